Background: an optimization exercise with open tools, aiming at small area and a short achievable clock period. Do not read the settings as production practice.
Where RTL was checked, it was by simulation tests only, not by an equivalence proof against the original.
Runs are listed by start time; runs that overlapped did not see each other's results, and the first one shown may already differ from the original design.
The series may have gaps, and a smaller design here may also do less where the tests do not look.
Only the layout flow was run in run 2; the RTL was not checked for function there.
Power is estimated from default activity; no workload was simulated.

File: design.v
package mips_pkg;
    localparam int XLEN   = 32;
    localparam int REG_AW = 5;
    typedef union packed {
        struct packed {
            logic [5:0]        opcode;
            logic [REG_AW-1:0] rs;
            logic [REG_AW-1:0] rt;
            logic [REG_AW-1:0] rd;
            logic [4:0]        sa;
            logic [5:0]        funct;
        } r;
        struct packed {
            logic [5:0]        opcode;
            logic [REG_AW-1:0] rs;
            logic [REG_AW-1:0] rt;
            logic [15:0]       imm;
        } i;
        struct packed {
            logic [5:0]  opcode;
            logic [25:0] target;
        } j;
    } instr_t;
    localparam logic [5:0] OP_SPECIAL = 6'h00;
    localparam logic [5:0] OP_REGIMM  = 6'h01;
    localparam logic [5:0] OP_J       = 6'h02;
    localparam logic [5:0] OP_JAL     = 6'h03;
    localparam logic [5:0] OP_BEQ     = 6'h04;
    localparam logic [5:0] OP_BNE     = 6'h05;
    localparam logic [5:0] OP_BLEZ    = 6'h06;
    localparam logic [5:0] OP_BGTZ    = 6'h07;
    localparam logic [5:0] OP_ANDI    = 6'h0c;
    localparam logic [5:0] OP_ORI     = 6'h0d;
    localparam logic [5:0] OP_XORI    = 6'h0e;
    localparam logic [5:0] OP_LUI     = 6'h0f;
    localparam logic [5:0] FUNCT_SLL  = 6'h00;
    localparam logic [5:0] FUNCT_SRL  = 6'h02;
    localparam logic [5:0] FUNCT_SRA  = 6'h03;
    localparam logic [5:0] FUNCT_SLLV = 6'h04;
    localparam logic [5:0] FUNCT_SRLV = 6'h06;
    localparam logic [5:0] FUNCT_SRAV = 6'h07;
    localparam logic [5:0] FUNCT_JR   = 6'h08;
    localparam logic [5:0] FUNCT_JALR = 6'h09;
    localparam logic [5:0] FUNCT_MOVZ = 6'h0a;
    localparam logic [5:0] FUNCT_MOVN = 6'h0b;
    localparam logic [5:0] FUNCT_AND  = 6'h24;
    localparam logic [5:0] FUNCT_OR   = 6'h25;
    localparam logic [5:0] FUNCT_XOR  = 6'h26;
    localparam logic [5:0] FUNCT_NOR  = 6'h27;
    localparam logic [REG_AW-1:0] RT_BLTZ   = 5'h00;
    localparam logic [REG_AW-1:0] RT_BGEZ   = 5'h01;
    localparam logic [REG_AW-1:0] RT_BLTZAL = 5'h10;
    localparam logic [REG_AW-1:0] RT_BGEZAL = 5'h11;
    localparam logic [3:0] ALU_OR  = 4'd0;
    localparam logic [3:0] ALU_AND = 4'd1;
    localparam logic [3:0] ALU_XOR = 4'd2;
    localparam logic [3:0] ALU_NOR = 4'd3;
    localparam logic [3:0] ALU_SLL = 4'd4;
    localparam logic [3:0] ALU_SRL = 4'd5;
    localparam logic [3:0] ALU_SRA = 4'd6;
    localparam logic [3:0] ALU_ADD = 4'd7;
    localparam logic [1:0] SRC_RT  = 2'd0;
    localparam logic [1:0] SRC_IMM = 2'd1;
    localparam logic [1:0] SRC_SA  = 2'd2;
    localparam logic [1:0] SRC_PC  = 2'd3;  
    localparam logic [3:0] BR_NONE = 4'd0;
    localparam logic [3:0] BR_EQ   = 4'd1;
    localparam logic [3:0] BR_NE   = 4'd2;
    localparam logic [3:0] BR_GTZ  = 4'd3;
    localparam logic [3:0] BR_LEZ  = 4'd4;
    localparam logic [3:0] BR_LTZ  = 4'd5;
    localparam logic [3:0] BR_GEZ  = 4'd6;
    localparam logic [3:0] BR_JUMP = 4'd7;
    localparam logic [3:0] BR_JREG = 4'd8;
    localparam logic [REG_AW-1:0] LINK_REG = 5'd31;
endpackage
import mips_pkg::*;
module instr_decoder (
    input  mips_pkg::instr_t                i_instr,
    input  logic [mips_pkg::XLEN-1:0]       i_rt_value,
    output logic [mips_pkg::REG_AW-1:0]     o_raddr1,
    output logic [mips_pkg::REG_AW-1:0]     o_raddr2,
    output logic [mips_pkg::REG_AW-1:0]     o_waddr,
    output logic [mips_pkg::XLEN-1:0]       o_imm,
    output logic [3:0]                      o_alu_op,
    output logic [1:0]                      o_alu_src,
    output logic                            o_reg_wr,
    output logic [3:0]                      o_br_kind
);
    logic              wr;
    logic              link;
    logic [XLEN-1:0]   imm_zx;
    assign imm_zx = {16'h0000, i_instr.i.imm};  
    always_comb begin
        o_raddr1  = i_instr.r.rs;
        o_raddr2  = i_instr.r.rt;
        o_waddr   = i_instr.i.rt;
        o_imm     = '0;
        o_alu_op  = ALU_OR;
        o_alu_src = SRC_IMM;
        o_br_kind = BR_NONE;
        wr        = 1'b0;
        link      = 1'b0;
        case (i_instr.r.opcode)
            OP_ORI: begin
                wr    = 1'b1;
                o_imm = imm_zx;
            end
            OP_ANDI: begin
                wr       = 1'b1;
                o_imm    = imm_zx;
                o_alu_op = ALU_AND;
            end
            OP_XORI: begin
                wr       = 1'b1;
                o_imm    = imm_zx;
                o_alu_op = ALU_XOR;
            end
            OP_LUI: begin
                wr       = 1'b1;
                o_raddr1 = '0;  
                o_imm    = {i_instr.i.imm, 16'h0000};
            end
            OP_J:    o_br_kind = BR_JUMP;
            OP_JAL: begin
                o_br_kind = BR_JUMP;
                link      = 1'b1;
            end
            OP_BEQ:  o_br_kind = BR_EQ;
            OP_BNE:  o_br_kind = BR_NE;
            OP_BGTZ: o_br_kind = BR_GTZ;
            OP_BLEZ: o_br_kind = BR_LEZ;
            OP_REGIMM: begin
                case (i_instr.i.rt)
                    RT_BLTZ: o_br_kind = BR_LTZ;
                    RT_BGEZ: o_br_kind = BR_GEZ;
                    RT_BLTZAL: begin
                        o_br_kind = BR_LTZ;
                        link      = 1'b1;
                    end
                    RT_BGEZAL: begin
                        o_br_kind = BR_GEZ;
                        link      = 1'b1;
                    end
                    default: o_br_kind = BR_NONE;
                endcase
            end
            OP_SPECIAL: begin
                o_waddr = i_instr.r.rd;
                case (i_instr.r.funct)
                    FUNCT_AND, FUNCT_OR, FUNCT_XOR, FUNCT_NOR: begin
                        wr        = 1'b1;
                        o_alu_src = SRC_RT;
                        case (i_instr.r.funct)
                            FUNCT_AND: o_alu_op = ALU_AND;
                            FUNCT_XOR: o_alu_op = ALU_XOR;
                            FUNCT_NOR: o_alu_op = ALU_NOR;
                            default:   o_alu_op = ALU_OR;
                        endcase
                    end
                    FUNCT_SLL, FUNCT_SRL, FUNCT_SRA: begin
                        wr        = 1'b1;
                        o_alu_src = SRC_SA;
                        o_alu_op  = ALU_SLL + {2'b00, i_instr.r.funct[1:0]} -
                                    {3'b000, i_instr.r.funct[1]};
                    end
                    FUNCT_SLLV, FUNCT_SRLV, FUNCT_SRAV: begin
                        wr        = 1'b1;
                        o_alu_src = SRC_RT;
                        o_alu_op  = ALU_SLL + {2'b00, i_instr.r.funct[1:0]} -
                                    {3'b000, i_instr.r.funct[1]};
                    end
                    FUNCT_MOVN: wr = (i_rt_value != '0);  
                    FUNCT_MOVZ: wr = (i_rt_value == '0);
                    FUNCT_JR:   o_br_kind = BR_JREG;
                    FUNCT_JALR: begin
                        o_br_kind = BR_JREG;
                        wr        = 1'b1;
                        o_alu_src = SRC_PC;
                        o_alu_op  = ALU_ADD;
                    end
                    default: wr = 1'b0;
                endcase
            end
            default: wr = 1'b0;
        endcase
        if (link) begin
            wr        = 1'b1;
            o_waddr   = LINK_REG;
            o_alu_src = SRC_PC;
            o_alu_op  = ALU_ADD;
        end
        o_reg_wr = wr && (o_waddr != '0);  
    end
endmodule
import mips_pkg::*;
module reg_file (
    input  logic                            i_clk,
    input  logic                            i_reset,
    input  logic [mips_pkg::REG_AW-1:0]     i_raddr1,
    input  logic [mips_pkg::REG_AW-1:0]     i_raddr2,
    output logic [mips_pkg::XLEN-1:0]       o_rdata1,
    output logic [mips_pkg::XLEN-1:0]       o_rdata2,
    input  logic                            i_wb_en,
    input  logic [mips_pkg::REG_AW-1:0]     i_wb_addr,
    input  logic [mips_pkg::XLEN-1:0]       i_wb_data,
    input  logic                            i_wb_commit
);
    logic [XLEN-1:0] regs [1:31];
    always_comb begin
        if (i_raddr1 == '0)
            o_rdata1 = '0;
        else if (i_wb_en && (i_wb_addr == i_raddr1))
            o_rdata1 = i_wb_data;
        else
            o_rdata1 = regs[i_raddr1];
        if (i_raddr2 == '0)
            o_rdata2 = '0;
        else if (i_wb_en && (i_wb_addr == i_raddr2))
            o_rdata2 = i_wb_data;
        else
            o_rdata2 = regs[i_raddr2];
    end
    always_ff @(posedge i_clk) begin
        if (i_reset) begin
            for (int k = 1; k < 32; k++) begin
                regs[k] <= '0;
            end
        end else if (i_wb_commit && (i_wb_addr != '0)) begin
            regs[i_wb_addr] <= i_wb_data;
        end
    end
endmodule
import mips_pkg::*;
module next_pc_unit #(
    parameter logic [mips_pkg::XLEN-1:0] P_RESET_PC = '0
) (
    input  logic                            i_clk,
    input  logic                            i_reset,
    input  logic                            i_advance,
    input  logic [3:0]                      i_br_kind,
    input  logic [mips_pkg::XLEN-1:0]       i_rs_value,
    input  logic [mips_pkg::XLEN-1:0]       i_rt_value,
    input  logic [15:0]                     i_imm_field,
    input  logic [25:0]                     i_target_field,
    output logic [mips_pkg::XLEN-1:0]       o_pc,
    output logic [mips_pkg::XLEN-1:0]       o_next_pc
);
    logic [XLEN-1:0] pc_plus4;
    logic [XLEN-1:0] br_target;
    logic            rs_zero;
    logic            taken;
    assign pc_plus4  = o_pc + 32'd4;
    assign br_target = pc_plus4 + {{14{i_imm_field[15]}}, i_imm_field, 2'b00};
    assign rs_zero   = (i_rs_value == '0);
    always_comb begin
        taken     = 1'b0;
        o_next_pc = pc_plus4;
        case (i_br_kind)
            BR_EQ:   taken = (i_rs_value == i_rt_value);
            BR_NE:   taken = (i_rs_value != i_rt_value);
            BR_GTZ:  taken = !i_rs_value[XLEN-1] && !rs_zero;
            BR_LEZ:  taken = i_rs_value[XLEN-1] || rs_zero;
            BR_LTZ:  taken = i_rs_value[XLEN-1];
            BR_GEZ:  taken = !i_rs_value[XLEN-1];
            BR_JUMP: o_next_pc = {pc_plus4[XLEN-1:28], i_target_field, 2'b00};
            BR_JREG: o_next_pc = i_rs_value;
            default: taken = 1'b0;
        endcase
        if (taken)
            o_next_pc = br_target;
    end
    always_ff @(posedge i_clk) begin
        if (i_reset)
            o_pc <= P_RESET_PC;
        else if (i_advance)
            o_pc <= o_next_pc;  
    end
endmodule
import mips_pkg::*;
module alu (
    input  logic [3:0]                      i_op,
    input  logic [1:0]                      i_src,
    input  logic [mips_pkg::XLEN-1:0]       i_rs_value,
    input  logic [mips_pkg::XLEN-1:0]       i_rt_value,
    input  logic [mips_pkg::XLEN-1:0]       i_imm,
    input  logic [4:0]                      i_sa,
    input  logic [mips_pkg::XLEN-1:0]       i_pc,
    output logic [mips_pkg::XLEN-1:0]       o_result
);
    logic [XLEN-1:0] op_a;
    logic [XLEN-1:0] op_b;
    logic [4:0]      shamt;
    always_comb begin
        op_a  = (i_src == SRC_PC) ? i_pc : i_rs_value;
        shamt = (i_src == SRC_SA) ? i_sa : i_rs_value[4:0];  
        case (i_src)
            SRC_IMM: op_b = i_imm;
            SRC_PC:  op_b = 32'd4;
            default: op_b = i_rt_value;
        endcase
    end
    always_comb begin
        case (i_op)
            ALU_AND: o_result = op_a & op_b;
            ALU_XOR: o_result = op_a ^ op_b;
            ALU_NOR: o_result = ~(op_a | op_b);
            ALU_SLL: o_result = i_rt_value << shamt;
            ALU_SRL: o_result = i_rt_value >> shamt;
            ALU_SRA: o_result = $signed(i_rt_value) >>> shamt;
            ALU_ADD: o_result = op_a + op_b;
            default: o_result = op_a | op_b;
        endcase
    end
endmodule
module exec_stage (
    input  logic                            i_clk,
    input  logic                            i_reset,
    input  logic                            i_load,
    input  logic [mips_pkg::XLEN-1:0]       i_pc,
    input  logic [mips_pkg::XLEN-1:0]       i_next_pc,
    input  logic [mips_pkg::XLEN-1:0]       i_rs_value,
    input  logic [mips_pkg::XLEN-1:0]       i_rt_value,
    input  logic [mips_pkg::XLEN-1:0]       i_imm,
    input  logic [4:0]                      i_sa,
    input  logic [3:0]                      i_alu_op,
    input  logic [1:0]                      i_alu_src,
    input  logic                            i_reg_wr,
    input  logic [mips_pkg::REG_AW-1:0]     i_waddr,
    output logic [mips_pkg::XLEN-1:0]       o_rs_value,
    output logic [mips_pkg::XLEN-1:0]       o_rt_value,
    output logic [mips_pkg::XLEN-1:0]       o_imm,
    output logic [4:0]                      o_sa,
    output logic [3:0]                      o_alu_op,
    output logic [1:0]                      o_alu_src,
    input  logic [mips_pkg::XLEN-1:0]       i_alu_result,
    input  logic                            i_ret_ready,
    output logic                            o_accept_ok,
    output logic                            o_wb_en,
    output logic [mips_pkg::REG_AW-1:0]     o_wb_addr,
    output logic [mips_pkg::XLEN-1:0]       o_wb_data,
    output logic                            o_wb_commit,
    output logic                            o_ret_valid,
    output logic [mips_pkg::XLEN-1:0]       o_ret_pc,
    output logic                            o_ret_wr,
    output logic [mips_pkg::REG_AW-1:0]     o_ret_waddr,
    output logic [mips_pkg::XLEN-1:0]       o_ret_wdata,
    output logic [mips_pkg::XLEN-1:0]       o_ret_next_pc
);
    always_ff @(posedge i_clk) begin
        if (i_reset)
            o_ret_valid <= 1'b0;
        else if (i_load)
            o_ret_valid <= 1'b1;
        else if (i_ret_ready)
            o_ret_valid <= 1'b0;
    end
    always_ff @(posedge i_clk) begin
        if (i_load) begin
            o_ret_pc      <= i_pc;
            o_ret_next_pc <= i_next_pc;
            o_rs_value    <= i_rs_value;
            o_rt_value    <= i_rt_value;
            o_imm         <= i_imm;
            o_sa          <= i_sa;
            o_alu_op      <= i_alu_op;
            o_alu_src     <= i_alu_src;
            o_ret_wr      <= i_reg_wr;
            o_ret_waddr   <= i_waddr;
        end
    end
    assign o_accept_ok = !o_ret_valid || i_ret_ready;  
    assign o_ret_wdata = i_alu_result;
    assign o_wb_en     = o_ret_valid && o_ret_wr;
    assign o_wb_addr   = o_ret_waddr;
    assign o_wb_data   = i_alu_result;
    assign o_wb_commit = o_wb_en && i_ret_ready;
endmodule
import mips_pkg::*;
module mips_core #(
    parameter logic [mips_pkg::XLEN-1:0] P_RESET_PC = '0
) (
    input  logic                            i_clk,
    input  logic                            i_reset,
    input  logic                            i_instr_valid,
    input  mips_pkg::instr_t                i_instr,
    output logic                            o_instr_ready,
    input  logic                            i_ret_ready,
    output logic                            o_ret_valid,
    output logic                            o_ret_wr,
    output logic [mips_pkg::XLEN-1:0]       o_ret_pc,
    output logic [mips_pkg::XLEN-1:0]       o_ret_wdata,
    output logic [mips_pkg::XLEN-1:0]       o_ret_next_pc,
    output logic [mips_pkg::REG_AW-1:0]     o_ret_waddr
);
    logic [REG_AW-1:0] raddr1, raddr2, waddr, wb_addr;
    logic [XLEN-1:0]   rdata1, rdata2, imm, pc, next_pc, wb_data, alu_result;
    logic [XLEN-1:0]   ex_rs, ex_rt, ex_imm;
    logic [3:0]        alu_op, ex_alu_op, br_kind;
    logic [1:0]        alu_src, ex_alu_src;
    logic [4:0]        ex_sa;
    logic              reg_wr, accept_ok, load, wb_en, wb_commit;
    assign o_instr_ready = accept_ok;
    assign load          = i_instr_valid && accept_ok;
    instr_decoder instr_decoder_i (
        .i_instr(i_instr), .i_rt_value(rdata2), .o_raddr1(raddr1), .o_raddr2(raddr2),
        .o_waddr(waddr), .o_imm(imm), .o_alu_op(alu_op), .o_alu_src(alu_src),
        .o_reg_wr(reg_wr), .o_br_kind(br_kind)
    );
    reg_file reg_file_i (
        .i_clk(i_clk), .i_reset(i_reset), .i_raddr1(raddr1), .i_raddr2(raddr2),
        .o_rdata1(rdata1), .o_rdata2(rdata2), .i_wb_en(wb_en), .i_wb_addr(wb_addr),
        .i_wb_data(wb_data), .i_wb_commit(wb_commit)
    );
    next_pc_unit #(.P_RESET_PC(P_RESET_PC)) next_pc_unit_i (
        .i_clk(i_clk), .i_reset(i_reset), .i_advance(load), .i_br_kind(br_kind),
        .i_rs_value(rdata1), .i_rt_value(rdata2), .i_imm_field(i_instr.i.imm),
        .i_target_field(i_instr.j.target), .o_pc(pc), .o_next_pc(next_pc)
    );
    exec_stage exec_stage_i (
        .i_clk(i_clk), .i_reset(i_reset), .i_load(load), .i_pc(pc), .i_next_pc(next_pc),
        .i_rs_value(rdata1), .i_rt_value(rdata2), .i_imm(imm), .i_sa(i_instr.r.sa),
        .i_alu_op(alu_op), .i_alu_src(alu_src), .i_reg_wr(reg_wr), .i_waddr(waddr),
        .o_rs_value(ex_rs), .o_rt_value(ex_rt), .o_imm(ex_imm), .o_sa(ex_sa),
        .o_alu_op(ex_alu_op), .o_alu_src(ex_alu_src), .i_alu_result(alu_result),
        .i_ret_ready(i_ret_ready), .o_accept_ok(accept_ok), .o_wb_en(wb_en),
        .o_wb_addr(wb_addr), .o_wb_data(wb_data), .o_wb_commit(wb_commit),
        .o_ret_valid(o_ret_valid), .o_ret_pc(o_ret_pc), .o_ret_wr(o_ret_wr),
        .o_ret_waddr(o_ret_waddr), .o_ret_wdata(o_ret_wdata), .o_ret_next_pc(o_ret_next_pc)
    );
    alu alu_i (
        .i_op(ex_alu_op), .i_src(ex_alu_src), .i_rs_value(ex_rs), .i_rt_value(ex_rt),
        .i_imm(ex_imm), .i_sa(ex_sa), .i_pc(o_ret_pc), .o_result(alu_result)
    );
endmodule
File: run.sh
#!/bin/bash
# synth_recipe.tcl (not shown) runs the flow's synth.tcl, then flattens the netlist and writes it again
# the make line also repeats each setting of config.mk as NAME=value (left out here)
make -C /OpenROAD-flow-scripts/flow DESIGN_CONFIG=/design/flow/config.mk WORK_HOME=/design/flow/orfs CLKGATE_MAP_FILE= SYNTH_SCRIPT=/design/flow/synth_recipe.tcl finish
File: config.mk
export PLATFORM = sky130hd
export DESIGN_NAME = mips_core
export DESIGN_NICKNAME = mips_core
export VERILOG_FILES = /design/flow/design.v
export SDC_FILE = /design/flow/constraint.sdc
export NUM_CORES = 4
export LEC_CHECK = 0
export CAP_MARGIN = 20
export CORE_MARGIN = 2
export CORE_UTILIZATION = 30
export SLEW_MARGIN = 20
File: constraint.sdc
create_clock -name core_clock -period 10.0 [get_ports {i_clk}]
set_input_delay 2.0000 -clock core_clock [delete_from_list [all_inputs] [get_ports {i_clk}]]
set_output_delay 2.0000 -clock core_clock [all_outputs]
set_load 0.01 [all_outputs]
==> impl_metrics.ini, run 1 <==
[finish]
multiInputGateArea_um2 = 35000
drive_gt1_share_pct = 18.0
nets = 6770
nFillCells = 24253
area_growth_pct = 13.9
final_area_um2 = 84600
regArea_um2 = 36700

[die]
dieArea_um2 = 252000
rows = 182
die_x_um = 502
die_h_um = 502
core_area_um2 = 246000
io_pins = 140
initial_core_util_pct = 30.2

[clocking]
cts_hold_buf = 0
htreeDepth = 4
clk_pin_slew_worst_paths_ps = 60
root_buffer = clkbuf_16
postCtsSetupBuffers = 0
cts_resized = 0
clkLatencyLatePin_ps = 850
clockBufferDepth = 3
cts_made_buffers = 139
cts_tree = built
clock-sinks = 1233

[synth]
yosys_warnings = 5
ys_types = 108
post-synth-top-count-cell = nor2_1
yosysTopAreaCell = edfxtp_1
ys.flop_type = edfxtp_1
async_reset_ff_share_pct = 0
netlist_instances = 6639
seq_area_frac_synth_pct = 49.4
ys_top_cells_by_count = 1302 x nor2_1, 1200 x edfxtp_1, 429 x clkbuf_1
ys_ff_latch = 1233
ys_top_cells_by_area = edfxtp_1 49%, mux4_2 12%, nor2_1 6.6%
synth_edf_count = 1200
postSynthAreaPerCell_um2 = 11.2
synth_area_um2 = 74300
yosysTopAreaCellShare_pct = 48.5

[timing]
rsz0062_at_grt = false
max_freq_mhz = 109
drv_slew = 0
finalSetupTns_ps = 0
min_period_ps = 9210
max_slew.worst_pin.slew_ps = 1260
fin_skew_ps = 72.5
setup_viol = 0
fin_ws_ps = 794
final-hold-violation-count = 0
slew_headroom_pct = 15.6
finalCritPeriodShare_pct = 92.1

[pwr]
power_density_nw_per_um2 = 171
leakage_nw = 30.6
ir_drop_mv = 0.163

[placement]
dp_hpwl_um = 244000
globalplace.congestion = 1.01
portBuffers = 139
place_ws_ps = 1060
placed_area_um2 = 80200

[grt]
track_usage_pct = 27.7
first_global_vias = 59972
grt_max_degree = 111
grt.overflow.total = 0
grt_pass1_wl_um = 491000
grt_antenna_before_repair = 33

[drt]
wl_um = 361000
vias = 64288
drtPass1Iterations = 6
drc = 0
drtIter0Drc = 11946
via_per_inst = 6.45
post_drt_wl_per_cell_um = 36.2
antenna_left = 0

[setup_path]
worstSetupPathType = flip-flop to primary output
worstPathMaxFanout = 31
cp.required_ps = 8000
start_kind = flip-flop
cp-end-kind = primary output
crit_arrival_ps = 7210
r2r_setup_slack_ps = 1340

[min_path]
min_path_type = flip-flop to flip-flop

[outcome]
status = finished clean

[job]
maxCapViolations = 0
[placed cells by master, fill, tap and decap left out, drive strengths merged, types with 73 or more instances in the layout]
cell type      count
xnor2             76
a211oi           129
nand2            407
o22ai             83
mux2i            241
clkdlybuf4s50    128
mux2             157
edfxtp          1200
clkbuf           170
buf              312
o21ai            233
nand2b            73
nand3            105
nor3              84
nor2            1304
a21oi            285
inv              168
mux4             383
ha                98
[report_power, final]
part | internal (mW) | leakage, nW | switching, mW
Sequential | 5.92 | 12.6 | 0.251
Combinational | 0.999 | 15.9 | 2.22
Clock | 2.75 | 2.11 | 2.30
[layer usage]
metal | GRT usage [%] | up-vias | share of wire [%]
met1 | 35.0 | 32148 | 36
met3 | 9.50 | 1210 | 14
met5 | 0 | - | 0.065
met4 | 16.4 | 34 | 7.2
li1 | - | 25162 | -
met2 | 41.0 | 5734 | 43
[flip-flops by register name, summed over array words and instances (netlist names)]
register / cells
exec_stage_i.o_rt_value: 32
exec_stage_i.o_sa: 5
reg_file_i.regs: 1024
exec_stage_i.o_ret_wr: 1
exec_stage_i.o_ret_pc: 32
exec_stage_i.o_ret_next_pc: 32
exec_stage_i.o_alu_op: 3
exec_stage_i.o_ret_valid: 1
exec_stage_i.o_alu_src: 2
exec_stage_i.o_imm: 32
exec_stage_i.o_rs_value: 32
exec_stage_i.o_ret_waddr: 5
next_pc_unit_i.o_pc: 32
[area by class of cell]
| cell class | count | share of cell area [%] |
|---|---|---|
| multi-input combinational | 4654 | 41.4 |
| tap | 3220 | 4.76 |
| antenna | 9 | 0.0266 |
| sequential | 1233 | 43.4 |
| clock buffer | 170 | 4.25 |
| timing repair buffer | 440 | 4.50 |
| clock inverter | 74 | 0.912 |
| inverter | 166 | 0.745 |
[cell families after synthesis]
| group | Yosys count | synth area share (%) |
|---|---|---|
| AOI/OAI and AO/OA | 1386 | 13.0 |
| xor gates and xnor gates | 100 | 1.18 |
| adders and majority gates | 100 | 1.71 |
| buffers and inverters | 783 | 4.28 |
| DFF | 1233 | 49.4 |
| muxes | 781 | 17.3 |
| other | 1 | 0.00505 |
| and+or+nand+nor | 2255 | 13.2 |
[worst paths after layout]
kind,depth (start not counted),start,endpoint
max reg2reg,23,exec_stage_i.o_alu_src[0],exec_stage_i.o_ret_next_pc[3]
min,0,next_pc_unit_i.o_pc[31],exec_stage_i.o_ret_pc[31]
min reg2reg,0,next_pc_unit_i.o_pc[31],exec_stage_i.o_ret_pc[31]
max,14,exec_stage_i.o_alu_src[0],o_ret_wdata[18]
[metrics by stage]
step | hold slack [ps] | total power [mW] | util, % | cells
after floorplan | 430 | 7.87 | - | 6670
after global placement | 465 | 9.32 | 32.6 | 9713
after detailed placement | 475 | 9.32 | 32.6 | 9713
after CTS | 489 | 14.3 | 34.4 | 9957
after global routing | 503 | 14.7 | 34.4 | 9960
final | 491 | 14.4 | 34.4 | 9966
[critical path, cell delays in order, from the launching register on]
cell and delay (ps):
edfxtp_1 580, nand2_1 200, buf_4 470, mux2_2 460, ha_1 430, a2111oi_0 410, o21ai_0 340, a2bb2oi_1 470
nor3_1 80, o21ai_0 810, o21ai_0 360, o31ai_4 900, inv_1 150, buf_4 210, clkdlybuf4s50_1 480
==> run 2: changes to the inputs <==
==> design.v (replaced) <==
package mips_pkg;
    localparam int XLEN   = 32;
    localparam int REG_AW = 5;
    typedef union packed {
        struct packed {
            logic [5:0]        opcode;
            logic [REG_AW-1:0] rs;
            logic [REG_AW-1:0] rt;
            logic [REG_AW-1:0] rd;
            logic [4:0]        sa;
            logic [5:0]        funct;
        } r;
        struct packed {
            logic [5:0]        opcode;
            logic [REG_AW-1:0] rs;
            logic [REG_AW-1:0] rt;
            logic [15:0]       imm;
        } i;
        struct packed {
            logic [5:0]  opcode;
            logic [25:0] target;
        } j;
    } instr_t;
    localparam logic [5:0] OP_SPECIAL = 6'h00;
    localparam logic [5:0] OP_REGIMM  = 6'h01;
    localparam logic [5:0] OP_J       = 6'h02;
    localparam logic [5:0] OP_JAL     = 6'h03;
    localparam logic [5:0] OP_BEQ     = 6'h04;
    localparam logic [5:0] OP_BNE     = 6'h05;
    localparam logic [5:0] OP_BLEZ    = 6'h06;
    localparam logic [5:0] OP_BGTZ    = 6'h07;
    localparam logic [5:0] OP_ANDI    = 6'h0c;
    localparam logic [5:0] OP_ORI     = 6'h0d;
    localparam logic [5:0] OP_XORI    = 6'h0e;
    localparam logic [5:0] OP_LUI     = 6'h0f;
    localparam logic [5:0] FUNCT_SLL  = 6'h00;
    localparam logic [5:0] FUNCT_SRL  = 6'h02;
    localparam logic [5:0] FUNCT_SRA  = 6'h03;
    localparam logic [5:0] FUNCT_SLLV = 6'h04;
    localparam logic [5:0] FUNCT_SRLV = 6'h06;
    localparam logic [5:0] FUNCT_SRAV = 6'h07;
    localparam logic [5:0] FUNCT_JR   = 6'h08;
    localparam logic [5:0] FUNCT_JALR = 6'h09;
    localparam logic [5:0] FUNCT_MOVZ = 6'h0a;
    localparam logic [5:0] FUNCT_MOVN = 6'h0b;
    localparam logic [5:0] FUNCT_AND  = 6'h24;
    localparam logic [5:0] FUNCT_OR   = 6'h25;
    localparam logic [5:0] FUNCT_XOR  = 6'h26;
    localparam logic [5:0] FUNCT_NOR  = 6'h27;
    localparam logic [REG_AW-1:0] RT_BLTZ   = 5'h00;
    localparam logic [REG_AW-1:0] RT_BGEZ   = 5'h01;
    localparam logic [REG_AW-1:0] RT_BLTZAL = 5'h10;
    localparam logic [REG_AW-1:0] RT_BGEZAL = 5'h11;
    localparam logic [3:0] ALU_OR  = 4'd0;
    localparam logic [3:0] ALU_AND = 4'd1;
    localparam logic [3:0] ALU_XOR = 4'd2;
    localparam logic [3:0] ALU_NOR = 4'd3;
    localparam logic [3:0] ALU_SLL = 4'd4;
    localparam logic [3:0] ALU_SRL = 4'd5;
    localparam logic [3:0] ALU_SRA = 4'd6;
    localparam logic [3:0] ALU_ADD = 4'd7;
    localparam logic [1:0] SRC_RT  = 2'd0;
    localparam logic [1:0] SRC_IMM = 2'd1;
    localparam logic [1:0] SRC_SA  = 2'd2;
    localparam logic [1:0] SRC_PC  = 2'd3;  
    localparam logic [3:0] BR_NONE = 4'd0;
    localparam logic [3:0] BR_EQ   = 4'd1;
    localparam logic [3:0] BR_NE   = 4'd2;
    localparam logic [3:0] BR_GTZ  = 4'd3;
    localparam logic [3:0] BR_LEZ  = 4'd4;
    localparam logic [3:0] BR_LTZ  = 4'd5;
    localparam logic [3:0] BR_GEZ  = 4'd6;
    localparam logic [3:0] BR_JUMP = 4'd7;
    localparam logic [3:0] BR_JREG = 4'd8;
    localparam logic [REG_AW-1:0] LINK_REG = 5'd31;
endpackage
import mips_pkg::*;
module mips_core #(
    parameter logic [mips_pkg::XLEN-1:0] P_RESET_PC = '0
) (
    input  logic                            i_clk,
    input  logic                            i_reset,
    input  logic                            i_instr_valid,
    input  mips_pkg::instr_t                i_instr,
    output logic                            o_instr_ready,
    input  logic                            i_ret_ready,
    output logic                            o_ret_valid,
    output logic                            o_ret_wr,
    output logic [mips_pkg::XLEN-1:0]       o_ret_pc,
    output logic [mips_pkg::XLEN-1:0]       o_ret_wdata,
    output logic [mips_pkg::XLEN-1:0]       o_ret_next_pc,
    output logic [mips_pkg::REG_AW-1:0]     o_ret_waddr
);
    logic            valid;    
    logic [31:0]     pc_q;     
    logic [31:0]     ir;       
    logic [31:0]     a;        
    logic [31:0]     b;        
    logic [31:0]     regs [1:31];
    logic            load, retire;
    logic [31:0]     next_pc, result;
    assign o_instr_ready = !valid || i_ret_ready;
    assign load          = i_instr_valid && o_instr_ready;
    assign retire        = valid && i_ret_ready;
    logic [5:0]  opc, fn;
    logic [4:0]  rt_f, rd_f, sa_f;
    logic [15:0] imm;
    logic        special, regimm;
    assign opc     = ir[31:26];
    assign rt_f    = ir[20:16];
    assign rd_f    = ir[15:11];
    assign sa_f    = ir[10:6];
    assign fn      = ir[5:0];
    assign imm     = ir[15:0];
    assign special = (opc == 6'h00);
    assign regimm  = (opc == 6'h01);
    logic [31:0] pc4;
    assign pc4 = {pc_q[31:2] + 30'd1, pc_q[1:0]};
    logic wr_raw, link;
    logic [4:0] waddr;
    always_comb begin
        link   = (opc == 6'h03) || (regimm && rt_f[4]);
        wr_raw = 1'b0;
        if (special) begin
            case (fn)
                6'h00, 6'h02, 6'h03, 6'h04, 6'h06, 6'h07,
                6'h24, 6'h25, 6'h26, 6'h27, 6'h09: wr_raw = 1'b1;
                6'h0a: wr_raw = (b == 32'd0);
                6'h0b: wr_raw = (b != 32'd0);
                default: wr_raw = 1'b0;
            endcase
        end else if (opc[5:2] == 4'b0011) begin
            wr_raw = 1'b1;
        end else if (opc == 6'h03) begin
            wr_raw = 1'b1;
        end else if (regimm) begin
            wr_raw = (rt_f[3:1] == 3'b000) && rt_f[4];
        end
        if (special)
            waddr = rd_f;
        else if (link)
            waddr = 5'd31;
        else
            waddr = rt_f;
    end
    logic [1:0]  lop;
    logic [31:0] op_b, logic_r, shift_r, sh_in, sh_out;
    logic [4:0]  shamt;
    logic        sh_left, sh_fill;
    always_comb begin
        lop  = special ? fn[1:0] : opc[1:0];
        op_b = special ? b : {16'h0000, imm};
        case (lop)
            2'b00: logic_r = a & op_b;
            2'b01: logic_r = a | op_b;
            2'b10: logic_r = a ^ op_b;
            default: logic_r = special ? ~(a | b) : {imm, 16'h0000};
        endcase
    end
    always_comb begin
        shamt   = fn[2] ? a[4:0] : sa_f;
        sh_left = !fn[1];
        sh_fill = fn[0] && b[31];
        for (int k = 0; k < 32; k++)
            sh_in[k] = sh_left ? b[31-k] : b[k];
        shift_r = 32'($signed({sh_fill, sh_in}) >>> shamt);
        for (int k = 0; k < 32; k++)
            sh_out[k] = sh_left ? shift_r[31-k] : shift_r[k];
    end
    always_comb begin
        if (special) begin
            if (fn[5])
                result = logic_r;
            else if (!fn[3])
                result = sh_out;
            else if (fn[1])
                result = a;
            else
                result = pc4;
        end else if (opc[3]) begin
            result = logic_r;
        end else begin
            result = pc4;
        end
    end
    logic        taken, a_zero;
    logic [31:0] br_target;
    logic [30:0] br_sum;
    assign a_zero    = (a == 32'd0);
    assign br_sum    = {pc_q[31:2], 1'b1} + {{14{imm[15]}}, imm, 1'b1};
    assign br_target = {br_sum[30:1], pc_q[1:0]};
    always_comb begin
        case (opc)
            6'h01:   taken = (rt_f[3:1] == 3'b000) && (a[31] ^ rt_f[0]);
            6'h04:   taken = (a == b);
            6'h05:   taken = (a != b);
            6'h06:   taken = a[31] || a_zero;
            6'h07:   taken = !a[31] && !a_zero;
            default: taken = 1'b0;
        endcase
        if (special && (fn[5:1] == 5'b00100))
            next_pc = a;
        else if (opc[5:1] == 5'b00001)
            next_pc = {pc4[31:28], ir[25:0], 2'b00};
        else if (taken)
            next_pc = br_target;
        else
            next_pc = pc4;
    end
    assign o_ret_valid   = valid;
    assign o_ret_pc      = pc_q;
    assign o_ret_wr      = wr_raw && (waddr != 5'd0);
    assign o_ret_waddr   = waddr;
    assign o_ret_wdata   = result;
    assign o_ret_next_pc = next_pc;
    logic [4:0]  rs_a, rt_a;
    logic [31:0] rs_raw, rt_raw, rs_v, rt_v;
    logic        fwd_ok;
    assign rs_a   = i_instr.r.rs;
    assign rt_a   = i_instr.r.rt;
    assign fwd_ok = valid && o_ret_wr;
    always_comb begin
        rs_raw = '0;
        rt_raw = '0;
        for (int k = 1; k < 32; k++) begin
            rs_raw = rs_raw | ({32{rs_a == 5'(k)}} & regs[k]);
            rt_raw = rt_raw | ({32{rt_a == 5'(k)}} & regs[k]);
        end
        rs_v = (fwd_ok && (waddr == rs_a)) ? result : rs_raw;
        rt_v = (fwd_ok && (waddr == rt_a)) ? result : rt_raw;
    end
    always_ff @(posedge i_clk) begin
        if (i_reset)
            valid <= 1'b0;
        else if (load)
            valid <= 1'b1;
        else if (i_ret_ready)
            valid <= 1'b0;
    end
    always_ff @(posedge i_clk) begin
        if (i_reset)
            pc_q <= P_RESET_PC;
        else if (retire)
            pc_q <= next_pc;
    end
    always_ff @(posedge i_clk) begin
        if (load) begin
            ir <= i_instr;
            a  <= rs_v;
            b  <= rt_v;
        end
    end
    logic        commit;
    logic [31:0] wb_data;
    assign commit  = retire && o_ret_wr;
    assign wb_data = result & {32{!i_reset}};
    always_ff @(posedge i_clk) begin
        for (int k = 1; k < 32; k++) begin
            if (i_reset || (commit && (waddr == 5'(k))))
                regs[k] <= wb_data;
        end
    end
endmodule
==> impl_metrics.ini, run 2 <==
[clocking]
clockBufferDepth = 3
cts_resized = 0
clkLatencyLatePin_ps = 790
cts_hold_buf = 0
clock-sinks = 1121
postCtsSetupBuffers = 0
htreeDepth = 3
cts_tree = built
cts_made_buffers = 110
root_buffer = clkbuf_16
clk_pin_slew_worst_paths_ps = 60

[job]
maxCapViolations = 0

[outcome]
status = finished clean

[grt]
grt_pass1_wl_um = 388000
track_usage_pct = 29.0
first_global_vias = 46503
grt.overflow.total = 0
grt_antenna_before_repair = 20
grt_max_degree = 68

[setup_path]
cp.required_ps = 8000
start_kind = flip-flop
worstSetupPathType = flip-flop to primary output
worstPathMaxFanout = 30
crit_arrival_ps = 6280
cp-end-kind = primary output

[timing]
fin_skew_ps = 85.3
finalCritPeriodShare_pct = 82.8
rsz0062_at_grt = false
max_slew.worst_pin.slew_ps = 1380
max_freq_mhz = 121
finalSetupTns_ps = 0
min_period_ps = 8280
slew_headroom_pct = 8.09
setup_viol = 0
final-hold-violation-count = 0
drv_slew = 0

[min_path]
min_path_type = flip-flop to flip-flop

[drt]
drtIter0Drc = 12683
drc = 0
wl_um = 289000
vias = 50509
via_per_inst = 7.07
antenna_left = 0
drtPass1Iterations = 13
post_drt_wl_per_cell_um = 40.4

[synth]
synth_comb_area_leader = compound AO/OA/AOI/OAI gates
synth_area_um2 = 56100
synth_xor_area_share_pct = 1.01
synth_compound_area_share_pct = 21.6
ys.flop_type = edfxtp_1
seq_area_frac_synth_pct = 59.4
yosysTopAreaCell = edfxtp_1
netlist_instances = 4461
yosys_warnings = 2
postSynthAreaPerCell_um2 = 12.6
ys_top_cells_by_count = 1088 x edfxtp_1, 332 x a22oi_1, 311 x a221oi_1
ys_top_cells_by_area = edfxtp_1 58%, a221oi_1 4.9%, a22o_1 4.5%
synth.mux.area_fraction_pct = 3.65
async_reset_ff_share_pct = 0
post-synth-top-count-cell = edfxtp_1
yosysTopAreaCellShare_pct = 58.2
synth_edf_count = 1088
synth_fa_ha_area_share_pct = 2.85
yosys.area_share.simple_pct = 8.21
ys_types = 86
ys_ff_latch = 1121

[finish]
utilization_pct = 35.2
drive_gt1_share_pct = 12.6
regArea_um2 = 33300
nFillCells = 17889
nets = 4729
regMostFlops = regs
largest_reg_flops = 992
multiInputGateArea_um2 = 21800
final_cell_mix = 1088 x edfxtp_1, 332 x a22oi_1, 311 x a221oi_1
final_common_cell = edfxtp_1
area_growth_pct = 16.5

[die]
rows = 158
dieArea_um2 = 190000
die_h_um = 436
core_area_um2 = 186000
die_x_um = 436
initial_core_util_pct = 30.2
io_pins = 140

[placement]
globalplace.congestion = 1.01
portBuffers = 139
dp_hpwl_um = 165000

[pwr]
p_sw_share_pct = 28.7
pwr-share-clk_pct = 36.7
p_seq_share_pct = 49.1
switchingPower_mw = 3.46
power_density_nw_per_um2 = 185
ir_drop_mv = 0.172
intPower_mw = 8.61
power.share.combinational_pct = 14.2
leakage_nw = 22.6
==> run 2: cell families after synthesis <==
| kind of cell | after synthesis |
|---|---|
| buffers and inverters | 463 |
| DFF | 1121 |
| muxes | 184 |
| AOI/OAI and AO/OA | 1558 |
| xor gates and xnor gates | 65 |
| adders and majority gates | 127 |
| and+or+nand+nor | 943 |
==> run 2: final cells by class <==
cell class                 instances  area share (%)
sequential                      1121            51.0
multi-input combinational       2877            33.4
tap                             2480            4.75
clock buffer                     127            4.34
timing repair buffer             321            4.25
clock inverter                    76            1.47
inverter                         135           0.775
antenna                           11          0.0421
==> run 2: worst paths after layout <==
check	cells past startpoint	slack, ps	end	startpoint
worst max register to register	11	4320	regs[20][9]	ir[1]
worst min register to register	2	570	pc_q[1]	pc_q[1]
worst max-delay path	10	1720	o_ret_wdata[31]	ir[2]
worst min-delay path	2	570	pc_q[1]	pc_q[1]
==> run 2: power groups by stage <==
stage	registers, mW	logic, mW	clock network (mW)
2_1_floorplan	5.85	0.835	0
4_1_cts	5.90	1.60	4.43
3_3_place_gp	5.99	1.59	0
3_5_place_dp	5.99	1.60	0
6_report	5.93	1.71	4.44
5_1_grt	5.94	1.74	4.61
==> run 2: stage by stage <==
step	power [mW]	instances	area, µm²	hold slack [ps]	worst slack (ps)
after detailed placement	7.59	6934	61500	546	2690
after global placement	7.58	6932	61400	540	2670
final	12.1	7148	65400	569	1720
after floorplan	6.68	4461	56100	511	4130
after CTS	11.9	7137	65300	555	1860
after global routing	12.3	7137	65300	586	1650
==> run 2: per-layer routing <==
metal | global-route usage [%] | vias to the layer above | share of wire (%)
li1 | - | 18673 | -
met1 | 35.8 | 24454 | 34
met2 | 40.5 | 5763 | 40
met3 | 13.6 | 1587 | 18
met4 | 17.7 | 32 | 8.4
met5 | 1.51 | - | 0.19
==> run 2: worst max-delay path, stage by stage, from the launching register on <==
cell and delay (ps):
edfxtp_1 980, mux2i_4 650, buf_4 500, mux2i_1 310
mux2i_1 150, o211ai_1 260, a21oi_1 110, o31ai_1 800
nor2_1 180, nor3_1 840, clkdlybuf4s50_1 720
==> run 3: changes to the inputs <==
==> design.v (replaced) <==
package mips_pkg;
    localparam int XLEN   = 32;
    localparam int REG_AW = 5;
    typedef union packed {
        struct packed {
            logic [5:0]        opcode;
            logic [REG_AW-1:0] rs;
            logic [REG_AW-1:0] rt;
            logic [REG_AW-1:0] rd;
            logic [4:0]        sa;
            logic [5:0]        funct;
        } r;
        struct packed {
            logic [5:0]        opcode;
            logic [REG_AW-1:0] rs;
            logic [REG_AW-1:0] rt;
            logic [15:0]       imm;
        } i;
        struct packed {
            logic [5:0]  opcode;
            logic [25:0] target;
        } j;
    } instr_t;
    localparam logic [5:0] OP_SPECIAL = 6'h00;
    localparam logic [5:0] OP_REGIMM  = 6'h01;
    localparam logic [5:0] OP_J       = 6'h02;
    localparam logic [5:0] OP_JAL     = 6'h03;
    localparam logic [5:0] OP_BEQ     = 6'h04;
    localparam logic [5:0] OP_BNE     = 6'h05;
    localparam logic [5:0] OP_BLEZ    = 6'h06;
    localparam logic [5:0] OP_BGTZ    = 6'h07;
    localparam logic [5:0] OP_ANDI    = 6'h0c;
    localparam logic [5:0] OP_ORI     = 6'h0d;
    localparam logic [5:0] OP_XORI    = 6'h0e;
    localparam logic [5:0] OP_LUI     = 6'h0f;
    localparam logic [5:0] FUNCT_SLL  = 6'h00;
    localparam logic [5:0] FUNCT_SRL  = 6'h02;
    localparam logic [5:0] FUNCT_SRA  = 6'h03;
    localparam logic [5:0] FUNCT_SLLV = 6'h04;
    localparam logic [5:0] FUNCT_SRLV = 6'h06;
    localparam logic [5:0] FUNCT_SRAV = 6'h07;
    localparam logic [5:0] FUNCT_JR   = 6'h08;
    localparam logic [5:0] FUNCT_JALR = 6'h09;
    localparam logic [5:0] FUNCT_MOVZ = 6'h0a;
    localparam logic [5:0] FUNCT_MOVN = 6'h0b;
    localparam logic [5:0] FUNCT_AND  = 6'h24;
    localparam logic [5:0] FUNCT_OR   = 6'h25;
    localparam logic [5:0] FUNCT_XOR  = 6'h26;
    localparam logic [5:0] FUNCT_NOR  = 6'h27;
    localparam logic [REG_AW-1:0] RT_BLTZ   = 5'h00;
    localparam logic [REG_AW-1:0] RT_BGEZ   = 5'h01;
    localparam logic [REG_AW-1:0] RT_BLTZAL = 5'h10;
    localparam logic [REG_AW-1:0] RT_BGEZAL = 5'h11;
    localparam logic [3:0] ALU_OR  = 4'd0;
    localparam logic [3:0] ALU_AND = 4'd1;
    localparam logic [3:0] ALU_XOR = 4'd2;
    localparam logic [3:0] ALU_NOR = 4'd3;
    localparam logic [3:0] ALU_SLL = 4'd4;
    localparam logic [3:0] ALU_SRL = 4'd5;
    localparam logic [3:0] ALU_SRA = 4'd6;
    localparam logic [3:0] ALU_ADD = 4'd7;
    localparam logic [1:0] SRC_RT  = 2'd0;
    localparam logic [1:0] SRC_IMM = 2'd1;
    localparam logic [1:0] SRC_SA  = 2'd2;
    localparam logic [1:0] SRC_PC  = 2'd3;  
    localparam logic [3:0] BR_NONE = 4'd0;
    localparam logic [3:0] BR_EQ   = 4'd1;
    localparam logic [3:0] BR_NE   = 4'd2;
    localparam logic [3:0] BR_GTZ  = 4'd3;
    localparam logic [3:0] BR_LEZ  = 4'd4;
    localparam logic [3:0] BR_LTZ  = 4'd5;
    localparam logic [3:0] BR_GEZ  = 4'd6;
    localparam logic [3:0] BR_JUMP = 4'd7;
    localparam logic [3:0] BR_JREG = 4'd8;
    localparam logic [REG_AW-1:0] LINK_REG = 5'd31;
endpackage
import mips_pkg::*;
module mips_core #(
    parameter logic [mips_pkg::XLEN-1:0] P_RESET_PC = '0
) (
    input  logic                            i_clk,
    input  logic                            i_reset,
    input  logic                            i_instr_valid,
    input  mips_pkg::instr_t                i_instr,
    output logic                            o_instr_ready,
    input  logic                            i_ret_ready,
    output logic                            o_ret_valid,
    output logic                            o_ret_wr,
    output logic [mips_pkg::XLEN-1:0]       o_ret_pc,
    output logic [mips_pkg::XLEN-1:0]       o_ret_wdata,
    output logic [mips_pkg::XLEN-1:0]       o_ret_next_pc,
    output logic [mips_pkg::REG_AW-1:0]     o_ret_waddr
);
    logic            valid;      
    logic [31:0]     pc_q;       
    logic [31:0]     a_q;        
    logic [31:0]     b_q;        
    logic [31:0]     alt_q;      
    logic [4:0]      shamt_q;
    logic            sh_left_q, sh_arith_q;
    logic            land_q, lor_q, lxor_q, lnor_q, lpb_q, lpa_q, lsh_q;
    logic            beq_q, bne_q, blez_q, bgtz_q, bltz_q, bgez_q, jmp_q, jr_q;
    logic            wr_q, movz_q, movn_q;
    logic [4:0]      waddr_q;
    logic [31:0]     regs [1:31];
    logic            load, retire;
    assign o_instr_ready = !valid || i_ret_ready;
    assign load          = i_instr_valid && o_instr_ready;
    assign retire        = valid && i_ret_ready;
    logic        a_zero, b_zero, ab_eq, taken;
    logic [31:0] pc4, next_pc, shifted, result;
    assign a_zero = (a_q == 32'd0);
    assign b_zero = (b_q == 32'd0);
    assign ab_eq  = (a_q == b_q);
    assign pc4    = {pc_q[31:2] + 30'd1, pc_q[1:0]};
    always_comb begin
        taken = (beq_q  && ab_eq)
             || (bne_q  && !ab_eq)
             || (blez_q && (a_q[31] || a_zero))
             || (bgtz_q && !a_q[31] && !a_zero)
             || (bltz_q && a_q[31])
             || (bgez_q && !a_q[31]);
        if (jr_q)
            next_pc = a_q;
        else if (jmp_q || taken)
            next_pc = alt_q;
        else
            next_pc = pc4;
    end
    logic fill;
    assign fill = sh_arith_q && b_q[31];
    always_comb begin
        shifted = b_q;
        for (int i = 0; i < 5; i++) begin
            if (shamt_q[i]) begin
                if (sh_left_q)
                    shifted = shifted << (1 << i);
                else
                    shifted = (shifted >> (1 << i)) | ({32{fill}} << (32 - (1 << i)));
            end
        end
    end
    assign result = ({32{land_q}} & (a_q & b_q))
                  | ({32{lor_q}}  & (a_q | b_q))
                  | ({32{lxor_q}} & (a_q ^ b_q))
                  | ({32{lnor_q}} & ~(a_q | b_q))
                  | ({32{lpb_q}}  & b_q)
                  | ({32{lpa_q}}  & a_q)
                  | ({32{lsh_q}}  & shifted);
    assign o_ret_valid   = valid;
    assign o_ret_pc      = pc_q;
    assign o_ret_next_pc = next_pc;
    assign o_ret_wdata   = result;
    assign o_ret_waddr   = waddr_q;
    assign o_ret_wr      = wr_q || (movz_q && b_zero) || (movn_q && !b_zero);
    logic [5:0]  opc, fn;
    logic [4:0]  rs_f, rt_f, rd_f, sa_f;
    logic [15:0] imm;
    logic        special, regimm_ok, is_ilogic, is_rlogic, is_shift, is_mov, is_jr, is_jalr;
    logic        is_jal, is_j, link, link31, is_lui;
    logic [1:0]  lop;
    logic [4:0]  wa;
    assign opc       = i_instr.r.opcode;
    assign rs_f      = i_instr.r.rs;
    assign rt_f      = i_instr.r.rt;
    assign rd_f      = i_instr.r.rd;
    assign sa_f      = i_instr.r.sa;
    assign fn        = i_instr.r.funct;
    assign imm       = i_instr.i.imm;
    assign special   = (opc == 6'h00);
    assign regimm_ok = (opc == 6'h01) && (rt_f[3:1] == 3'b000);
    assign is_ilogic = (opc[5:2] == 4'b0011);
    assign is_lui    = (opc == 6'h0f);
    assign is_rlogic = special && (fn[5:2] == 4'b1001);
    assign is_shift  = special && (fn[5:3] == 3'b000) && (fn[1:0] != 2'b01);
    assign is_mov    = special && (fn[5:1] == 5'b00101);
    assign is_jr     = special && (fn[5:1] == 5'b00100);
    assign is_jalr   = special && (fn == 6'h09);
    assign is_jal    = (opc == 6'h03);
    assign is_j      = (opc[5:1] == 5'b00001);
    assign link31    = is_jal || (regimm_ok && rt_f[4]);
    assign link      = link31 || is_jalr;
    assign lop       = special ? fn[1:0] : opc[1:0];
    assign wa        = special ? rd_f : (link31 ? 5'd31 : rt_f);
    logic [31:0] rs_raw, rt_raw, rs_v, rt_v;
    always_comb begin
        rs_raw = '0;
        rt_raw = '0;
        for (int k = 1; k < 32; k++) begin
            rs_raw = rs_raw | ({32{rs_f == 5'(k)}} & regs[k]);
            rt_raw = rt_raw | ({32{rt_f == 5'(k)}} & regs[k]);
        end
        rs_v = (valid && o_ret_wr && (waddr_q == rs_f)) ? result : rs_raw;
        rt_v = (valid && o_ret_wr && (waddr_q == rt_f)) ? result : rt_raw;
    end
    logic [31:0] new_pc, new_pc4, new_alt, b_alt;
    logic [30:0] br_sum;
    assign new_pc  = valid ? next_pc : pc_q;
    assign new_pc4 = {new_pc[31:2] + 30'd1, new_pc[1:0]};
    assign br_sum  = {new_pc[31:2], 1'b1} + {{14{imm[15]}}, imm, 1'b1};
    assign new_alt = is_j ? {new_pc4[31:28], i_instr.j.target, 2'b00}
                          : {br_sum[30:1], new_pc[1:0]};
    assign b_alt   = is_lui ? {imm, 16'h0000} : (is_ilogic ? {16'h0000, imm} : new_pc4);
    always_ff @(posedge i_clk) begin
        if (i_reset)
            valid <= 1'b0;
        else if (load)
            valid <= 1'b1;
        else if (i_ret_ready)
            valid <= 1'b0;
    end
    always_ff @(posedge i_clk) begin
        if (i_reset)
            pc_q <= P_RESET_PC;
        else if (retire)
            pc_q <= next_pc;
    end
    always_ff @(posedge i_clk) begin
        if (load) begin
            a_q        <= rs_v;
            b_q        <= (is_ilogic || link) ? b_alt : rt_v;
            alt_q      <= new_alt;
            shamt_q    <= fn[2] ? rs_v[4:0] : sa_f;
            sh_left_q  <= !fn[1];
            sh_arith_q <= fn[0];
            land_q     <= (is_rlogic || is_ilogic) && (lop == 2'b00);
            lor_q      <= (is_rlogic || is_ilogic) && (lop == 2'b01);
            lxor_q     <= (is_rlogic || is_ilogic) && (lop == 2'b10);
            lnor_q     <= is_rlogic && (lop == 2'b11);
            lpb_q      <= is_lui || link;
            lpa_q      <= is_mov;
            lsh_q      <= is_shift;
            beq_q      <= (opc == 6'h04);
            bne_q      <= (opc == 6'h05);
            blez_q     <= (opc == 6'h06);
            bgtz_q     <= (opc == 6'h07);
            bltz_q     <= regimm_ok && !rt_f[0];
            bgez_q     <= regimm_ok && rt_f[0];
            jmp_q      <= is_j;
            jr_q       <= is_jr;
            wr_q       <= (is_ilogic || is_rlogic || is_shift || link) && (wa != 5'd0);
            movz_q     <= is_mov && !fn[0] && (wa != 5'd0);
            movn_q     <= is_mov && fn[0] && (wa != 5'd0);
            waddr_q    <= wa;
        end
    end
    logic        commit;
    logic [31:0] wb_data;
    assign commit  = retire && o_ret_wr;
    assign wb_data = result & {32{!i_reset}};
    always_ff @(posedge i_clk) begin
        for (int k = 1; k < 32; k++) begin
            if (i_reset || (commit && (waddr_q == 5'(k))))
                regs[k] <= wb_data;
        end
    end
endmodule
--- a/config.mk
+++ b/config.mk
@@ -7,5 +7,6 @@
 export LEC_CHECK = 0
 export CAP_MARGIN = 20
 export CORE_MARGIN = 2
-export CORE_UTILIZATION = 30
+export CORE_UTILIZATION = 50
+export SETUP_SLACK_MARGIN = 5
 export SLEW_MARGIN = 20
==> impl_metrics.ini, run 3 <==
[outcome]
status = finished clean

[pwr]
switchingPower_mw = 4.47
power_density_nw_per_um2 = 191
pwr-share-clk_pct = 31.5
power.share.combinational_pct = 23.6
intPower_mw = 9.61
p_sw_share_pct = 31.8
leakage_nw = 26.3
ir_drop_mv = 0.165
p_seq_share_pct = 44.9

[die]
core_area_um2 = 116000
die_h_um = 345
dieArea_um2 = 119000
initial_core_util_pct = 50.2
io_pins = 140
die_x_um = 345
rows = 125

[timing]
holdWs_ps = 508
rsz0062_at_grt = true
max_slew.worst_pin.slew_ps = 1170
setup_viol = 0
finalCritPeriodShare_pct = 59.6
fin_skew_ps = 46.1
min_period_ps = 5960
final-hold-violation-count = 0
finalSetupTns_ps = 0
slew_headroom_pct = 22.3
drv_slew = 0
max_freq_mhz = 168
fin_ws_ps = 4040

[finish]
regMostFlops = regs
final_area_um2 = 73800
largest_reg_flops = 992
drive_gt1_share_pct = 29.1
area_growth_pct = 27.2
final_common_cell = edfxtp_1
final_cell_mix = 1118 x edfxtp_1, 489 x buf_4, 423 x a22oi_1
nets = 5385

[clocking]
clockBufferDepth = 3
cts_made_buffers = 118
clkLatencyLatePin_ps = 780
htreeDepth = 3
clock-sinks = 1151
root_buffer = clkbuf_16
cts_hold_buf = 0
clk_pin_slew_worst_paths_ps = 70
cts_tree = built

[setup_path]
worstPathMaxFanout = 8
crit_path_cell_trace = buf_6 -> buf_16 -> clkinvlp_4 -> buf_6 -> a211oi_4 -> o31ai_4 -> mux2i_1 -> mux2i_1 -> mux2_4 -> a211oi_4 -> nor3_2 -> inv_1 -> buf_2
worstSetupPathType = flip-flop to primary output
cp-end-kind = primary output
start_kind = flip-flop
crit_arrival_ps = 3960
slowest_stage = a211oi_4
cp.required_ps = 8000
worst_path_largest_cell_delay_ps = 490

[synth]
ys_ff_latch = 1151
synth_area_um2 = 58100
ys_top_cells_by_count = 1118 x edfxtp_1, 430 x a22oi_1, 310 x clkbuf_1
yosys_warnings = 2
ys_types = 87
ys_top_cells_by_area = edfxtp_1 58%, a22oi_1 5.6%, a221oi_1 4.2%
synth_edf_count = 1118
yosysTopAreaCell = edfxtp_1
netlist_instances = 4714
seq_area_frac_synth_pct = 59.0
async_reset_ff_share_pct = 0
yosysTopAreaCellShare_pct = 57.8
post-synth-top-count-cell = edfxtp_1
postSynthAreaPerCell_um2 = 12.3
ys.flop_type = edfxtp_1

[drt]
antenna_left = 0
drc = 0
wl_um = 313000
drtPass1Iterations = 13
vias = 56281
post_drt_wl_per_cell_um = 45.4
via_per_inst = 8.17
drtIter0Drc = 13461

[grt]
grt.overflow.total = 0
grt_pass1_wl_um = 415000
track_usage_pct = 50.7
grt_max_degree = 74
grt_antenna_before_repair = 13
first_global_vias = 51449

[placement]
placed_area_um2 = 62400
portBuffers = 139
globalplace.congestion = 1.06
place_ws_ps = 2980
dp_hpwl_um = 172000

[job]
maxCapViolations = 0

[min_path]
min_path_type = flip-flop to flip-flop
## run 3: final timing paths
kind,from,end,slack (ps),depth (start not counted)
max,sh_left_q,o_ret_wdata[13],4040,13
min,pc_q[0],pc_q[0],510,2
max reg2reg,b_q[14],alt_q[31],4110,24
min reg2reg,pc_q[0],pc_q[0],510,2
## run 3: cell families after synthesis
kind of cell               after synthesis  share of synthesized area [%]
AOI/OAI and AO/OA                     1607                           21.3
xor gates and xnor gates                81                           1.22
adders and majority gates               96                           2.08
buffers and inverters                  506                           3.33
DFF                                   1151                           59.0
muxes                                  186                           3.85
and+or+nand+nor                       1087                           9.29
## run 3: repair_timing
| item | CTS | global route |
|---|---|---|
| endpoints found under the hold margin | 0 | 0 |
| resized for setup | 848 | 288 |
| gates cloned | 18 | 5 |
| setup buffers | 317 | 101 |
| setup endpoints to repair | 192 | 255 |
| pin swaps | 207 | 186 |
## run 3: area by class of cell
class                   instances  area, µm²
diodes                         13       32.5
clock buffers                 131       3020
clock inverters                85        801
fillers                      8644      41900
inverters                     136        551
multi-input cells            3063      26100
flip-flops and latches       1151      34200
well taps                    1524       1910
repair buffers                781       7150
repair inverters                2       15.0
## run 3: critical path: cells and delay by family, from the launching register on
family | cells | cell delay [ps]
flip-flops | 1 | 390
buffers and inverters | 6 | 940
AND/OR/NAND/NOR | 1 | 100
multiplexers | 3 | 780
AO/OA/AOI/OAI | 3 | 960
## run 3: per-layer routing
metal  vias to the layer above  wire, µm  global-route usage, %
met3                      2229     55900                   23.4
met5                         -       351                  0.441
met4                        24     34600                   38.9
li1                      20497         -                      -
met2                      6665    124000                   71.6
met1                     26866     97700                   60.0
## run 3: power by group through the flow
stage / Clock, mW / Sequential [mW] / Combinational, mW
6_report: 4.44 / 6.32 / 3.32
3_5_place_dp: 0 / 6.45 / 2.18
5_1_grt: 4.61 / 6.34 / 3.35
4_1_cts: 4.42 / 6.29 / 2.85
3_3_place_gp: 0 / 6.45 / 2.17
2_1_floorplan: 0 / 6.26 / 1.19
## run 3: metrics by stage
| step | total power [mW] | utilization [%] | instances |
|---|---|---|---|
| floorplan | 7.45 | - | 4714 |
| global placement | 8.62 | 53.9 | 6214 |
| detailed placement | 8.62 | 53.9 | 6216 |
| CTS | 13.6 | 61.9 | 6767 |
| global route | 14.3 | 63.8 | 6874 |
| finish | 14.1 | 63.8 | 6886 |
==> run 4: changes to the inputs <==
--- a/design.v
+++ b/design.v
@@ -96,9 +96,10 @@
     logic [31:0]     a_q;        
     logic [31:0]     b_q;        
     logic [31:0]     alt_q;      
-    logic [4:0]      shamt_q;
-    logic            sh_left_q, sh_arith_q;
-    logic            land_q, lor_q, lxor_q, lnor_q, lpb_q, lpa_q, lsh_q;
+    logic [4:1]      shl_q, shr_q;
+    logic            sh1_q, sh_arith_q;
+    logic [3:0]      lut_q;
+    logic            llink_q;    
     logic            beq_q, bne_q, blez_q, bgtz_q, bltz_q, bgez_q, jmp_q, jr_q;
     logic            wr_q, movz_q, movn_q;
     logic [4:0]      waddr_q;
@@ -120,33 +121,26 @@
              || (bgtz_q && !a_q[31] && !a_zero)
              || (bltz_q && a_q[31])
              || (bgez_q && !a_q[31]);
-        if (jr_q)
-            next_pc = a_q;
-        else if (jmp_q || taken)
-            next_pc = alt_q;
-        else
-            next_pc = pc4;
-    end
-    logic fill;
+        next_pc = ({32{jr_q}} & a_q)
+                | ({32{!jr_q && (jmp_q || taken)}} & alt_q)
+                | ({32{!jr_q && !jmp_q && !taken}} & pc4);
+    end
+    logic        fill;
+    logic [31:0] lut_r;
     assign fill = sh_arith_q && b_q[31];
     always_comb begin
-        shifted = b_q;
-        for (int i = 0; i < 5; i++) begin
-            if (shamt_q[i]) begin
-                if (sh_left_q)
-                    shifted = shifted << (1 << i);
-                else
-                    shifted = (shifted >> (1 << i)) | ({32{fill}} << (32 - (1 << i)));
-            end
-        end
-    end
-    assign result = ({32{land_q}} & (a_q & b_q))
-                  | ({32{lor_q}}  & (a_q | b_q))
-                  | ({32{lxor_q}} & (a_q ^ b_q))
-                  | ({32{lnor_q}} & ~(a_q | b_q))
-                  | ({32{lpb_q}}  & b_q)
-                  | ({32{lpa_q}}  & a_q)
-                  | ({32{lsh_q}}  & shifted);
+        shifted = ({32{shl_q[1]}} & (b_q << 2))
+                | ({32{shr_q[1]}} & {{2{fill}}, b_q[31:2]})
+                | ({32{sh1_q}}    & b_q);
+        for (int i = 2; i < 5; i++) begin
+            shifted = ({32{shl_q[i]}} & (shifted << (1 << i)))
+                    | ({32{shr_q[i]}} & ((shifted >> (1 << i)) | ({32{fill}} << (32 - (1 << i)))))
+                    | ({32{!(shl_q[i] || shr_q[i])}} & shifted);
+        end
+        for (int i = 0; i < 32; i++)
+            lut_r[i] = lut_q[{a_q[i], b_q[i]}];
+    end
+    assign result = shifted | lut_r | ({32{llink_q}} & pc4);
     assign o_ret_valid   = valid;
     assign o_ret_pc      = pc_q;
     assign o_ret_next_pc = next_pc;
@@ -193,14 +187,33 @@
         rs_v = (valid && o_ret_wr && (waddr_q == rs_f)) ? result : rs_raw;
         rt_v = (valid && o_ret_wr && (waddr_q == rt_f)) ? result : rt_raw;
     end
-    logic [31:0] new_pc, new_pc4, new_alt, b_alt;
+    logic [4:0]  shamt;
+    logic [3:0]  lut;
+    logic        sh0_l, sh0_r;
+    assign shamt = fn[2] ? rs_v[4:0] : sa_f;
+    assign sh0_l = is_shift && shamt[0] && !fn[1];
+    assign sh0_r = is_shift && shamt[0] && fn[1];
+    always_comb begin
+        lut = 4'b0000;
+        if (is_rlogic || is_ilogic) begin
+            case (lop)
+                2'b00: lut = 4'b1000;                           
+                2'b01: lut = 4'b1110;                           
+                2'b10: lut = 4'b0110;                           
+                default: lut = is_rlogic ? 4'b0001 : 4'b1010;   
+            endcase
+        end else if (is_mov) begin
+            lut = 4'b1100;                                      
+        end
+    end
+    logic [31:0] new_pc, new_pc4, new_alt, b_imm;
     logic [30:0] br_sum;
     assign new_pc  = valid ? next_pc : pc_q;
     assign new_pc4 = {new_pc[31:2] + 30'd1, new_pc[1:0]};
     assign br_sum  = {new_pc[31:2], 1'b1} + {{14{imm[15]}}, imm, 1'b1};
     assign new_alt = is_j ? {new_pc4[31:28], i_instr.j.target, 2'b00}
                           : {br_sum[30:1], new_pc[1:0]};
-    assign b_alt   = is_lui ? {imm, 16'h0000} : (is_ilogic ? {16'h0000, imm} : new_pc4);
+    assign b_imm   = is_lui ? {imm, 16'h0000} : {16'h0000, imm};
     always_ff @(posedge i_clk) begin
         if (i_reset)
             valid <= 1'b0;
@@ -218,18 +231,14 @@
     always_ff @(posedge i_clk) begin
         if (load) begin
             a_q        <= rs_v;
-            b_q        <= (is_ilogic || link) ? b_alt : rt_v;
+            b_q        <= is_ilogic ? b_imm : (sh0_l ? {rt_v[30:0], 1'b0} : (sh0_r ? {fn[0] && rt_v[31], rt_v[31:1]} : rt_v));
             alt_q      <= new_alt;
-            shamt_q    <= fn[2] ? rs_v[4:0] : sa_f;
-            sh_left_q  <= !fn[1];
+            shl_q      <= shamt[4:1] & {4{is_shift && !fn[1]}};
+            shr_q      <= shamt[4:1] & {4{is_shift && fn[1]}};
+            sh1_q      <= is_shift && !shamt[1];
             sh_arith_q <= fn[0];
-            land_q     <= (is_rlogic || is_ilogic) && (lop == 2'b00);
-            lor_q      <= (is_rlogic || is_ilogic) && (lop == 2'b01);
-            lxor_q     <= (is_rlogic || is_ilogic) && (lop == 2'b10);
-            lnor_q     <= is_rlogic && (lop == 2'b11);
-            lpb_q      <= is_lui || link;
-            lpa_q      <= is_mov;
-            lsh_q      <= is_shift;
+            lut_q      <= lut;
+            llink_q    <= link;
             beq_q      <= (opc == 6'h04);
             bne_q      <= (opc == 6'h05);
             blez_q     <= (opc == 6'h06);
==> flow/run.sh (new file) <==
#!/bin/bash
# The standard layout, except that the ports are buffered with plain
# buffers (buf_4) instead of the delay cells buffer_ports picks by default.
set -euo pipefail
bash standard.sh "BUFFER_PORTS_ARGS=-buffer_cell sky130_fd_sc_hd__buf_4" finish > standard_flow.log 2>&1
==> standard.sh (new file) <==
#!/bin/bash
# synth_recipe.tcl (not shown) runs the flow's synth.tcl, then flattens the netlist and writes it again
# the make line also repeats each setting of config.mk as NAME=value (left out here)
make -C /OpenROAD-flow-scripts/flow DESIGN_CONFIG=/design/flow/config.mk WORK_HOME=/design/flow/orfs CLKGATE_MAP_FILE= SYNTH_SCRIPT=/design/flow/synth_recipe.tcl "${@:-finish}"
--- a/config.mk
+++ b/config.mk
@@ -7,6 +7,9 @@
 export LEC_CHECK = 0
 export CAP_MARGIN = 20
 export CORE_MARGIN = 2
-export CORE_UTILIZATION = 50
+export CORE_UTILIZATION = 55
+export CTS_CLUSTER_DIAMETER = 100
+export CTS_CLUSTER_SIZE = 24
 export SETUP_SLACK_MARGIN = 5
 export SLEW_MARGIN = 20
+export TNS_END_PERCENT = 0
removed: run.sh
==> impl_metrics.ini, run 4 <==
[clocking]
root_buffer = clkbuf_16
cts_made_buffers = 57
clk_pin_slew_worst_paths_ps = 100
clockBufferDepth = 3
cts_tree = built
clkLatencyLatePin_ps = 760
cts_hold_buf = 0
htreeDepth = 2
clock-sinks = 1152

[synth]
async_reset_ff_share_pct = 0
ys_ff_latch = 1152
ys.flop_type = edfxtp_1
seq_area_frac_synth_pct = 62.0
ys_types = 80
netlist_instances = 4359
ys_top_cells_by_area = edfxtp_1 61%, a22oi_1 9.2%, a221oi_1 2.0%
yosysTopAreaCellShare_pct = 60.8
yosys_warnings = 2
synth_area_um2 = 55300
yosysTopAreaCell = edfxtp_1
post-synth-top-count-cell = edfxtp_1
postSynthAreaPerCell_um2 = 12.7
ys_top_cells_by_count = 1119 x edfxtp_1, 679 x a22oi_1, 279 x nand2_1
synth_edf_count = 1119

[die]
die_h_um = 321
rows = 116
die_x_um = 321
core_area_um2 = 99900
initial_core_util_pct = 55.4
dieArea_um2 = 103000
io_pins = 140

[job]
maxCapViolations = 0

[grt]
met2_usage_pct = 74.2
grt_pass1_wl_um = 371000
grt_antenna_before_repair = 17
grt_max_degree = 67
grt.overflow.total = 0
grt.busiest_layer = met2
first_global_vias = 44985
grtUsageMet3_pct = 23.4
met1_usage_pct = 63.0
track_usage_pct = 52.7

[drt]
drtPass1Iterations = 11
wl_um = 278000
drtIter0Drc = 12765
drc = 0
antenna_left = 0
via_per_inst = 8.46
post_drt_wl_per_cell_um = 47.7
vias = 49272

[pwr]
power_density_nw_per_um2 = 182
leakage_nw = 21.5
ir_drop_mv = 0.213

[setup_path]
crit_path_cell_trace = buf_4 -> a222oi_1 -> buf_4 -> o22a_1 -> o21ai_1 -> a221o_2 -> a221oi_2 -> buf_4 -> inv_2 -> buf_4
worstPathMaxFanout = 4
start_kind = flip-flop
crit_top_cell = buf_4
slowest_stage = edfxtp_1
worstSetupPathType = flip-flop to primary output
critPathTopFamily = compound AO/OA/AOI/OAI gates
crit_buf_inv = 5
worst_path_largest_cell_delay_ps = 580
crit_arrival_ps = 3610
cp.required_ps = 8000
cp-end-kind = primary output

[timing]
finalCritPeriodShare_pct = 56.1
finalSetupTns_ps = 0
final-hold-violation-count = 0
fin_skew_ps = 45.8
min_period_ps = 5610
drv_slew = 0
max_slew.worst_pin.slew_ps = 1300
holdWs_ps = 566
setup_viol = 0
max_freq_mhz = 178
slew_headroom_pct = 13.3
rsz0062_at_grt = true

[finish]
final_common_cell = edfxtp_1
area_growth_pct = 12.2
utilization_pct = 62.1
final_area_um2 = 62000
final_cell_mix = 1119 x edfxtp_1, 672 x a22oi_1, 407 x buf_4
nets = 4569
regMostFlops = regs
drive_gt1_share_pct = 17.7
largest_reg_flops = 992

[placement]
dp_hpwl_um = 156000
placed_area_um2 = 58500
globalplace.congestion = 1.04
portBuffers = 139

[outcome]
status = finished clean

[min_path]
min_path_type = flip-flop to flip-flop
-- run 4: routing by layer --
| metal | vias to the layer above | part of all wire (%) |
|---|---|---|
| met5 | - | 0.17 |
| met4 | 26 | 10 |
| met3 | 1752 | 18 |
| met2 | 5849 | 40 |
| met1 | 23399 | 31 |
| li1 | 18246 | - |
-- run 4: final timing paths --
| check | startpoint | endpoint | slack, ps | cells past startpoint |
|---|---|---|---|---|
| max | b_q[12] | o_ret_wdata[8] | 4390 | 10 |
| min | pc_q[10] | pc_q[10] | 570 | 2 |
| max reg2reg | b_q[12] | alt_q[31] | 4650 | 20 |
| min reg2reg | pc_q[10] | pc_q[10] | 570 | 2 |
-- run 4: cell type report --
class / count / area, µm²
multi-input combinational: 2810 / 21000
antenna: 9 / 22.5
tap: 1298 / 1620
clock buffer: 60 / 1460
sequential: 1152 / 34300
inverter: 62 / 240
timing repair buffer: 416 / 3200
clock inverter: 14 / 214
timing repair inverter: 2 / 10.0
fill: 7835 / 37800
-- run 4: cells by family after synthesis --
family | after synthesis | share of synthesized area, %
buf+inv | 400 | 2.77
fa+ha+maj | 32 | 0.738
simple gates | 1069 | 9.63
xor+xnor | 88 | 1.39
flops | 1152 | 62.0
compound gates | 1499 | 20.6
mux | 119 | 2.92
-- run 4: timing repair --
action	4_1_cts	5_1_grt
endpoints found under the setup margin	125	128
hold endpoints to repair	0	0
setup buffers	108	23
resized for setup	121	39
gates cloned	5	0
pin swaps	49	15
-- run 4: metrics by stage --
| step | setup WS [ps] | std cells | total power, mW |
|---|---|---|---|
| detailed placement | 3280 | 5603 | 8.30 |
| global route | 4390 | 5816 | 11.4 |
| global placement | 3290 | 5603 | 8.29 |
| finish | 4390 | 5823 | 11.3 |
| floorplan | 4810 | 4359 | 7.25 |
| CTS | 4580 | 5790 | 11.0 |
-- run 4: worst register-to-register path, delay by kind of cell, from the launching register on --
kind                     cells  cell delay, ps
AND/OR/NAND/NOR              4            1010
AO/OA/AOI/OAI               10            2160
flip-flops                   1             580
XOR/XNOR                     2             400
buffers and inverters        3             520
adder cells (fa/ha/maj)      1             420
-- run 4: power breakdown --
part	internal [mW]	leakage [nW]	switching, mW
registers	6.00	11.6	0.379
clock network	1.12	0.813	1.63
logic	0.664	9.10	1.52
==> run 5: changes to the inputs <==
==> run.sh (new file) <==
#!/bin/bash
# synth_recipe.tcl (not shown) runs the flow's synth.tcl, then flattens the netlist and writes it again
# the make line also repeats each setting of config.mk as NAME=value (left out here)
make -C /OpenROAD-flow-scripts/flow DESIGN_CONFIG=/design/flow/config.mk WORK_HOME=/design/flow/orfs CLKGATE_MAP_FILE= SYNTH_SCRIPT=/design/flow/synth_recipe.tcl finish
removed: flow/run.sh
removed: standard.sh
==> impl_metrics.ini, run 5 <==
[synth]
seq_area_frac_synth_pct = 62.0
yosys_warnings = 2
synth_edf_count = 1119
ys_ff_latch = 1152
yosysTopAreaCellShare_pct = 60.8
ys_top_cells_by_count = 1119 x edfxtp_1, 679 x a22oi_1, 279 x nand2_1
ys_types = 80
synth_area_um2 = 55300
postSynthAreaPerCell_um2 = 12.7
post-synth-top-count-cell = edfxtp_1
yosysTopAreaCell = edfxtp_1
async_reset_ff_share_pct = 0
netlist_instances = 4359
ys.flop_type = edfxtp_1
ys_top_cells_by_area = edfxtp_1 61%, a22oi_1 9.2%, a221oi_1 2.0%

[setup_path]
r2r_setup_slack_ps = 4520
r2r_end = alt_q[25]
cp.required_ps = 8000
cp-end-kind = primary output
worstPathMaxFanout = 8
crit_arrival_ps = 3630
worst-r2r-cell-count = 23
timing.rr.start = b_q[19]
worstSetupPathType = flip-flop to primary output
start_kind = flip-flop

[die]
io_pins = 140
rows = 116
core_area_um2 = 99900
dieArea_um2 = 103000
die_h_um = 321
initial_core_util_pct = 55.4
die_x_um = 321

[min_path]
min_path_type = flip-flop to flip-flop
min_path_cells = 2
holdPathEnd = pc_q[9]
hp-start = pc_q[9]

[pwr]
switchingPower_mw = 3.53
p_sw_share_pct = 31.1
power_density_nw_per_um2 = 178
power.share.combinational_pct = 20.0
intPower_mw = 7.80
pwr-share-clk_pct = 23.5
leakage_nw = 22.1
ir_drop_mv = 0.187
p_seq_share_pct = 56.4

[grt]
grt.overflow.total = 0
grt_antenna_before_repair = 26
first_global_vias = 45848
grt_max_degree = 73
grt_pass1_wl_um = 374000
track_usage_pct = 52.9

[finish]
drive_gt1_share_pct = 18.1
regArea_um2 = 34300
final_cell_mix = 1119 x edfxtp_1, 671 x a22oi_1, 338 x buf_4
final_area_um2 = 63700
final_common_cell = edfxtp_1
regMostFlops = regs
largest_reg_flops = 992
layout.cells.non_filler = 5939
multiInputGateArea_um2 = 21500
nets = 4675
nFillCells = 7680
area_growth_pct = 15.2

[drt]
wl_um = 280000
via_per_inst = 8.50
drtPass1Iterations = 15
post_drt_wl_per_cell_um = 47.1
vias = 50499
antenna_left = 0
drc = 0
drtIter0Drc = 12982

[timing]
finalSetupTns_ps = 0
final-hold-violation-count = 0
fin_ws_ps = 4370
fin_skew_ps = 50.6
finalCritPeriodShare_pct = 56.3
max_slew.worst_pin.slew_ps = 1410
min_period_ps = 5630
setup_viol = 0
rsz0062_at_grt = true
drv_slew = 0
slew_headroom_pct = 5.15
max_freq_mhz = 178

[clocking]
cts_tree = built
htreeDepth = 2
clkLatencyLatePin_ps = 750
clockBufferDepth = 3
root_buffer = clkbuf_16
cts_hold_buf = 0
clock-sinks = 1152
cts_made_buffers = 56
clk_pin_slew_worst_paths_ps = 100

[placement]
globalplace.congestion = 1.05
portBuffers = 139
place_ws_ps = 3170
numPlacedInstances = 5608
placed_area_um2 = 59000
dp_hpwl_um = 157000

[outcome]
status = finished clean

[job]
maxCapViolations = 0
run 5: cell count changes in the layout (fill, tap and decap cells not counted), moves of 9 or more:
cell / delta
buf_4: -69
buf_6: +30
clkdlybuf4s50_1: +72
nand2_1: -9
dlygate4sd2_1: +37
clkdlybuf4s15_1: +10
diode_2: +11
run 5: area by class of cell:
cell class / count / share of cell area, %
Sequential cell: 1152 / 53.8
Multi-Input combinational cell: 2814 / 33.7
Timing Repair Buffer: 519 / 6.98
Tap cell: 1298 / 2.55
Clock buffer: 65 / 2.29
Inverter: 62 / 0.381
Clock inverter: 7 / 0.175
Antenna cell: 20 / 0.0785
Timing Repair inverter: 2 / 0.0157
run 5: stage by stage:
step / total power, mW / utilization, % / hold WS [ps]
after floorplan: 7.25 / - / 515
after global placement: 8.31 / 59.0 / 532
final: 11.3 / 63.8 / 538
after detailed placement: 8.32 / 59.1 / 540
after global routing: 11.5 / 63.8 / 584
after CTS: 11.0 / 63.2 / 538
run 5: worst max path at each step:
stage,start,endpoint,slack [ps],cells after the start
after floorplan,i_instr[1],alt_q[30],4810,15
after global placement,i_instr[21],b_q[14],3000,12
after detailed placement,b_q[11],alt_q[31],3170,21
after CTS,a_q[31],o_ret_next_pc[18],4560,13
after global routing,b_q[14],alt_q[31],4350,24
final,shl_q[1],o_ret_wdata[30],4370,11
run 5: cells by family (layout without fill, tap and decap cells):
| logic type | after synthesis | after routing | synth area share [%] |
|---|---|---|---|
| AOI/OAI and AO/OA | 1499 | 1501 | 20.6 |
| buffers and inverters | 400 | 655 | 2.77 |
| other | 0 | 20 | 0 |
| DFF | 1152 | 1152 | 62.0 |
| muxes | 119 | 120 | 2.92 |
| and+or+nand+nor | 1069 | 1073 | 9.63 |
| xor gates and xnor gates | 88 | 88 | 1.39 |
| adders and majority gates | 32 | 32 | 0.738 |
run 5: what timing repair did:
action,CTS,global route
pin swaps,109,26
setup endpoints to repair,155,153
resized for setup,361,45
gates cloned,13,1
setup buffers,189,34
run 5: per-layer routing:
layer  wire (µm)  vias to the layer above  GRT usage, %
li1            -                    18461             -
met1       85400                    23882          62.0
met2      112000                     6125          73.8
met3       50300                     1995          25.4
met4       31700                       36          42.6
met5         566                        -          1.56
run 5: worst max-delay path, cell delays in order (launching register included):
cell and delay, ps:
edfxtp_1 430, buf_6 170, buf_12 140, a222oi_1 430
buf_4 230, o22ai_1 110, a21oi_2 170, buf_4 160
o221ai_4 220, a211o_1 370, a221o_2 320, buf_2 150
run 5: power by group through the flow:
stage	clock network, mW	logic (mW)	registers (mW)
2_1_floorplan	0	0.942	6.31
3_3_place_gp	0	1.84	6.47
3_5_place_dp	0	1.84	6.48
4_1_cts	2.61	2.05	6.36
5_1_grt	2.78	2.28	6.41
6_report	2.67	2.27	6.39

## separate check: timing with driven ports
No port has a modelled driver above. Below, the same layouts with a new extraction and two added sets of constraints.
Step 1: set_driving_cell puts a clkbuf_16 on i_clk and a buf_2 on each other input, an assumption about the parent block.
Step 2 also shifts input and output timing later by t, the mid clock arrival at the registers, as if the neighbouring blocks saw the same clock.
a / b / c = ideal / step 1 / step 2; a / b = the first two.
run	shift t [ns]	setup WS [ns]	worst slew at a driven data input, ns
run 1	0.910	0.794 / 0.694 / 0.528	0.20
run 2	0.828	1.716 / 1.633 / 2.461	0.15
run 3	0.837	4.040 / 3.962 / 3.926	0.10
run 4	0.810	4.386 / 4.316 / 3.659	0.09
run 5	0.804	4.367 / 4.291 / 3.633	0.09
After both steps setup and hold are still met in every run listed. The setup slack of run 5, which loses most, moves by -0.076 ns with the drivers and by -0.734 ns with both steps.
